This design comes from an exercise in tuning for small area on the open sky130 flow, not from production work. The RTL was checked by simulation tests, not by an equivalence proof against the original design. Order is by start time. A run may have started before the one above it ended, and the first run may already hold edits. Some runs may be left out. An edit can pass the tests and still lose a function that they never use. Power is estimated from default activity; no workload was simulated.

===== flow/design.v =====
`timescale 1ns/100ps
module instr_decoder (
    input  logic [31:0] instr,
    output logic [3:0]  alu_op,
    output logic        alu_src,
    output logic        mem_read,
    output logic        mem_write,
    output logic        branch,
    output logic        reg_write,
    output logic        mem_to_reg,
    output logic [31:0] imm
);
    localparam logic [6:0] op_load   = 7'b0000011;
    localparam logic [6:0] op_imm    = 7'b0010011;
    localparam logic [6:0] op_store  = 7'b0100011;
    localparam logic [6:0] op_reg    = 7'b0110011;
    localparam logic [6:0] op_branch = 7'b1100011;
    localparam logic [2:0] f3_add_sub = 3'b000;
    localparam logic [2:0] f3_sll     = 3'b001;
    localparam logic [2:0] f3_slt     = 3'b010;
    localparam logic [2:0] f3_sltu    = 3'b011;
    localparam logic [2:0] f3_xor     = 3'b100;
    localparam logic [2:0] f3_srl_sra = 3'b101;
    localparam logic [2:0] f3_or      = 3'b110;
    localparam logic [2:0] f3_and     = 3'b111;
    localparam logic [2:0] f3_blt  = 3'b100;
    localparam logic [2:0] f3_bge  = 3'b101;
    localparam logic [2:0] f3_bltu = 3'b110;
    localparam logic [2:0] f3_bgeu = 3'b111;
    localparam logic [6:0] funct7_alt = 7'b0100000;
    localparam logic [31:0] nop_instr = 32'h0000_0013;
    localparam logic [3:0] alu_add  = 4'd0;
    localparam logic [3:0] alu_sub  = 4'd1;
    localparam logic [3:0] alu_sll  = 4'd2;
    localparam logic [3:0] alu_slt  = 4'd3;
    localparam logic [3:0] alu_sltu = 4'd4;
    localparam logic [3:0] alu_xor  = 4'd5;
    localparam logic [3:0] alu_srl  = 4'd6;
    localparam logic [3:0] alu_sra  = 4'd7;
    localparam logic [3:0] alu_or   = 4'd8;
    localparam logic [3:0] alu_and  = 4'd9;
    logic [6:0] opcode;
    logic [2:0] funct3;
    logic [6:0] funct7;
    logic [3:0] arith_op;
    logic [3:0] branch_op;
    assign opcode = instr[6:0];
    assign funct3 = instr[14:12];
    assign funct7 = instr[31:25];
    always_comb begin
        arith_op = alu_add;
        case (funct3)
            f3_add_sub: begin
                if (opcode == op_reg && funct7 == funct7_alt) begin
                    arith_op = alu_sub;
                end
            end
            f3_sll:  arith_op = alu_sll;
            f3_slt:  arith_op = alu_slt;
            f3_sltu: arith_op = alu_sltu;
            f3_xor:  arith_op = alu_xor;
            f3_srl_sra: begin
                arith_op = (funct7 == funct7_alt) ? alu_sra : alu_srl;
            end
            f3_or:   arith_op = alu_or;
            f3_and:  arith_op = alu_and;
        endcase
    end
    always_comb begin
        case (funct3)
            f3_blt, f3_bge:   branch_op = alu_slt;
            f3_bltu, f3_bgeu: branch_op = alu_sltu;
            default:          branch_op = alu_sub;
        endcase
    end
    always_comb begin
        alu_op     = alu_add;
        alu_src    = 1'b0;
        mem_read   = 1'b0;
        mem_write  = 1'b0;
        branch     = 1'b0;
        reg_write  = 1'b0;
        mem_to_reg = 1'b0;
        case (opcode)
            op_reg: begin
                alu_op    = arith_op;
                reg_write = 1'b1;
            end
            op_imm: begin
                alu_op    = arith_op;
                alu_src   = 1'b1;
                reg_write = 1'b1;
            end
            op_load: begin
                alu_src    = 1'b1;
                mem_read   = 1'b1;
                reg_write  = 1'b1;
                mem_to_reg = 1'b1;
            end
            op_store: begin
                alu_src   = 1'b1;
                mem_write = 1'b1;
            end
            op_branch: begin
                alu_op = branch_op;
                branch = 1'b1;
            end
            default: begin
            end
        endcase
        if (instr == nop_instr) begin
            alu_op     = alu_add;
            alu_src    = 1'b0;
            mem_read   = 1'b0;
            mem_write  = 1'b0;
            branch     = 1'b0;
            reg_write  = 1'b0;
            mem_to_reg = 1'b0;
        end
    end
    always_comb begin
        case (opcode)
            op_store: begin
                imm = {{20{instr[31]}}, instr[31:25], instr[11:7]};
            end
            op_branch: begin
                imm = {{19{instr[31]}}, instr[31], instr[7],
                       instr[30:25], instr[11:8], 1'b0};
            end
            default: begin
                imm = {{20{instr[31]}}, instr[31:20]};
            end
        endcase
    end
endmodule
`timescale 1ns/100ps
module reg_file (
    input  logic        clk,
    input  logic        rst,
    input  logic [4:0]  rs1,
    input  logic [4:0]  rs2,
    output logic [31:0] rs1_data,
    output logic [31:0] rs2_data,
    input  logic        we,
    input  logic [4:0]  rd,
    input  logic [31:0] wd
);
    logic [31:0] regs [0:31];
    logic        wr_en;
    assign wr_en = we && (rd != 5'd0);
    always_ff @(posedge clk) begin
        if (rst) begin
            for (int i = 0; i < 32; i++) begin
                regs[i] <= '0;
            end
            rs1_data <= '0;
            rs2_data <= '0;
        end else begin
            if (wr_en) begin
                regs[rd] <= wd;
            end
            rs1_data <= (wr_en && rd == rs1) ? wd : regs[rs1];
            rs2_data <= (wr_en && rd == rs2) ? wd : regs[rs2];
        end
    end
endmodule
`timescale 1ns/100ps
module pc_fetch #(
    parameter logic [31:0] initial_pc = 32'h0040_0000
) (
    input  logic        clk,
    input  logic        rst,
    input  logic        taken,
    input  logic [31:0] target,
    output logic [31:0] pc
);
    always_ff @(posedge clk) begin
        if (rst) begin
            pc <= initial_pc;
        end else if (taken) begin
            pc <= target;
        end else begin
            pc <= pc + 32'd4;
        end
    end
endmodule
`timescale 1ns/100ps
module alu (
    input  logic [3:0]  op,
    input  logic [31:0] a,
    input  logic [31:0] b,
    output logic [31:0] result,
    output logic        zero
);
    localparam logic [3:0] alu_add  = 4'd0;
    localparam logic [3:0] alu_sub  = 4'd1;
    localparam logic [3:0] alu_sll  = 4'd2;
    localparam logic [3:0] alu_slt  = 4'd3;
    localparam logic [3:0] alu_sltu = 4'd4;
    localparam logic [3:0] alu_xor  = 4'd5;
    localparam logic [3:0] alu_srl  = 4'd6;
    localparam logic [3:0] alu_sra  = 4'd7;
    localparam logic [3:0] alu_or   = 4'd8;
    localparam logic [3:0] alu_and  = 4'd9;
    logic [4:0] shamt;
    assign shamt = b[4:0];
    always_comb begin
        case (op)
            alu_add:  result = a + b;
            alu_sub:  result = a - b;
            alu_sll:  result = a << shamt;
            alu_slt:  result = {31'd0, $signed(a) < $signed(b)};
            alu_sltu: result = {31'd0, a < b};
            alu_xor:  result = a ^ b;
            alu_srl:  result = a >> shamt;
            alu_sra:  result = $unsigned($signed(a) >>> shamt);
            alu_or:   result = a | b;
            alu_and:  result = a & b;
            default:  result = '0;
        endcase
    end
    assign zero = (result == '0);
endmodule
`timescale 1ns/100ps
module branch_resolve (
    input  logic       branch,
    input  logic [2:0] funct3,
    input  logic       zero,
    input  logic       lt,
    output logic       taken
);
    localparam logic [2:0] f3_beq  = 3'b000;
    localparam logic [2:0] f3_bne  = 3'b001;
    localparam logic [2:0] f3_blt  = 3'b100;
    localparam logic [2:0] f3_bge  = 3'b101;
    localparam logic [2:0] f3_bltu = 3'b110;
    localparam logic [2:0] f3_bgeu = 3'b111;
    always_comb begin
        taken = 1'b0;
        if (branch) begin
            case (funct3)
                f3_beq:          taken = zero;
                f3_bne:          taken = !zero;
                f3_blt, f3_bltu: taken = lt;
                f3_bge, f3_bgeu: taken = !lt;
                default:         taken = 1'b0;
            endcase
        end
    end
endmodule
`timescale 1ns/100ps
module riscv_pipeline #(
    parameter logic [31:0] initial_pc = 32'h0040_0000
) (
    input  logic        clk,
    input  logic        rst,
    input  logic [31:0] instruction,
    input  logic [31:0] d_read_data,
    output logic [31:0] pc,
    output logic [31:0] alu_result,
    output logic [31:0] d_address,
    output logic [31:0] d_write_data,
    output logic [31:0] write_back_data,
    output logic        mem_read,
    output logic        mem_write
);
    logic [31:0] pc_id;
    logic [3:0]  id_alu_op;
    logic        id_alu_src;
    logic        id_mem_read;
    logic        id_mem_write;
    logic        id_branch;
    logic        id_reg_write;
    logic        id_mem_to_reg;
    logic [31:0] id_imm;
    logic [31:0] rs1_data;
    logic [31:0] rs2_data;
    logic [31:0] ex_pc;
    logic [31:0] ex_imm;
    logic [3:0]  ex_alu_op;
    logic        ex_alu_src;
    logic        ex_mem_read;
    logic        ex_mem_write;
    logic        ex_branch;
    logic        ex_reg_write;
    logic        ex_mem_to_reg;
    logic [2:0]  ex_funct3;
    logic [4:0]  ex_rd;
    logic [31:0] alu_b;
    logic        ex_zero;
    logic [31:0] mem_alu_result;
    logic [31:0] mem_branch_target;
    logic [31:0] mem_rs2_data;
    logic        mem_mem_read;
    logic        mem_mem_write;
    logic        mem_branch;
    logic        mem_reg_write;
    logic        mem_mem_to_reg;
    logic [2:0]  mem_funct3;
    logic [4:0]  mem_rd;
    logic        mem_zero;
    logic        mem_taken;
    logic [31:0] wb_alu_result;
    logic        wb_mem_to_reg;
    logic        wb_reg_write;
    logic [4:0]  wb_rd;
    pc_fetch #(
        .initial_pc(initial_pc)
    ) u_pc_fetch (
        .clk   (clk),
        .rst   (rst),
        .taken (mem_taken),
        .target(mem_branch_target),
        .pc    (pc)
    );
    always_ff @(posedge clk) begin
        if (rst) begin
            pc_id <= '0;
        end else begin
            pc_id <= pc;
        end
    end
    instr_decoder u_instr_decoder (
        .instr     (instruction),
        .alu_op    (id_alu_op),
        .alu_src   (id_alu_src),
        .mem_read  (id_mem_read),
        .mem_write (id_mem_write),
        .branch    (id_branch),
        .reg_write (id_reg_write),
        .mem_to_reg(id_mem_to_reg),
        .imm       (id_imm)
    );
    reg_file u_reg_file (
        .clk     (clk),
        .rst     (rst),
        .rs1     (instruction[19:15]),
        .rs2     (instruction[24:20]),
        .rs1_data(rs1_data),
        .rs2_data(rs2_data),
        .we      (wb_reg_write),
        .rd      (wb_rd),
        .wd      (write_back_data)
    );
    always_ff @(posedge clk) begin
        if (rst) begin
            ex_pc         <= '0;
            ex_imm        <= '0;
            ex_alu_op     <= '0;
            ex_alu_src    <= 1'b0;
            ex_mem_read   <= 1'b0;
            ex_mem_write  <= 1'b0;
            ex_branch     <= 1'b0;
            ex_reg_write  <= 1'b0;
            ex_mem_to_reg <= 1'b0;
            ex_funct3     <= '0;
            ex_rd         <= '0;
        end else begin
            ex_pc         <= pc_id;
            ex_imm        <= id_imm;
            ex_alu_op     <= id_alu_op;
            ex_alu_src    <= id_alu_src;
            ex_mem_read   <= id_mem_read;
            ex_mem_write  <= id_mem_write;
            ex_branch     <= id_branch;
            ex_reg_write  <= id_reg_write;
            ex_mem_to_reg <= id_mem_to_reg;
            ex_funct3     <= instruction[14:12];
            ex_rd         <= instruction[11:7];
        end
    end
    assign alu_b = ex_alu_src ? ex_imm : rs2_data;
    alu u_alu (
        .op    (ex_alu_op),
        .a     (rs1_data),
        .b     (alu_b),
        .result(alu_result),
        .zero  (ex_zero)
    );
    always_ff @(posedge clk) begin
        if (rst) begin
            mem_alu_result    <= '0;
            mem_branch_target <= '0;
            mem_rs2_data      <= '0;
            mem_mem_read      <= 1'b0;
            mem_mem_write     <= 1'b0;
            mem_branch        <= 1'b0;
            mem_reg_write     <= 1'b0;
            mem_mem_to_reg    <= 1'b0;
            mem_funct3        <= '0;
            mem_rd            <= '0;
            mem_zero          <= 1'b0;
        end else begin
            mem_alu_result    <= alu_result;
            mem_branch_target <= ex_pc + ex_imm;
            mem_rs2_data      <= rs2_data;
            mem_mem_read      <= ex_mem_read;
            mem_mem_write     <= ex_mem_write;
            mem_branch        <= ex_branch;
            mem_reg_write     <= ex_reg_write;
            mem_mem_to_reg    <= ex_mem_to_reg;
            mem_funct3        <= ex_funct3;
            mem_rd            <= ex_rd;
            mem_zero          <= ex_zero;
        end
    end
    branch_resolve u_branch_resolve (
        .branch(mem_branch),
        .funct3(mem_funct3),
        .zero  (mem_zero),
        .lt    (mem_alu_result[0]),
        .taken (mem_taken)
    );
    assign d_address    = mem_alu_result;
    assign d_write_data = mem_rs2_data;
    assign mem_read     = mem_mem_read;
    assign mem_write    = mem_mem_write;
    always_ff @(posedge clk) begin
        if (rst) begin
            wb_alu_result <= '0;
            wb_mem_to_reg <= 1'b0;
            wb_reg_write  <= 1'b0;
            wb_rd         <= '0;
        end else begin
            wb_alu_result <= mem_alu_result;
            wb_mem_to_reg <= mem_mem_to_reg;
            wb_reg_write  <= mem_reg_write;
            wb_rd         <= mem_rd;
        end
    end
    assign write_back_data = wb_mem_to_reg ? d_read_data : wb_alu_result;
endmodule

===== flow/run.sh =====
#!/bin/bash
# synth_recipe.tcl (not shown) runs the flow's synth.tcl, then flattens the netlist and writes it again
# the make line also repeats each setting of config.mk as NAME=value (left out here)
make -C /OpenROAD-flow-scripts/flow DESIGN_CONFIG=/design/flow/config.mk WORK_HOME=/design/flow/orfs CLKGATE_MAP_FILE= SYNTH_SCRIPT=/design/flow/synth_recipe.tcl finish

===== flow/config.mk =====
export PLATFORM = sky130hd
export DESIGN_NAME = riscv_pipeline
export DESIGN_NICKNAME = riscv_pipeline
export VERILOG_FILES = /design/flow/design.v
export SDC_FILE = /design/flow/constraint.sdc
export NUM_CORES = 4
export LEC_CHECK = 0
export CAP_MARGIN = 20
export CORE_MARGIN = 2
export CORE_UTILIZATION = 40
export SLEW_MARGIN = 20

===== flow/constraint.sdc =====
create_clock -name core_clock -period 10.0 [get_ports {clk}]
set_input_delay 2.0000 -clock core_clock [delete_from_list [all_inputs] [get_ports {clk}]]
set_output_delay 2.0000 -clock core_clock [all_outputs]
set_load 0.01 [all_outputs]

==> flow_summary.ini, run 1 <==
[run_status]
outcome = finished clean

[global_routing]
antenna_found_initial = 17
track_usage_pct = 30.95
grt_pass1_wl_mm = 411.1
grt_overflow = 0
grt_pass1_vias = 53595
grt_max_degree = 150

[synth]
synthCells = 5930
ys_types = 97
ys_seq_area_share_pct = 50.83
synthFlopType = edfxtp_1
synth_edf_count = 1024
synth_top_area_cell = edfxtp_1
async_flop_share_pct = 0
yosysWarnings = 6
syn_area_per_cell_um2 = 12.45
yosys.area.top_type_share_pct = 41.67
synth.ff_latch_count = 1362
synth.area.top_cells = edfxtp_1, mux4_2, dfxtp_1, nor2_1, nor2b_1
syn_area_um2 = 73800

[critical_path]
cp_cell_sequence = buf_4 -> inv_1 -> a21oi_1 -> ha_1 -> or4_1 -> or3_1 -> nor3_1 -> a21o_1 -> o211ai_1 -> a21oi_1 -> a21bo_2 -> a311oi_1 -> mux2_1 -> o22ai_1 -> clkdlybuf4s50_1
path_buf_inv = 3
slowest_stage = or4_1
reg2regPathDepth = 18
cp_num_cells = 15
crit_arrival_ns = 7.04
cp-startpoint = ex_alu_src$_SDFF_PP0_
cp_max_fo = 20
slowest_delay_ns = 0.72
cp_top_family = compound AO/OA/AOI/OAI gates
crit_required_ns = 8.00
r2r_end = mem_zero$_SDFF_PP0_
r2r_slack_ns = 3.05
setup.worst_path.end = alu_result[31]
worst-setup-path-type = reg2out
reg2reg_from = ex_alu_src$_SDFF_PP0_
cpMostUsedCell = a21oi_1
startpoint_type = register
critPathCaptureType = output port

[route]
routed_via_density = 6.462
ant_nets = 0
drc = 0
wl_met2_mm = 132.7
wl_met1_mm = 112.8
drtIter0Drc = 8415
highest_layer = met5
dr.pass1.iters = 7
num_vias = 55246
wl_per_cell_um = 34.41
wl_mm = 294.2
dr_wl_met3_mm = 34.09

[floorplan]
dieArea_um2 = 188000
core_area_um2 = 183300
ios = 228
die_y_um = 433.5
die_x_um = 433.5
initial_core_util_pct = 40.27
rows = 157

[flow_run]
cap_violations = 0

[final_layout]
final_nets = 6166
final_util_pct = 45.96
area_delta_synth_final_pct = 14.14
layout.cells.most_common_list = nor2_1, edfxtp_1, mux4_2, dfxtp_1, nor2b_1
drive_gt1_share_pct = 19.91
final_common_cell = nor2_1
finalNonFillerCells = 8550
largest_reg_flops = 1024
fin_area_um2 = 84230
largest_register = u_reg_file.regs
fillers = 16388

[power_and_ir_drop]
p_leak_nw = 29.16
seqPwrFrac_pct = 45.0
p_sw_mw = 4.051
p_sw_share_pct = 28.23
p_per_area_nw_per_um2 = 170.3
pwr-share-comb_pct = 16.3
p_clk_share_pct = 38.7
power_mw = 14.35
irDropWorstVdd_uv = 202.0
internal-power_mw = 10.30

[placement]
place_hpwl_mm = 184.6
pre_cts_ws_ns = 1.935
place_area_um2 = 79330
post-place-cells = 8276
portBuffers = 227
place_congestion = 1.013

[clocking]
cts_tree = built
cts_setup_buffers = 0
holdBufCountCts = 0
cts_resized = 0
cts_root_buf = clkbuf_16
clock-sinks = 1362
path_clk_slew_ns = 0.06
clk_latency_ns = 0.83
cts_made_buffers = 150
htree_levels = 4
clock_path_buffers = 3

[sta]
worstMarginPinSlew_ns = 1.215
timing.hold.ws_ns = 0.4360
fin_skew_ns = 0.04433
rsz0062_at_grt = no
min_period_ns = 9.041
hold_viol = 0
final.setup.tns_ns = 0
setup_ws_ns = 0.9591
slew_headroom_pct = 19.01
slew_viol_final = 0
setup_viol = 0
period_share_pct = 90.41
fmax_mhz = 110.6

[hold_path]
min_from = pc_id[6]$_SDFF_PP0_
hold_path_class = reg2reg
how the worst min path moves through the flow:
stage / endpoint / slack, ns / depth (start not counted)
final: ex_pc[6]$_SDFF_PP0_ / 0.44 / 1
after global routing: ex_pc[3]$_SDFF_PP0_ / 0.45 / 1
after CTS: ex_pc[3]$_SDFF_PP0_ / 0.44 / 1
after detailed placement: ex_pc[3]$_SDFF_PP0_ / 0.42 / 1
after global placement: ex_pc[5]$_SDFF_PP0_ / 0.42 / 1
after floorplan: mem_rs2_data[16]$_SDFF_PP0_ / 0.40 / 2
logic make-up after synthesis:
family                     share of synthesized area [%]
and+or+nand+nor                                    12.38
other                                           0.005081
AOI/OAI and AO/OA                                  7.336
adders and majority gates                          2.336
DFF                                                50.83
buffers and inverters                              3.793
xor gates and xnor gates                          0.8545
muxes                                              22.46
Yosys cell counts (all sizes together), types with 34 or more instances:
library cell and instances:
nor2 1242, nor2b 267, clkbuf 442, ha 133, o21ai 83, edfxtp 1024, buf 103, nand2b 47
mux4 664, a21oi 156, nand2 206, mux2i 150, dfxtp 338, a211oi 201, o211ai 34, a21o 41
nand3 66, inv 174, xnor2 37, nor3 65, xor2 35
power by group through the flow:
stage	clock network (mW)	registers, mW	logic [mW]
2_1_floorplan	0	6.50	1.38
3_3_place_gp	0	6.55	2.30
3_5_place_dp	0	6.56	2.30
4_1_cts	5.60	6.45	2.31
5_1_grt	5.81	6.47	2.44
6_report	5.55	6.45	2.34
per-layer routing:
| layer | global-route usage, % | up-vias |
|---|---|---|
| li1 | - | 22355 |
| met1 | 41.95 | 28268 |
| met2 | 47.62 | 3900 |
| met3 | 7.237 | 701 |
| met4 | 13.34 | 22 |
| met5 | 0 | - |
cell type report:
cell class              count  area (um2)  share of cell area, %
clock inverters            71       734.5                 0.8719
inverters                 174       655.6                 0.7783
well taps                2464        3083                  3.660
diodes                      3       7.507               0.008912
flip-flops and latches   1362       37520                  44.54
repair buffers            396        3662                  4.348
clock buffers             200        4148                  4.924
multi-input cells        3880       34420                  40.87
worst register-to-register path: stages (launching register included):
cell and delay, ns:
dfxtp_1 0.66, buf_4 0.35, mux2i_4 0.25, buf_4 0.37, inv_2 0.08, buf_4 0.33
ha_1 0.32, fa_1 0.44, o21bai_1 0.27, a211o_1 0.21, o211ai_1 0.17, o211ai_1 0.53
a21oi_1 0.32, o311ai_0 0.76, and4_1 0.54, and3b_1 0.22, nand4_1 0.36, nand4bb_1 0.34
nor3_2 0.31
==> inputs of run 2 (changes only) <==
==> flow/design.v (replaced) <==
`timescale 1ns/100ps
`timescale 1ns/100ps
module reg_file (
    input  logic [4:0]    ra1,
    input  logic [4:0]    ra2,
    output logic [31:0]   rd1,
    output logic [31:0]   rd2,
    input  logic [4:0]    wa,
    input  logic          rst,
    output logic [31:1]   wen,
    input  logic [1023:32] q
);
    logic [31:1] sel1, sel2;
    always_comb begin
        for (int i = 1; i < 32; i++) begin
            sel1[i] = ra1 == i[4:0];
            sel2[i] = ra2 == i[4:0];
            wen[i]  = (wa == i[4:0]) | rst;
        end
    end
    for (genvar b = 0; b < 32; b++) begin : g_bit
        logic [30:0] d;
        for (genvar r = 1; r < 32; r++) begin : g_r
            assign d[r - 1] = q[32 * r + b];
        end
        rf_mux31 u_m1 (.sel(sel1), .d(d), .y(rd1[b]));
        rf_mux31 u_m2 (.sel(sel2), .d(d), .y(rd2[b]));
    end
endmodule
module rf_mux31 (
    input  logic [31:1] sel,
    input  logic [30:0] d,
    output logic        y
);
    logic [10:0] n;
    for (genvar k = 0; k < 10; k++) begin : g_aoi
        rf_aoi222 u_aoi (
            .s0(sel[3 * k + 1]), .d0(d[3 * k]),
            .s1(sel[3 * k + 2]), .d1(d[3 * k + 1]),
            .s2(sel[3 * k + 3]), .d2(d[3 * k + 2]),
            .y (n[k])
        );
    end
    rf_nand2 u_last (.a(sel[31]), .b(d[30]), .y(n[10]));
    rf_nand11 u_or (.n(n), .y(y));
endmodule
module rf_aoi222 (
    input  logic s0, d0, s1, d1, s2, d2,
    output logic y
);
    assign y = ~((s0 & d0) | (s1 & d1) | (s2 & d2));
endmodule
module rf_nand2 (
    input  logic a, b,
    output logic y
);
    assign y = ~(a & b);
endmodule
module rf_nand11 (
    input  logic [10:0] n,
    output logic        y
);
    assign y = ~&n;
endmodule
`timescale 1ns/100ps
`timescale 1ns/100ps
module alu (
    input  logic        arith,
    input  logic        reg_op,
    input  logic        branch,
    input  logic [2:0]  f3,
    input  logic        alt,
    input  logic [31:0] a,
    input  logic [31:0] b,
    output logic [31:0] result,
    output logic        taken
);
    logic op_sub, op_slt, op_sltu, op_sll, op_xor, op_sr, op_or, op_and, neg;
    assign op_sub  = (arith & reg_op & alt & f3 == 3'b000) | (branch & ~f3[2]);
    assign op_slt  = (arith & f3 == 3'b010) | (branch & f3[2:1] == 2'b10);
    assign op_sltu = (arith & f3 == 3'b011) | (branch & f3[2:1] == 2'b11);
    assign op_sll  = arith & f3 == 3'b001;
    assign op_xor  = arith & f3 == 3'b100;
    assign op_sr   = arith & f3 == 3'b101;
    assign op_or   = arith & f3 == 3'b110;
    assign op_and  = arith & f3 == 3'b111;
    assign neg     = op_sub | op_slt | op_sltu;
    logic [33:0] sum_x;
    logic [32:0] sum;
    assign sum_x = {1'b0, a, 1'b1} + {1'b0, b ^ {32{neg}}, neg};
    assign sum   = sum_x[33:1];
    logic lt_s, lt_u, zero, lt;
    assign lt_u = ~sum[32];
    assign lt_s = (a[31] ^ b[31]) ? a[31] : sum[31];
    assign zero = sum[31:0] == 32'd0;
    assign lt   = f3[1] ? lt_u : lt_s;
    always_comb begin
        taken = 1'b0;
        if (branch) begin
            case (f3)
                3'b000:         taken = zero;
                3'b001:         taken = ~zero;
                3'b100, 3'b110: taken = lt;
                3'b101, 3'b111: taken = ~lt;
                default:        taken = 1'b0;
            endcase
        end
    end
    logic [31:0] sh_in, sh_out, sh_rev;
    logic        fill;
    always_comb begin
        for (int i = 0; i < 32; i++) begin
            sh_in[i] = op_sll ? a[31 - i] : a[i];
        end
    end
    assign fill   = alt & a[31] & ~op_sll;
    assign sh_out = $unsigned($signed({fill, sh_in}) >>> b[4:0]);
    always_comb begin
        for (int i = 0; i < 32; i++) begin
            sh_rev[i] = sh_out[31 - i];
        end
    end
    logic op_add;
    assign op_add = ~(op_slt | op_sltu | op_sll | op_xor | op_sr | op_or | op_and);
    assign result = ({32{op_add}} & sum[31:0])
                  | {31'd0, op_slt & lt_s}
                  | {31'd0, op_sltu & lt_u}
                  | ({32{op_sll}} & sh_rev)
                  | ({32{op_sr}}  & sh_out)
                  | ({32{op_xor}} & (a ^ b))
                  | ({32{op_or}}  & (a | b))
                  | ({32{op_and}} & (a & b));
endmodule
`timescale 1ns/100ps
module branch_resolve (
    input  logic [31:1] pc,
    input  logic [12:1] off,
    output logic [31:1] target
);
    logic [13:1] c;
    logic [32:13] t;
    logic         sgn;
    assign sgn  = off[12];
    assign c[1] = 1'b0;
    for (genvar g = 1; g < 13; g++) begin : g_add
        assign target[g] = pc[g] ^ off[g] ^ c[g];
        assign c[g + 1]  = (pc[g] & off[g]) | (c[g] & (pc[g] ^ off[g]));
    end
    assign t[13] = c[13] ^ sgn;
    for (genvar g = 13; g < 32; g++) begin : g_inc
        assign target[g] = pc[g] ^ t[g];
        assign t[g + 1]  = t[g] & (pc[g] ^ sgn);
    end
endmodule
`timescale 1ns/100ps
module riscv_pipeline #(
    parameter logic [31:0] initial_pc = 32'h0040_0000
) (
    input  logic        clk,
    input  logic        rst,
    input  logic [31:0] instruction,
    input  logic [31:0] d_read_data,
    output logic [31:0] pc,
    output logic [31:0] alu_result,
    output logic [31:0] d_address,
    output logic [31:0] d_write_data,
    output logic [31:0] write_back_data,
    output logic        mem_read,
    output logic        mem_write
);
    localparam logic [6:0] op_load   = 7'b0000011;
    localparam logic [6:0] op_imm    = 7'b0010011;
    localparam logic [6:0] op_store  = 7'b0100011;
    localparam logic [6:0] op_reg    = 7'b0110011;
    localparam logic [6:0] op_branch = 7'b1100011;
    logic [31:1] pc_q;
    logic [31:1] pc_id;
    logic [31:1] ex_pc;
    logic [6:0]  ex_f7;
    logic [4:0]  ex_rs2;
    logic [4:0]  ex_rs1;
    logic [2:0]  ex_f3;
    logic [4:0]  ex_rd;
    logic        ex_r, ex_i, ex_l, ex_s, ex_b;
    logic [31:0] mem_alu;
    logic [31:0] mem_rs2;
    logic [31:1] mem_target;
    logic [4:0]  mem_rd;
    logic        mem_l, mem_s, mem_taken;
    logic [31:0] wb_alu;
    logic [4:0]  wb_rd;
    logic        wb_l, wb_a;
    logic [31:2] pc_inc;
    logic [32:2] pc_cy;
    assign pc_cy[2] = 1'b1;
    for (genvar g = 2; g < 32; g++) begin : g_inc
        assign pc_inc[g]    = pc_q[g] ^ pc_cy[g];
        assign pc_cy[g + 1] = pc_q[g] & pc_cy[g];
    end
    always_ff @(posedge clk) begin
        if (rst) begin
            pc_q <= initial_pc[31:1];
        end else if (mem_taken) begin
            pc_q <= mem_target;
        end else begin
            pc_q <= {pc_inc, pc_q[1]};
        end
    end
    assign pc = {pc_q, 1'b0};
    always_ff @(posedge clk) begin
        if (rst) begin
            pc_id <= '0;
        end else begin
            pc_id <= pc_q;
        end
    end
    always_ff @(posedge clk) begin
        if (rst) begin
            ex_r <= 1'b0;
            ex_i <= 1'b0;
            ex_l <= 1'b0;
            ex_s <= 1'b0;
            ex_b <= 1'b0;
        end else begin
            ex_r <= instruction[6:0] == op_reg;
            ex_i <= instruction[6:0] == op_imm;
            ex_l <= instruction[6:0] == op_load;
            ex_s <= instruction[6:0] == op_store;
            ex_b <= instruction[6:0] == op_branch;
        end
    end
    always_ff @(posedge clk) begin
        ex_pc  <= pc_id;
        ex_f7  <= instruction[31:25];
        ex_rs2 <= instruction[24:20];
        ex_rs1 <= instruction[19:15];
        ex_f3  <= instruction[14:12];
        ex_rd  <= instruction[11:7];
    end
    logic [31:0]    rdata1, rdata2;
    logic [31:1]    wen;
    logic [1023:32] regs;
    reg_file u_reg_file (
        .ra1 (ex_rs1),
        .ra2 (ex_rs2),
        .rd1 (rdata1),
        .rd2 (rdata2),
        .wa  (wb_rd),
        .rst (rst),
        .wen (wen),
        .q   (regs)
    );
    for (genvar g = 1; g < 32; g++) begin : g_x
        always_ff @(posedge clk) begin
            if (wen[g]) begin
                regs[32 * g +: 32] <= write_back_data;
            end
        end
    end
    logic        use_imm;
    logic [31:0] imm;
    logic [31:0] opb;
    assign use_imm = ex_i | ex_l | ex_s;
    assign imm     = {{20{ex_f7[6]}}, ex_f7, ex_s ? ex_rd : ex_rs2};
    assign opb     = use_imm ? imm : rdata2;
    logic taken;
    alu u_alu (
        .arith (ex_r | ex_i),
        .reg_op(ex_r),
        .branch(ex_b),
        .f3    (ex_f3),
        .alt   (ex_f7 == 7'b0100000),
        .a     (rdata1),
        .b     (opb),
        .result(alu_result),
        .taken (taken)
    );
    logic [31:1] target;
    branch_resolve u_branch_resolve (
        .pc    (ex_pc),
        .off   ({ex_f7[6], ex_rd[0], ex_f7[5:0], ex_rd[4:1]}),
        .target(target)
    );
    always_ff @(posedge clk) begin
        mem_target <= target;
    end
    always_ff @(posedge clk) begin
        if (rst) begin
            mem_alu   <= '0;
            mem_rs2   <= '0;
            mem_rd    <= '0;
            mem_l     <= 1'b0;
            mem_s     <= 1'b0;
            mem_taken <= 1'b0;
        end else begin
            mem_alu   <= alu_result;
            mem_rs2   <= rdata2;
            mem_rd    <= (ex_r | ex_i | ex_l) ? ex_rd : 5'd0;
            mem_l     <= ex_l;
            mem_s     <= ex_s;
            mem_taken <= taken;
        end
    end
    assign d_address    = mem_alu;
    assign d_write_data = mem_rs2;
    assign mem_read     = mem_l;
    assign mem_write    = mem_s;
    always_ff @(posedge clk) begin
        wb_alu <= mem_alu;
    end
    always_ff @(posedge clk) begin
        if (rst) begin
            wb_rd <= '0;
            wb_l  <= 1'b0;
            wb_a  <= 1'b0;
        end else begin
            wb_rd <= mem_rd;
            wb_l  <= mem_l;
            wb_a  <= ~mem_l;
        end
    end
    logic sel_l, sel_a;
    assign sel_l = wb_l & ~rst;
    assign sel_a = wb_a & ~rst;
    assign write_back_data = ({32{sel_l}} & d_read_data) | ({32{sel_a}} & wb_alu);
endmodule
--- a/flow/config.mk
+++ b/flow/config.mk
@@ -9,3 +9,5 @@
 export CORE_MARGIN = 2
 export CORE_UTILIZATION = 40
 export SLEW_MARGIN = 20
+export SYNTH_HIERARCHICAL = 1
+export SYNTH_MINIMUM_KEEP_SIZE = 0
==> run 2 against run 1 <==
Clock-buffer cell count down 18. Via count down 25%. Non-clock buffer count down 29. Critical path type unchanged. Critical path depth up 3. Highest routed layer unchanged. Largest cell class unchanged. Core utilization up 1.9 points. Still clean on timing, DRC and antenna. Total power down 1.4%.
==> flow_summary.ini, run 2 <==
[route]
wl_mm = 212.8
wl_per_cell_um = 34.93
ant_nets = 0
dr_wl_met3_mm = 28.57
dr.pass1.iters = 14
routed_via_density = 6.834
highest_layer = met5
drtIter0Drc = 8921
wl_met1_mm = 79.15
wl_met2_mm = 92.22
drc = 0
num_vias = 41628

[synth]
syn_area_um2 = 54360
yosys.area.top_type_share_pct = 54.79
synth_compound_area_share_pct = 17.35
synth_comb_area_leader = compound AO/OA/AOI/OAI gates
yosys-top-cells-count = edfxtp_1, a222oi_1, dfxtp_1
synthMuxAreaShare_pct = 2.983
synth.area.top_cells = edfxtp_1, a222oi_1, dfxtp_1, ha_1, mux2i_1
yosysWarnings = 9
async_flop_share_pct = 0
yosys.area_share.adder_pct = 3.305
synth-simple-area-share_pct = 8.732
ys_seq_area_share_pct = 64.55
synth_top_area_cell = edfxtp_1
yosys.area_share.xor_xnor_pct = 1.450
yosysMostFrequentCell = edfxtp_1
syn_area_per_cell_um2 = 14.33
synth_edf_count = 992
ys_types = 95
synth.ff_latch_count = 1257
synthFlopType = edfxtp_1
synthCells = 3795

[floorplan]
rows = 135
initial_core_util_pct = 40.23
die_x_um = 372.7
ios = 228
core_area_um2 = 135100
die_y_um = 372.7
dieArea_um2 = 138900

[clocking]
cts_tree = built
holdBufCountCts = 0
htree_levels = 4
clock-sinks = 1257
cts_root_buf = clkbuf_16
path_clk_slew_ns = 0.06
cts_made_buffers = 136
clock_path_buffers = 3
clk_latency_ns = 0.80

[hold_path]
min_from = pc_id[3]$_SDFF_PP0_
holdPathStages = 0
holdPathEnd = ex_pc[3]$_DFF_P_
hold_path_class = reg2reg

[sta]
fmax_mhz = 103.1
min_period_ns = 9.698
rsz0062_at_grt = no
slew_headroom_pct = 17.26
period_share_pct = 96.98
final.setup.tns_ns = 0
fin_skew_ns = 0.05166
timing.hold.ws_ns = 0.3232
slew_viol_final = 0
setup_viol = 0
worstMarginPinSlew_ns = 1.239
hold_viol = 0

[global_routing]
grt_pass1_wl_mm = 294.6
grt_pass1_vias = 38929
track_usage_pct = 29.52
grt_max_degree = 70
antenna_found_initial = 26
grt_overflow = 0

[critical_path]
cp_cell_sequence = nand3b_1 -> nor2_4 -> buf_4 -> a222oi_1 -> nand4_1 -> or3_1 -> nor4_1 -> a21oi_2 -> xnor2_1 -> ha_1 -> nand2_1 -> or4_4 -> nand3_1 -> a311oi_2 -> o41ai_2 -> xor2_1 -> a221o_1 -> clkdlybuf4s50_1
crit_arrival_ns = 7.70
reg2regPathDepth = 21
slowest_delay_ns = 0.62
reg2reg_from = ex_rs2[0]$_DFF_P_
r2r_slack_ns = 2.62
critPathCaptureType = output port
r2r_end = mem_taken$_SDFF_PP0_
slowest_stage = clkdlybuf4s50_1
worst-setup-path-type = reg2out
crit_required_ns = 8.00
cp_max_fo = 17
startpoint_type = register

[final_layout]
fillers = 11777
final_nets = 4384
largest_reg_flops = 992
area_delta_synth_final_pct = 18.90
largest_register = regs
final_common_cell = edfxtp_1
layout.cells.most_common_list = edfxtp_1, a222oi_1, dfxtp_1, clkdlybuf4s50_1, nand2_1
drive_gt1_share_pct = 12.09

[power_and_ir_drop]
power_mw = 14.15
p_leak_nw = 23.04
irDropWorstVdd_uv = 159.6
p_per_area_nw_per_um2 = 218.9

[flow_run]
cap_violations = 0

[placement]
place_hpwl_mm = 142.2
place_congestion = 0.9648
portBuffers = 226

[run_status]
outcome = finished clean
-- run 2: worst max-delay path by stage --
stage / start / to / slack (ns) / depth (start not counted)
after detailed placement: ex_rs2[1]$_DFF_P_ / alu_result[31] / 1.08 / 18
after global routing: ex_rs2[0]$_DFF_P_ / alu_result[31] / 0.05 / 20
after global placement: ex_rs2[1]$_DFF_P_ / alu_result[31] / 1.14 / 18
after floorplan: ex_rs2[2]$_DFF_P_ / alu_result[17] / 2.15 / 20
after CTS: ex_rs2[1]$_DFF_P_ / alu_result[31] / 0.27 / 18
final: ex_rs2[0]$_DFF_P_ / alu_result[31] / 0.30 / 18
-- run 2: kinds of logic (layout without fill, tap and decap cells) --
logic type	count (synthesis)	count (layout)
mux	149	149
buf+inv	212	710
other cells	1	18
fa+ha+maj	137	137
simple gates	876	876
compound gates	1073	1073
flops	1257	1257
xor+xnor	90	90
-- run 2: modules after synthesis, one instance, submodules excluded, a selection --
module          copies in the design  area (um2)
riscv_pipeline                     1       37510
alu                                1        7023
branch_resolve                     1       855.8
reg_file                           1       803.3
rf_nand11                         64       23.77
rf_aoi222                        640       10.01
rf_nand2                          64       3.754
-- run 2: what timing repair did --
item	in CTS	in global routing
endpoints found under the setup margin	0	7
setup buffers	0	2
gates resized for setup	0	2
-- run 2: cell type report --
cell class	count	area [um2]	share of cell area [%]
Sequential cell	1257	35100	54.30
Multi-Input combinational cell	2326	18990	29.38
Clock buffer	182	3750	5.801
Timing Repair Buffer	367	3354	5.190
Tap cell	1781	2228	3.447
Clock inverter	68	827.0	1.279
Inverter	93	349.1	0.5400
Antenna cell	17	42.54	0.06581
-- run 2: where the power goes --
group	switching [mW]	internal (mW)
logic	1.74	0.886
registers	0.247	6.17
clock network	2.14	2.95
total	4.13	10.0
-- run 2: metrics by stage --
| stage | instance area (um2) | setup WS [ns] | util [%] | std cells |
|---|---|---|---|---|
| final | 64640 | 0.3019 | 47.84 | 6091 |
| after global routing | 64600 | 0.04903 | 47.81 | 6076 |
| after CTS | 64530 | 0.2699 | 47.75 | 6071 |
| after detailed placement | 59950 | 1.084 | 44.37 | 5821 |
| after global placement | 59950 | 1.140 | 44.37 | 5821 |
| after floorplan | 54360 | 2.149 | - | 3795 |
-- run 2: worst max-delay path, delay by kind of cell, from the launching register on --
family | cells | cell delay, ns
xor+xnor | 2 | 0.55
simple gates | 8 | 2.89
flops | 1 | 0.58
fa+ha+maj | 1 | 0.42
buf+inv | 2 | 0.94
compound gates | 5 | 1.52
-- run 2: per-layer routing --
metal  up-vias  track usage [%]
met3       469            8.313
met2      3174            43.81
met5         -                0
li1      17196                -
met4        20            16.28
met1     20769            38.99
==> inputs of run 3 (changes only) <==
--- a/flow/design.v
+++ b/flow/design.v
@@ -65,71 +65,120 @@
 `timescale 1ns/100ps
 `timescale 1ns/100ps
 module alu (
-    input  logic        arith,
-    input  logic        reg_op,
-    input  logic        branch,
-    input  logic [2:0]  f3,
-    input  logic        alt,
     input  logic [31:0] a,
     input  logic [31:0] b,
+    input  logic        neg,      
+    input  logic        sll,      
+    input  logic        sra,      
+    input  logic        s_add,    
+    input  logic        s_x,      
+    input  logic        s_g,      
+    input  logic        s_sr,     
+    input  logic        s_sl,     
+    input  logic        s_slt,
+    input  logic        s_sltu,
     output logic [31:0] result,
-    output logic        taken
+    output logic        zero,     
+    output logic        lt_s,     
+    output logic        lt_u      
 );
-    logic op_sub, op_slt, op_sltu, op_sll, op_xor, op_sr, op_or, op_and, neg;
-    assign op_sub  = (arith & reg_op & alt & f3 == 3'b000) | (branch & ~f3[2]);
-    assign op_slt  = (arith & f3 == 3'b010) | (branch & f3[2:1] == 2'b10);
-    assign op_sltu = (arith & f3 == 3'b011) | (branch & f3[2:1] == 2'b11);
-    assign op_sll  = arith & f3 == 3'b001;
-    assign op_xor  = arith & f3 == 3'b100;
-    assign op_sr   = arith & f3 == 3'b101;
-    assign op_or   = arith & f3 == 3'b110;
-    assign op_and  = arith & f3 == 3'b111;
-    assign neg     = op_sub | op_slt | op_sltu;
-    logic [33:0] sum_x;
-    logic [32:0] sum;
-    assign sum_x = {1'b0, a, 1'b1} + {1'b0, b ^ {32{neg}}, neg};
-    assign sum   = sum_x[33:1];
-    logic lt_s, lt_u, zero, lt;
-    assign lt_u = ~sum[32];
-    assign lt_s = (a[31] ^ b[31]) ? a[31] : sum[31];
-    assign zero = sum[31:0] == 32'd0;
-    assign lt   = f3[1] ? lt_u : lt_s;
-    always_comb begin
-        taken = 1'b0;
-        if (branch) begin
-            case (f3)
-                3'b000:         taken = zero;
-                3'b001:         taken = ~zero;
-                3'b100, 3'b110: taken = lt;
-                3'b101, 3'b111: taken = ~lt;
-                default:        taken = 1'b0;
-            endcase
+    logic [31:0] bx, p, g, sum;
+    for (genvar i = 0; i < 32; i++) begin : g_pg
+        c_xor2 u_bx (.a(b[i]), .b(neg), .y(bx[i]));
+        c_ha   u_ha (.a(a[i]), .b(bx[i]), .s(p[i]), .c(g[i]));
+    end
+    logic [32:0] gl [0:9];
+    logic [32:0] pl [0:9];
+    assign gl[0][0] = neg;
+    assign pl[0][0] = 1'b0;
+    assign gl[0][32:1] = g;
+    assign pl[0][32:1] = p;
+    for (genvar lv = 0; lv < 9; lv++) begin : g_lv
+        localparam int D  = (lv < 5) ? (1 << lv) : (1 << (8 - lv));
+        localparam bit UP = lv < 5;
+        for (genvar j = 0; j < 33; j++) begin : g_j
+            if ((UP && (j % (2 * D)) == (2 * D - 1)) ||
+                (!UP && (j % (2 * D)) == (D - 1) && j > 2 * D - 1)) begin : g_node
+                c_ao21 u_g (.a(gl[lv][j]), .b(pl[lv][j]), .c(gl[lv][j - D]), .y(gl[lv + 1][j]));
+                c_and2 u_p (.a(pl[lv][j]), .b(pl[lv][j - D]), .y(pl[lv + 1][j]));
+            end else begin : g_pass
+                assign gl[lv + 1][j] = gl[lv][j];
+                assign pl[lv + 1][j] = pl[lv][j];
+            end
         end
     end
-    logic [31:0] sh_in, sh_out, sh_rev;
+    for (genvar i = 0; i < 32; i++) begin : g_sum
+        c_xor2 u_s (.a(p[i]), .b(gl[9][i]), .y(sum[i]));
+    end
+    assign lt_u = ~gl[9][32];
+    assign lt_s = p[31] ? sum[31] : a[31];
+    c_and32 u_zero (.a(p), .y(zero));
+    logic [31:0] sl [0:5];
     logic        fill;
-    always_comb begin
-        for (int i = 0; i < 32; i++) begin
-            sh_in[i] = op_sll ? a[31 - i] : a[i];
+    logic [4:0]  nb, bf;
+    for (genvar i = 0; i < 32; i++) begin : g_shin
+        c_mux2i u_m (.a(a[i]), .b(a[31 - i]), .s(sll), .y(sl[0][i]));
+    end
+    assign fill = sra & a[31];
+    for (genvar k = 0; k < 5; k++) begin : g_shctl
+        assign nb[k] = ~b[k];
+        assign bf[k] = b[k] & ((k % 2 == 0) ? ~fill : fill);
+    end
+    for (genvar k = 0; k < 5; k++) begin : g_shl
+        for (genvar i = 0; i < 32; i++) begin : g_shb
+            if (i + (1 << k) < 32) begin : g_mux
+                c_mux2i u_m (.a(sl[k][i]), .b(sl[k][i + (1 << k)]), .s(b[k]), .y(sl[k + 1][i]));
+            end else begin : g_fill
+                c_a21oi u_f (.a1(nb[k]), .a2(sl[k][i]), .b1(bf[k]), .y(sl[k + 1][i]));
+            end
         end
     end
-    assign fill   = alt & a[31] & ~op_sll;
-    assign sh_out = $unsigned($signed({fill, sh_in}) >>> b[4:0]);
-    always_comb begin
-        for (int i = 0; i < 32; i++) begin
-            sh_rev[i] = sh_out[31 - i];
+    for (genvar i = 0; i < 32; i++) begin : g_res
+        logic n1, n2;
+        c_aoi222 u_a (.s0(s_add), .d0(sum[i]), .s1(s_x), .d1(p[i]), .s2(s_g), .d2(g[i]), .y(n1));
+        c_aoi22  u_s (.s0(s_sr), .d0(sl[5][i]), .s1(s_sl), .d1(sl[5][31 - i]), .y(n2));
+        if (i == 0) begin : g_b0
+            logic n3;
+            c_aoi22 u_c (.s0(s_slt), .d0(lt_s), .s1(s_sltu), .d1(lt_u), .y(n3));
+            c_nand3 u_o (.a(n1), .b(n2), .c(n3), .y(result[i]));
+        end else begin : g_bn
+            c_nand2 u_o (.a(n1), .b(n2), .y(result[i]));
         end
     end
-    logic op_add;
-    assign op_add = ~(op_slt | op_sltu | op_sll | op_xor | op_sr | op_or | op_and);
-    assign result = ({32{op_add}} & sum[31:0])
-                  | {31'd0, op_slt & lt_s}
-                  | {31'd0, op_sltu & lt_u}
-                  | ({32{op_sll}} & sh_rev)
-                  | ({32{op_sr}}  & sh_out)
-                  | ({32{op_xor}} & (a ^ b))
-                  | ({32{op_or}}  & (a | b))
-                  | ({32{op_and}} & (a & b));
+endmodule
+module c_xor2 (input logic a, b, output logic y);
+    assign y = a ^ b;
+endmodule
+module c_ha (input logic a, b, output logic s, c);
+    assign s = a ^ b;
+    assign c = a & b;
+endmodule
+module c_ao21 (input logic a, b, c, output logic y);
+    assign y = a | (b & c);
+endmodule
+module c_and2 (input logic a, b, output logic y);
+    assign y = a & b;
+endmodule
+module c_nand2 (input logic a, b, output logic y);
+    assign y = ~(a & b);
+endmodule
+module c_nand3 (input logic a, b, c, output logic y);
+    assign y = ~(a & b & c);
+endmodule
+module c_mux2i (input logic a, b, s, output logic y);
+    assign y = ~(s ? b : a);
+endmodule
+module c_a21oi (input logic a1, a2, b1, output logic y);
+    assign y = ~((a1 & a2) | b1);
+endmodule
+module c_aoi22 (input logic s0, d0, s1, d1, output logic y);
+    assign y = ~((s0 & d0) | (s1 & d1));
+endmodule
+module c_aoi222 (input logic s0, d0, s1, d1, s2, d2, output logic y);
+    assign y = ~((s0 & d0) | (s1 & d1) | (s2 & d2));
+endmodule
+module c_and32 (input logic [31:0] a, output logic y);
+    assign y = &a;
 endmodule
 `timescale 1ns/100ps
 module branch_resolve (
@@ -263,18 +312,53 @@
     assign use_imm = ex_i | ex_l | ex_s;
     assign imm     = {{20{ex_f7[6]}}, ex_f7, ex_s ? ex_rd : ex_rs2};
     assign opb     = use_imm ? imm : rdata2;
-    logic taken;
+    logic arith, alt;
+    logic op_sub, op_slt, op_sltu, op_sll, op_xor, op_sr, op_or, op_and, neg;
+    logic zero, lt_s, lt_u, lt, taken;
+    assign arith   = ex_r | ex_i;
+    assign alt     = ex_f7 == 7'b0100000;
+    assign op_sub  = (ex_r & alt & ex_f3 == 3'b000) | (ex_b & ~ex_f3[2]);
+    assign op_slt  = (arith & ex_f3 == 3'b010) | (ex_b & ex_f3[2:1] == 2'b10);
+    assign op_sltu = (arith & ex_f3 == 3'b011) | (ex_b & ex_f3[2:1] == 2'b11);
+    assign op_sll  = arith & ex_f3 == 3'b001;
+    assign op_xor  = arith & ex_f3 == 3'b100;
+    assign op_sr   = arith & ex_f3 == 3'b101;
+    assign op_or   = arith & ex_f3 == 3'b110;
+    assign op_and  = arith & ex_f3 == 3'b111;
+    assign neg     = op_sub | op_slt | op_sltu;
+    logic nr;
+    assign nr = ~rst;
     alu u_alu (
-        .arith (ex_r | ex_i),
-        .reg_op(ex_r),
-        .branch(ex_b),
-        .f3    (ex_f3),
-        .alt   (ex_f7 == 7'b0100000),
         .a     (rdata1),
         .b     (opb),
+        .neg   (neg),
+        .sll   (op_sll),
+        .sra   (op_sr & alt),
+        .s_add (nr & ~(op_slt | op_sltu | op_sll | op_xor | op_sr | op_or | op_and)),
+        .s_x   (nr & (op_xor | op_or)),
+        .s_g   (nr & (op_and | op_or)),
+        .s_sr  (nr & op_sr),
+        .s_sl  (nr & op_sll),
+        .s_slt (nr & op_slt),
+        .s_sltu(nr & op_sltu),
         .result(alu_result),
-        .taken (taken)
+        .zero  (zero),
+        .lt_s  (lt_s),
+        .lt_u  (lt_u)
     );
+    assign lt = ex_f3[1] ? lt_u : lt_s;
+    always_comb begin
+        taken = 1'b0;
+        if (ex_b) begin
+            case (ex_f3)
+                3'b000:         taken = zero;
+                3'b001:         taken = ~zero;
+                3'b100, 3'b110: taken = lt;
+                3'b101, 3'b111: taken = ~lt;
+                default:        taken = 1'b0;
+            endcase
+        end
+    end
     logic [31:1] target;
     branch_resolve u_branch_resolve (
         .pc    (ex_pc),
@@ -282,18 +366,17 @@
         .target(target)
     );
     always_ff @(posedge clk) begin
+        mem_alu    <= alu_result;
         mem_target <= target;
     end
     always_ff @(posedge clk) begin
         if (rst) begin
-            mem_alu   <= '0;
             mem_rs2   <= '0;
             mem_rd    <= '0;
             mem_l     <= 1'b0;
             mem_s     <= 1'b0;
             mem_taken <= 1'b0;
         end else begin
-            mem_alu   <= alu_result;
             mem_rs2   <= rdata2;
             mem_rd    <= (ex_r | ex_i | ex_l) ? ex_rd : 5'd0;
             mem_l     <= ex_l;
--- a/flow/config.mk
+++ b/flow/config.mk
@@ -8,6 +8,9 @@
 export CAP_MARGIN = 20
 export CORE_MARGIN = 2
 export CORE_UTILIZATION = 40
+export CTS_BUF_LIST = sky130_fd_sc_hd__clkbuf_8
+export CTS_CLUSTER_DIAMETER = 50
+export CTS_CLUSTER_SIZE = 20
 export SLEW_MARGIN = 20
 export SYNTH_HIERARCHICAL = 1
 export SYNTH_MINIMUM_KEEP_SIZE = 0
==> run 3 against run 2 <==
Still clean on timing, DRC and antenna. Sequential power barely moved. First-iteration DRC count up 3.5%. Non-clock buffer count increased by 8. Global-route usage decreased by 1.2 points. Sequential cell count stayed put. Register-to-register slack improved by 0.96 ns. Clock skew increased by 0.037 ns. Wire length is 9.2% lower.
==> flow_summary.ini, run 3 <==
[run_status]
outcome = finished clean

[synth]
synth_top_area_cell = edfxtp_1
ys_types = 58
yosys.area.top_type_share_pct = 57.62
synthFlopType = edfxtp_1
yosysWarnings = 14
syn_area_per_cell_um2 = 15.81
synthCells = 3270
synth.ff_latch_count = 1257
yosysMostFrequentCell = edfxtp_1
synth.area.top_cells = edfxtp_1, a222oi_1, dfxtp_1, mux2i_1, nand4_1
yosys-top-cells-count = edfxtp_1, a222oi_1, dfxtp_1
syn_area_um2 = 51700
async_flop_share_pct = 0
ys_seq_area_share_pct = 67.88
synth_edf_count = 992

[sta]
slew_viol_final = 0
hold_viol = 0
min_period_ns = 9.689
period_share_pct = 96.89
slew_headroom_pct = 16.48
setup_viol = 0
worstMarginPinSlew_ns = 1.250
rsz0062_at_grt = no
fmax_mhz = 103.2
final.setup.tns_ns = 0
fin_skew_ns = 0.08838

[floorplan]
initial_core_util_pct = 40.44
core_area_um2 = 127800
die_x_um = 363.5
dieArea_um2 = 132100
rows = 131
ios = 228
die_y_um = 363.5

[route]
ant_nets = 0
routed_via_density = 6.985
drtIter0Drc = 9231
num_vias = 38229
drc = 0
wl_per_cell_um = 35.31
dr.pass1.iters = 13
wl_mm = 193.3

[final_layout]
layout.cells.most_common_list = edfxtp_1, a222oi_1, dfxtp_1, clkdlybuf4s50_1, mux2i_1
area_delta_synth_final_pct = 16.32
largest_reg_flops = 992
seqCellArea_um2 = 35090
largest_register = regs
final_common_cell = edfxtp_1
fillers = 11060
multi_input_area_um2 = 16930
drive_gt1_share_pct = 14.49
final_nets = 3845

[critical_path]
crit_arrival_ns = 7.69
path_buf_inv = 2
worst-setup-path-type = reg2out
cp_cell_sequence = or3b_4 -> nor2_2 -> buf_4 -> a222oi_1 -> nand4_1 -> or3_1 -> a21o_1 -> xor2_1 -> ha_1 -> and2_1 -> and2_1 -> a21o_1 -> a21o_1 -> a21o_1 -> a21o_1 -> a21o_1 -> a21o_1 -> xor2_1 -> a222oi_1 -> nand2_1 -> clkdlybuf4s50_1
cp_top_family = simple AND/OR/NAND/NOR gates
slowest_stage = nor2_2
reg2regPathDepth = 20
cpMostUsedCell = a21o_1
r2r_end = mem_alu[30]$_DFF_P_
reg2reg_from = ex_rs2[2]$_DFF_P_
critPathCaptureType = output port
startpoint_type = register
r2r_slack_ns = 3.58
slowest_delay_ns = 0.89
crit_required_ns = 8.00
cp_max_fo = 17

[clocking]
clk_latency_ns = 0.93
holdBufCountCts = 0
htree_levels = 3
clock-sinks = 1257
cts_resized = 0
cts_tree = built
path_clk_slew_ns = 0.11
cts_root_buf = clkbuf_8
clock_path_buffers = 3
cts_made_buffers = 108
cts_setup_buffers = 0

[placement]
portBuffers = 226
place_congestion = 1.002
place_hpwl_mm = 122.4

[power_and_ir_drop]
p_per_area_nw_per_um2 = 194.9
p_sw_share_pct = 29.71
pwr-share-comb_pct = 16.4
p_leak_nw = 21.48
seqPwrFrac_pct = 54.8
p_sw_mw = 3.483
internal-power_mw = 8.238
power_mw = 11.72
p_clk_share_pct = 28.8
irDropWorstVdd_uv = 149.4

[hold_path]
holdPathEnd = ex_pc[23]$_DFF_P_
hold_path_class = reg2reg
holdPathStages = 0
min_from = pc_id[23]$_SDFF_PP0_

[global_routing]
grt_pass1_vias = 36155
grt_max_degree = 75
antenna_found_initial = 18
track_usage_pct = 28.36
grt_pass1_wl_mm = 269.2
grt_overflow = 0

[flow_run]
cap_violations = 0
run 3: changes by cell type after synthesis, sizes merged, moves of 48 or more:
| cell | delta |
|---|---|
| inv | -86 |
| mux2i | +68 |
| o21ai | -68 |
| ha | -65 |
| a21oi | -62 |
| nand2 | -62 |
| clkbuf | -56 |
| xor2 | +54 |
| xnor2 | -52 |
| a21o | +48 |
run 3: worst max-delay path by stage:
stage                       from              to  slack [ns]  depth (start not counted)
2_1_floorplan    ex_s$_SDFF_PP0_  alu_result[30]        0.99                         18
3_3_place_gp   ex_rs2[1]$_DFF_P_  alu_result[30]        1.54                         21
3_5_place_dp   ex_rs2[1]$_DFF_P_  alu_result[29]        1.52                         20
4_1_cts        ex_rs2[2]$_DFF_P_  alu_result[29]        0.50                         21
5_1_grt        ex_rs2[1]$_DFF_P_  alu_result[30]        0.05                         21
6_report       ex_rs2[2]$_DFF_P_  alu_result[30]        0.31                         21
run 3: kinds of logic (layout without fill, tap and decap cells):
family / after synthesis / count (layout) / share of synthesized area, %
xor gates and xnor gates: 92 / 92 / 1.559
buffers and inverters: 55 / 588 / 0.4986
muxes: 206 / 206 / 4.054
adders and majority gates: 72 / 72 / 1.902
other: 1 / 9 / 0.007253
DFF: 1257 / 1257 / 67.88
AOI/OAI and AO/OA: 906 / 906 / 16.82
and+or+nand+nor: 681 / 681 / 7.280
run 3: area by class of cell:
type                       instances  area share, %
antenna                            8        0.03329
clock buffer                     111          2.540
clock inverter                    95          1.702
inverter                           7        0.04369
multi-input combinational       1958          28.14
sequential                      1257          58.36
tap                             1662          3.458
timing repair buffer             375          5.720
run 3: per-stage QoR:
stage | cells | setup WS [ns] | cell area [um2] | hold WS [ns] | utilization [%]
6_report | 5473 | 0.3114 | 60140 | 0.3287 | 47.04
5_1_grt | 5469 | 0.04882 | 60130 | 0.3351 | 47.03
4_1_cts | 5464 | 0.4996 | 60070 | 0.3294 | 46.99
3_5_place_dp | 5258 | 1.523 | 57520 | 0.3121 | 44.99
3_3_place_gp | 5258 | 1.545 | 57520 | 0.3103 | 44.99
2_1_floorplan | 3270 | 0.9937 | 51700 | 0.3096 | -
run 3: power by group through the flow:
stage | logic (mW) | clock network, mW | registers [mW]
finish | 1.93 | 3.38 | 6.42
global route | 2.00 | 3.62 | 6.46
CTS | 1.88 | 3.41 | 6.41
detailed placement | 1.87 | 0 | 6.52
global placement | 1.87 | 0 | 6.51
floorplan | 1.00 | 0 | 6.48
run 3: Yosys stat by module, one instance, submodules excluded, a selection:
module / copies in the design / cells inside
rf_nand11: 64 / 4
c_aoi22: 33 / 1
c_mux2i: 161 / 1
c_xor2: 64 / 1
c_and32: 1 / 11
c_nand2: 31 / 1
rf_nand2: 64 / 1
c_ha: 32 / 1
riscv_pipeline: 1 / 1584
rf_aoi222: 640 / 1
reg_file: 1 / 143
run 3: metal layers:
metal / vias up / wire length (um) / global-route usage, % / share of wire, %
met5: - / 74 / 0.1816 / 0.038
met4: 12 / 11480 / 14.07 / 5.9
met3: 559 / 25490 / 6.576 / 13
met2: 3185 / 83820 / 42.95 / 43
met1: 18912 / 72380 / 38.31 / 37
li1: 15561 / - / - / -
==> inputs of run 4 (changes only) <==
==> flow/flow/run.sh (new file) <==
#!/bin/bash
# The standard layout (standard.sh), with single-strength buffers on the
# ports instead of the delay-cell buffers ORFS picks by default.
set -euo pipefail
export BUFFER_PORTS_ARGS="-buffer_cell sky130_fd_sc_hd__buf_1"
bash standard.sh > standard.log 2>&1
==> flow/standard.sh (new file) <==
#!/bin/bash
# synth_recipe.tcl (not shown) runs the flow's synth.tcl, then flattens the netlist and writes it again
# the make line also repeats each setting of config.mk as NAME=value (left out here)
make -C /OpenROAD-flow-scripts/flow DESIGN_CONFIG=/design/flow/config.mk WORK_HOME=/design/flow/orfs CLKGATE_MAP_FILE= SYNTH_SCRIPT=/design/flow/synth_recipe.tcl "${@:-finish}"
--- a/flow/config.mk
+++ b/flow/config.mk
@@ -9,8 +9,8 @@
 export CORE_MARGIN = 2
 export CORE_UTILIZATION = 40
 export CTS_BUF_LIST = sky130_fd_sc_hd__clkbuf_8
-export CTS_CLUSTER_DIAMETER = 50
-export CTS_CLUSTER_SIZE = 20
+export CTS_CLUSTER_DIAMETER = 60
+export CTS_CLUSTER_SIZE = 16
 export SLEW_MARGIN = 20
 export SYNTH_HIERARCHICAL = 1
 export SYNTH_MINIMUM_KEEP_SIZE = 0
removed: flow/run.sh
==> run 4 against run 3 <==
Combinational power down 8%. First-iteration DRC count fell by 1.5%. Area after synthesis unchanged. Clock skew fell by 0.0049 ns.
==> flow_summary.ini, run 4 <==
[sta]
slew_viol_final = 0
period_share_pct = 94.62
fin_skew_ns = 0.08343
hold_viol = 0
fmax_mhz = 105.7
rsz0062_at_grt = no
worstMarginPinSlew_ns = 1.165
min_period_ns = 9.462
slew_headroom_pct = 22.33
setup_viol = 0
final.setup.tns_ns = 0
timing.hold.ws_ns = 0.3343
setup_ws_ns = 0.5376

[clocking]
cts_root_buf = clkbuf_8
clock-sinks = 1257
clock_path_buffers = 3
holdBufCountCts = 0
path_clk_slew_ns = 0.09
cts_setup_buffers = 0
htree_levels = 3
cts_tree = built
clk_latency_ns = 0.87
cts_made_buffers = 100
cts_resized = 0

[floorplan]
die_y_um = 363.5
die_x_um = 363.5
ios = 228
initial_core_util_pct = 40.44
core_area_um2 = 127800
dieArea_um2 = 132100
rows = 131

[synth]
syn_area_um2 = 51700
synth_edf_count = 992
yosysMostFrequentCell = edfxtp_1
synth_top_area_cell = edfxtp_1
synthCells = 3270
ys_seq_area_share_pct = 67.88
synth.ff_latch_count = 1257
synthFlopType = edfxtp_1
async_flop_share_pct = 0
ys_types = 58
yosys-top-cells-count = edfxtp_1, a222oi_1, dfxtp_1
yosysWarnings = 14
syn_area_per_cell_um2 = 15.81
synth.area.top_cells = edfxtp_1, a222oi_1, dfxtp_1, mux2i_1, nand4_1
yosys.area.top_type_share_pct = 57.62

[final_layout]
fin_area_um2 = 58040
final_nets = 3832
drive_gt1_share_pct = 13.02
largest_register = regs
layout.cells.most_common_list = edfxtp_1, a222oi_1, dfxtp_1, buf_1, mux2i_1
final_common_cell = edfxtp_1
fillers = 11260
largest_reg_flops = 992
area_delta_synth_final_pct = 12.27

[hold_path]
holdPathStages = 0
holdPathEnd = ex_pc[1]$_DFF_P_
min_from = pc_id[1]$_SDFF_PP0_
hold_path_class = reg2reg

[route]
routed_via_density = 7.055
ant_nets = 0
wl_mm = 191.8
dr.pass1.iters = 11
num_vias = 38286
drtIter0Drc = 9090
drc = 0
wl_per_cell_um = 35.34

[global_routing]
antenna_found_initial = 9
grt_pass1_vias = 35444
track_usage_pct = 28.08
grt_pass1_wl_mm = 265.6
grt_max_degree = 75
grt_overflow = 0

[placement]
portBuffers = 226
place_area_um2 = 56120
pre_cts_ws_ns = 1.602
place_congestion = 0.9340
place_hpwl_mm = 124.4

[critical_path]
r2r_slack_ns = 3.38
cpMostUsedCell = a21o_1
slowest_stage = nand2b_1
cp_cell_sequence = nand2b_1 -> nor2_4 -> buf_4 -> a222oi_1 -> nand4_1 -> or3_1 -> nand2_1 -> o21ai_4 -> buf_4 -> xor2_1 -> ha_1 -> and2_1 -> a21o_1 -> a21o_1 -> a21o_1 -> a21o_1 -> a21o_1 -> a21o_1 -> a21o_1 -> xor2_1 -> a222oi_1 -> nand2_1 -> buf_1
slowest_delay_ns = 0.66
reg2reg_from = ex_rs2[1]$_DFF_P_
startpoint_type = register
reg2regPathDepth = 22
r2r_end = mem_alu[30]$_DFF_P_
cp_max_fo = 31
crit_arrival_ns = 7.46
critPathCaptureType = output port
worst-setup-path-type = reg2out
crit_required_ns = 8.00

[run_status]
outcome = finished clean

[power_and_ir_drop]
p_leak_nw = 20.66
irDropWorstVdd_uv = 132.6
p_per_area_nw_per_um2 = 189.9

[flow_run]
cap_violations = 0
[run 4: cell counts after synthesis]
No cell type changed its count.
[run 4: critical path, delay by kind of cell, from the launching register on]
kind / cells / cell delay (ns)
adder cells (fa/ha/maj): 1 / 0.38
XOR/XNOR: 2 / 0.36
AND/OR/NAND/NOR: 7 / 2.24
AO/OA/AOI/OAI: 10 / 2.41
buffers and inverters: 3 / 0.83
flip-flops: 1 / 0.38
[run 4: report_power, final]
part	internal [mW]	switching, mW	total [mW]
Clock	1.08	1.75	2.83
Combinational	0.539	1.24	1.78
Sequential	6.18	0.238	6.42
[run 4: through the flow]
stage               total power [mW]  util [%]  cells
floorplan                      7.478         -   3270
global placement               8.232     43.90   5254
detailed placement             8.249     43.90   5254
CTS                            11.02     45.39   5425
global route                   11.37     45.40   5426
finish                         11.02     45.40   5427
[run 4: worst max path at each step]
stage | start | cells after the start | slack [ns] | endpoint
2_1_floorplan | ex_s$_SDFF_PP0_ | 18 | 0.99 | alu_result[30]
3_3_place_gp | ex_rs2[1]$_DFF_P_ | 23 | 1.63 | alu_result[30]
6_report | ex_rs2[1]$_DFF_P_ | 23 | 0.54 | alu_result[30]
4_1_cts | ex_rs2[1]$_DFF_P_ | 23 | 0.66 | alu_result[30]
3_5_place_dp | ex_rs2[1]$_DFF_P_ | 23 | 1.60 | alu_result[30]
5_1_grt | ex_rs2[1]$_DFF_P_ | 23 | 0.44 | alu_result[30]
[run 4: cell families (layout without fill, tap and decap cells)]
family	after synthesis	after routing	share of synthesized area, %
and+or+nand+nor	681	681	7.280
other	1	3	0.007253
buffers and inverters	55	548	0.4986
xor gates and xnor gates	92	92	1.559
AOI/OAI and AO/OA	906	906	16.82
adders and majority gates	72	72	1.902
DFF	1257	1257	67.88
muxes	206	206	4.054
[run 4: routing by layer]
layer / track usage, % / share of wire [%] / vias up
met2: 42.57 / 44 / 3250
met4: 12.40 / 5.0 / 2
met5: 0 / 0.0057 / -
li1: - / - / 15493
met3: 6.689 / 13 / 464
met1: 38.37 / 38 / 19077
[run 4: modules after synthesis, one instance, submodules excluded, a selection]
module     times used  cell area (um2)  cells inside  flops+latches
c_and2             26            6.256             1              0
c_aoi222           32            10.01             1              0
c_ha               32            12.51             1              0
c_and32             1            68.82            11              0
rf_nand2           64            3.754             1              0
c_ao21             58            7.507             1              0
rf_nand11          64            23.77             4              0
c_a21oi            31            8.758             1              0
[run 4: cell type report]
cell class,count,area (um2),share of cell area (%)
diodes,2,5.005,0.008623
well taps,1662,2079,3.583
multi-input cells,1958,17000,29.29
repair buffers,370,1933,3.331
clock buffers,105,1445,2.490
clock inverters,66,459.2,0.7912
flip-flops and latches,1257,35090,60.47
inverters,7,26.28,0.04527
==> inputs of run 5 (changes only) <==
==> flow/flow/run.sh (replaced) <==
#!/bin/bash
# The standard layout (standard.sh) with three changes that only affect how
# the layout is built:
#  - single-strength buffers on the ports instead of the delay-cell buffers
#    ORFS picks by default;
#  - clock tree synthesis without dummy load cells;
#  - power recovery (downsizing off-critical cells) after global routing.
set -euo pipefail
export BUFFER_PORTS_ARGS="-buffer_cell sky130_fd_sc_hd__buf_1"
export CTS_ARGS="-sink_clustering_enable -repair_clock_nets -dont_use_dummy_load -buf_list sky130_fd_sc_hd__clkbuf_8 -sink_clustering_size 16 -sink_clustering_max_diameter 60"
export RECOVER_POWER=100
bash standard.sh > standard.log 2>&1
==> run 5 against run 4 <==
Now fails the layout checks on max-capacitance violations, max-slew violations. Critical path depth unchanged. Global-route usage about the same. Final area decreased by 1.7%. Critical path type unchanged. Sequential cell count unchanged. Core utilization decreased by 0.78 points. Maximum frequency decreased by 1.3%. Sequential power about the same.
==> flow_summary.ini, run 5 <==
[run_status]
outcome = finished with violations
so_faults = max-capacitance violations, max-slew violations

[final_layout]
layout.cells.most_common_list = edfxtp_1, a222oi_1, dfxtp_1, buf_1, mux2i_1
finalNonFillerCells = 5359
drive_gt1_share_pct = 9.995
final_nets = 3832
fillers = 11382
largest_register = regs
fin_area_um2 = 57040
final_util_pct = 44.61
final_common_cell = edfxtp_1
area_delta_synth_final_pct = 10.33
largest_reg_flops = 992

[floorplan]
die_y_um = 363.5
core_area_um2 = 127800
initial_core_util_pct = 40.44
ios = 228
rows = 131
dieArea_um2 = 132100
die_x_um = 363.5

[route]
wl_per_cell_um = 35.81
routed_via_density = 7.089
ant_nets = 0
wl_mm = 191.9
dr.pass1.iters = 14
num_vias = 37988
drc = 0
drtIter0Drc = 9154

[hold_path]
holdPathStages = 0
hold_path_class = reg2reg

[critical_path]
cp-startpoint = ex_rs2[1]$_DFF_P_
cp_num_cells = 23
cp_top_family = compound AO/OA/AOI/OAI gates
cpMostUsedCell = a21o_1
reg2regPathDepth = 17
crit_arrival_ns = 7.59
cp_max_fo = 31
critPathCaptureType = output port
setup.worst_path.end = alu_result[30]
path_buf_inv = 3
cp_cell_sequence = nand2b_1 -> nor2_4 -> buf_4 -> a222oi_1 -> nand4_1 -> or3_1 -> nand2_1 -> o21ai_0 -> buf_4 -> xor2_1 -> ha_1 -> and2_0 -> a21o_1 -> a21o_1 -> a21o_1 -> a21o_1 -> a21o_1 -> a21o_1 -> a21o_1 -> xor2_1 -> a222oi_1 -> nand2_1 -> buf_1
crit_required_ns = 8.00
worst-setup-path-type = reg2out
slowest_delay_ns = 0.66
reg2reg_from = ex_rd[1]$_DFF_P_
slowest_stage = nand2b_1
r2r_end = mem_target[31]$_DFF_P_
startpoint_type = register
r2r_slack_ns = 2.97

[sta]
hold_viol = 0
worstMarginPinSlew_ns = 3.662
rsz0062_at_grt = no
period_share_pct = 95.91
slew_headroom_pct = -144.1
slew_viol_final = 1943
setup_viol = 0
fmax_mhz = 104.3
min_period_ns = 9.591
final.setup.tns_ns = 0
fin_skew_ns = 0.1333

[power_and_ir_drop]
p_sw_mw = 3.067
p_leak_nw = 20.00
internal-power_mw = 7.607
p_sw_share_pct = 28.73
power_mw = 10.67
irDropWorstVdd_uv = 132.8
p_clk_share_pct = 23.3
pwr-share-comb_pct = 16.4
seqPwrFrac_pct = 60.3
p_per_area_nw_per_um2 = 187.1

[clocking]
cts_made_buffers = 100
clk_latency_ns = 0.87
holdBufCountCts = 0
path_clk_slew_ns = 0.09
cts_root_buf = clkbuf_8
cts_tree = built
cts_resized = 0
clock_path_buffers = 3
htree_levels = 3
clock-sinks = 1257
cts_setup_buffers = 0

[synth]
synth.area.top_cells = edfxtp_1, a222oi_1, dfxtp_1, mux2i_1, nand4_1
async_flop_share_pct = 0
synth_edf_count = 992
synthFlopType = edfxtp_1
synthMuxAreaShare_pct = 4.054
synthCells = 3270
syn_area_um2 = 51700
yosysMostFrequentCell = edfxtp_1
synth_comb_area_leader = compound AO/OA/AOI/OAI gates
yosys.area.top_type_share_pct = 57.62
synth.ff_latch_count = 1257
ys_seq_area_share_pct = 67.88
yosys.area_share.xor_xnor_pct = 1.559
yosys-top-cells-count = edfxtp_1, a222oi_1, dfxtp_1
synth_top_area_cell = edfxtp_1
yosys.area_share.adder_pct = 1.902
synth_compound_area_share_pct = 16.82
synth-simple-area-share_pct = 7.280
yosysWarnings = 14
ys_types = 58
syn_area_per_cell_um2 = 15.81

[placement]
place_congestion = 0.9340
post-place-cells = 5254
place_hpwl_mm = 124.4
place_area_um2 = 56120
portBuffers = 226

[global_routing]
track_usage_pct = 28.05
grt_max_degree = 75
grt_overflow = 0
grt_pass1_vias = 35421
antenna_found_initial = 9
grt_pass1_wl_mm = 265.3

[flow_run]
cap_violations = 58
## run 5: logic make-up (layout without fill, tap and decap cells)
family | Yosys count | after routing
xor gates and xnor gates | 92 | 92
and+or+nand+nor | 681 | 681
muxes | 206 | 206
other | 1 | 6
DFF | 1257 | 1257
buffers and inverters | 55 | 477
AOI/OAI and AO/OA | 906 | 906
adders and majority gates | 72 | 72
## run 5: worst min-delay path by stage
stage,from,slack (ns),endpoint
CTS,pc_id[14]$_SDFF_PP0_,0.33,ex_pc[14]$_DFF_P_
finish,pc_id[14]$_SDFF_PP0_,0.33,ex_pc[14]$_DFF_P_
global placement,pc_id[31]$_SDFF_PP0_,0.31,ex_pc[31]$_DFF_P_
global route,pc_id[14]$_SDFF_PP0_,0.33,ex_pc[14]$_DFF_P_
floorplan,pc_id[10]$_SDFF_PP0_,0.31,ex_pc[10]$_DFF_P_
detailed placement,pc_id[8]$_SDFF_PP0_,0.31,ex_pc[8]$_DFF_P_
## run 5: per-layer routing
layer / track usage, % / routed length (um) / up-vias
met5: 0 / 13 / -
met4: 12.73 / 10590 / 2
met3: 6.699 / 25530 / 513
met2: 42.36 / 83010 / 3193
met1: 38.33 / 72750 / 18862
li1: - / - / 15418
## run 5: power groups by stage
stage | logic (mW) | clock network (mW) | registers (mW)
floorplan | 1.00 | 0 | 6.48
global placement | 1.72 | 0 | 6.51
detailed placement | 1.73 | 0 | 6.52
CTS | 1.73 | 2.52 | 6.41
global route | 1.82 | 2.70 | 6.48
finish | 1.75 | 2.49 | 6.44
## run 5: metrics by stage
step	hold slack, ns	setup WS, ns
2_1_floorplan	0.3096	0.9937
3_3_place_gp	0.3108	1.633
3_5_place_dp	0.3121	1.602
4_1_cts	0.3314	0.6901
5_1_grt	0.3288	0.3574
6_report	0.3304	0.4087
## run 5: worst register-to-register path, delay by kind of cell, from the launching register on
family | cells | cell delay, ns
fa+ha+maj | 12 | 4.72
mux | 1 | 0.35
xor+xnor | 1 | 0.17
simple gates | 2 | 1.05
compound gates | 1 | 0.24
flops | 1 | 0.41
## run 5: final cells by class
type                       instances  area [um2]  area share (%)
sequential                      1257       35090           61.53
multi-input combinational       1958       16740           29.35
clock buffer                     100        1376           2.413
tap                             1662        2079           3.646
timing repair buffer             370        1708           2.994
inverter                           7       26.28         0.04607
antenna                            5       12.51         0.02194
## run 5: Yosys stat by module, one instance, submodules excluded, excerpt
module | cells | cell area, um2
branch_resolve | 91 | 829.5
c_and32 | 11 | 68.82
c_ha | 1 | 12.51
c_aoi222 | 1 | 10.01
c_ao21 | 1 | 7.507
rf_nand2 | 1 | 3.754
c_nand2 | 1 | 3.754
==> inputs of run 6 (changes only) <==
--- a/flow/design.v
+++ b/flow/design.v
@@ -134,15 +134,15 @@
         end
     end
     for (genvar i = 0; i < 32; i++) begin : g_res
-        logic n1, n2;
-        c_aoi222 u_a (.s0(s_add), .d0(sum[i]), .s1(s_x), .d1(p[i]), .s2(s_g), .d2(g[i]), .y(n1));
-        c_aoi22  u_s (.s0(s_sr), .d0(sl[5][i]), .s1(s_sl), .d1(sl[5][31 - i]), .y(n2));
         if (i == 0) begin : g_b0
-            logic n3;
+            logic r0, n3;
+            c_res   u_r (.s_add(s_add), .sum(sum[i]), .s_x(s_x), .p(p[i]), .s_g(s_g), .g(g[i]),
+                         .s_sr(s_sr), .shr(sl[5][i]), .s_sl(s_sl), .shl(sl[5][31 - i]), .y(r0));
             c_aoi22 u_c (.s0(s_slt), .d0(lt_s), .s1(s_sltu), .d1(lt_u), .y(n3));
-            c_nand3 u_o (.a(n1), .b(n2), .c(n3), .y(result[i]));
+            c_nand2b u_o (.a_n(r0), .b(n3), .y(result[i]));
         end else begin : g_bn
-            c_nand2 u_o (.a(n1), .b(n2), .y(result[i]));
+            c_res   u_r (.s_add(s_add), .sum(sum[i]), .s_x(s_x), .p(p[i]), .s_g(s_g), .g(g[i]),
+                         .s_sr(s_sr), .shr(sl[5][i]), .s_sl(s_sl), .shl(sl[5][31 - i]), .y(result[i]));
         end
     end
 endmodule
@@ -162,8 +162,14 @@
 module c_nand2 (input logic a, b, output logic y);
     assign y = ~(a & b);
 endmodule
-module c_nand3 (input logic a, b, c, output logic y);
-    assign y = ~(a & b & c);
+module c_nand2b (input logic a_n, b, output logic y);
+    assign y = a_n | ~b;
+endmodule
+module c_res (
+    input  logic s_add, sum, s_x, p, s_g, g, s_sr, shr, s_sl, shl,
+    output logic y
+);
+    assign y = (s_add & sum) | (s_x & p) | (s_g & g) | (s_sr & shr) | (s_sl & shl);
 endmodule
 module c_mux2i (input logic a, b, s, output logic y);
     assign y = ~(s ? b : a);
==> run 6 against run 5 <==
The layout still fails its checks (max-capacitance violations, max-slew violations). Combinational power barely moved. First-iteration DRC count rose by 1.5%. Die area shrank 0.30%. Maximum frequency shrank 0.20%. Clock-buffer cell count down 2. Total power fell by 0.30%. Critical endpoint is now alu_result[28]. Highest routed layer unchanged.
==> flow_summary.ini, run 6 <==
[run_status]
outcome = finished with violations
so_faults = max-capacitance violations, max-slew violations

[critical_path]
cp-startpoint = ex_rs1[4]$_DFF_P_
cp_cell_sequence = nand2b_1 -> nor2_1 -> a222oi_1 -> nand4_1 -> or3_1 -> ha_1 -> a21o_1 -> a21o_1 -> a21o_1 -> a21o_1 -> a21o_1 -> a21o_1 -> a21o_1 -> xor2_1 -> a222oi_1 -> nand2_1 -> buf_1
critPathCaptureType = output port
crit_required_ns = 8.00
cpMostUsedCell = a21o_1
cp_max_fo = 16
reg2reg_from = ex_rd[1]$_DFF_P_
startpoint_type = register
r2r_end = mem_target[31]$_DFF_P_
worst-setup-path-type = reg2out
reg2regPathDepth = 17
slowest_delay_ns = 1.78
setup.worst_path.end = alu_result[28]
crit_arrival_ns = 7.61
slowest_stage = nor2_1
r2r_slack_ns = 2.95

[route]
num_vias = 37903
drc = 0
dr.pass1.iters = 14
ant_nets = 0
wl_mm = 189.5
wl_per_cell_um = 35.45
drtIter0Drc = 9287
routed_via_density = 7.091

[synth]
synth.area.top_cells = edfxtp_1, a222oi_1, dfxtp_1, mux2i_1, nand4_1
yosysMostFrequentCell = edfxtp_1
yosys-top-cells-count = edfxtp_1, a222oi_1, dfxtp_1
async_flop_share_pct = 0
synthCells = 3271
syn_area_per_cell_um2 = 15.76
yosysWarnings = 14
synth.ff_latch_count = 1257
ys_types = 58
yosys.area.top_type_share_pct = 57.79
synth_top_area_cell = edfxtp_1
syn_area_um2 = 51540
synth_edf_count = 992
ys_seq_area_share_pct = 68.08
synthFlopType = edfxtp_1

[floorplan]
ios = 228
initial_core_util_pct = 40.37
die_y_um = 363.0
die_x_um = 363.0
core_area_um2 = 127700
rows = 131
dieArea_um2 = 131700

[power_and_ir_drop]
p_leak_nw = 20.02
internal-power_mw = 7.578
p_sw_mw = 3.065
irDropWorstVdd_uv = 138.7
p_per_area_nw_per_um2 = 187.1
p_clk_share_pct = 23.2
power_mw = 10.64
pwr-share-comb_pct = 16.5
seqPwrFrac_pct = 60.4
p_sw_share_pct = 28.80

[clocking]
htree_levels = 3
cts_root_buf = clkbuf_8
cts_resized = 0
cts_setup_buffers = 0
clock-sinks = 1257
cts_tree = built
clk_latency_ns = 0.84
holdBufCountCts = 0
clock_path_buffers = 3
cts_made_buffers = 98
path_clk_slew_ns = 0.10

[final_layout]
final_nets = 3819
largest_register = regs
drive_gt1_share_pct = 9.405
fillers = 11346
area_delta_synth_final_pct = 10.36
layout.cells.most_common_list = edfxtp_1, a222oi_1, dfxtp_1, buf_1, mux2i_1
largest_reg_flops = 992
final_common_cell = edfxtp_1

[sta]
fin_skew_ns = 0.1417
worstMarginPinSlew_ns = 4.221
final.setup.tns_ns = 0
slew_viol_final = 1384
slew_headroom_pct = -181.4
min_period_ns = 9.611
setup_viol = 0
fmax_mhz = 104.1
hold_viol = 0
rsz0062_at_grt = no
period_share_pct = 96.11

[global_routing]
grt_pass1_vias = 35526
grt_pass1_wl_mm = 262.3
grt_overflow = 0
track_usage_pct = 27.61
grt_max_degree = 92
antenna_found_initial = 7

[flow_run]
cap_violations = 41

[hold_path]
hold_path_class = reg2reg

[placement]
place_congestion = 0.9566
portBuffers = 226
place_hpwl_mm = 119.7
==> run 6: worst min path at each step <==
| stage | from | endpoint | cells after the start |
|---|---|---|---|
| 4_1_cts | mem_alu[21]$_DFF_P_ | wb_alu[21]$_DFF_P_ | 0 |
| 6_report | mem_alu[21]$_DFF_P_ | wb_alu[21]$_DFF_P_ | 0 |
| 2_1_floorplan | pc_id[10]$_SDFF_PP0_ | ex_pc[10]$_DFF_P_ | 0 |
| 5_1_grt | mem_alu[21]$_DFF_P_ | wb_alu[21]$_DFF_P_ | 0 |
| 3_5_place_dp | pc_id[28]$_SDFF_PP0_ | ex_pc[28]$_DFF_P_ | 0 |
| 3_3_place_gp | pc_id[24]$_SDFF_PP0_ | ex_pc[24]$_DFF_P_ | 0 |
==> run 6: cells by family (layout without fill, tap and decap cells) <==
| family | count (synthesis) | in the layout | share of synthesized area (%) |
|---|---|---|---|
| flops | 1257 | 1257 | 68.08 |
| compound gates | 906 | 906 | 16.56 |
| simple gates | 682 | 682 | 7.311 |
| mux | 206 | 206 | 4.066 |
| xor+xnor | 92 | 92 | 1.563 |
| fa+ha+maj | 72 | 72 | 1.908 |
| buf+inv | 55 | 463 | 0.5001 |
| other cells | 1 | 5 | 0.007275 |
==> run 6: per-stage QoR <==
step | hold slack (ns) | instance area, um2 | setup WS [ns] | util (%) | instances
after floorplan | 0.3096 | 51540 | 0.9927 | - | 3271
after global placement | 0.3112 | 55940 | 1.884 | 43.81 | 5243
after detailed placement | 0.3121 | 55940 | 1.764 | 43.82 | 5243
after CTS | 0.3253 | 57290 | 0.8631 | 44.87 | 5341
after global routing | 0.3073 | 56880 | 0.3149 | 44.55 | 5342
final | 0.3277 | 56890 | 0.3894 | 44.55 | 5345
==> run 6: cell type report <==
| cell class | instances | area [um2] | share of cell area [%] |
|---|---|---|---|
| flip-flops and latches | 1257 | 35090 | 61.69 |
| multi-input cells | 1959 | 16660 | 29.29 |
| repair buffers | 358 | 1667 | 2.930 |
| diodes | 4 | 10.01 | 0.01760 |
| inverters | 7 | 26.28 | 0.04619 |
| well taps | 1662 | 2079 | 3.656 |
| clock buffers | 98 | 1349 | 2.371 |
==> run 6: Yosys stat by module (local to each module, per instance), excerpt <==
module | copies in the design | cell area (um2) | cells inside | flops+latches
c_xor2 | 64 | 8.758 | 1 | 0
c_ha | 32 | 12.51 | 1 | 0
c_a21oi | 31 | 8.758 | 1 | 0
alu | 1 | 75.07 | 12 | 0
branch_resolve | 1 | 829.5 | 91 | 0
rf_nand2 | 64 | 3.754 | 1 | 0
c_and2 | 26 | 6.256 | 1 | 0
riscv_pipeline | 1 | 37460 | 1584 | 1257
c_mux2i | 161 | 10.01 | 1 | 0
reg_file | 1 | 803.3 | 143 | 0
c_and32 | 1 | 68.82 | 11 | 0
==> run 6: routing by layer <==
layer | global-route usage [%] | wire (um) | vias up | share of wire (%)
met4 | 13.26 | 10780 | 2 | 5.7
met3 | 6.139 | 26360 | 473 | 14
li1 | - | - | 15372 | -
met5 | 0 | 13 | - | 0.0069
met2 | 41.88 | 83180 | 3237 | 44
met1 | 37.62 | 69150 | 18819 | 36
==> run 6: worst max-delay path, delay by kind of cell (launching register included) <==
family / cells / cell delay [ns]
flip-flops: 1 / 0.35
AO/OA/AOI/OAI: 9 / 2.42
AND/OR/NAND/NOR: 5 / 3.29
buffers and inverters: 1 / 0.21
XOR/XNOR: 1 / 0.16
adder cells (fa/ha/maj): 1 / 0.33
==> run 6: power by group through the flow <==
stage	logic, mW	clock network (mW)	registers [mW]
6_report	1.75	2.46	6.43
5_1_grt	1.81	2.68	6.47
4_1_cts	1.73	2.50	6.40
3_5_place_dp	1.72	0	6.51
3_3_place_gp	1.73	0	6.50
2_1_floorplan	0.974	0	6.48
==> inputs of run 7 (changes only) <==
==> flow/flow/run.sh (replaced) <==
#!/bin/bash
# The standard layout (standard.sh) with two changes that only affect how
# the layout is built:
#  - single-strength buffers on the ports instead of the delay-cell buffers
#    ORFS picks by default;
#  - clock tree synthesis without dummy load cells.
set -euo pipefail
export BUFFER_PORTS_ARGS="-buffer_cell sky130_fd_sc_hd__buf_1"
export CTS_ARGS="-sink_clustering_enable -repair_clock_nets -dont_use_dummy_load -buf_list sky130_fd_sc_hd__clkbuf_8 -sink_clustering_size 16 -sink_clustering_max_diameter 60"
bash standard.sh > standard.log 2>&1
==> run 7 against run 6 <==
Now clean on timing, DRC and antenna. Non-clock buffer count stayed put. Synthesized cell count stayed put. Total power hardly changed. Sequential cell count stayed put. Largest cell class unchanged. Combinational power hardly changed. Clock-buffer cell count stayed put. Worst setup slack better by 0.47 ns. Maximum frequency is 5.1% higher. Critical endpoint unchanged.
==> flow_summary.ini, run 7 <==
[hold_path]
hold_path_class = reg2reg

[clocking]
htree_levels = 3
holdBufCountCts = 0
clk_latency_ns = 0.85
clock-sinks = 1257
clock_path_buffers = 3
cts_resized = 0
cts_made_buffers = 98
path_clk_slew_ns = 0.09
cts_setup_buffers = 0
cts_tree = built
cts_root_buf = clkbuf_8

[floorplan]
rows = 131
die_x_um = 363.0
die_y_um = 363.0
dieArea_um2 = 131700
core_area_um2 = 127700
initial_core_util_pct = 40.37
ios = 228

[placement]
place_hpwl_mm = 119.7
place_congestion = 0.9566
place_area_um2 = 55940
portBuffers = 226
pre_cts_ws_ns = 1.764

[power_and_ir_drop]
seqPwrFrac_pct = 60.2
pwr-share-comb_pct = 16.7
internal-power_mw = 7.582
p_clk_share_pct = 23.2
p_sw_share_pct = 28.82
p_sw_mw = 3.070
p_per_area_nw_per_um2 = 185.9
p_leak_nw = 20.23
irDropWorstVdd_uv = 139.3

[critical_path]
r2r_slack_ns = 3.63
worst-setup-path-type = reg2out
crit_required_ns = 8.00
crit_arrival_ns = 7.14
cp_max_fo = 21
startpoint_type = register
critPathCaptureType = output port

[route]
num_vias = 37884
drc = 0
ant_nets = 0
routed_via_density = 7.090
dr.pass1.iters = 13
wl_mm = 189.2
drtIter0Drc = 9835
wl_per_cell_um = 35.41

[final_layout]
layout.cells.most_common_list = edfxtp_1, a222oi_1, dfxtp_1, buf_1, mux2i_1
largest_register = regs
final_util_pct = 44.88
fillers = 11267
drive_gt1_share_pct = 11.23
area_delta_synth_final_pct = 11.18
final_nets = 3819
final_common_cell = edfxtp_1
largest_reg_flops = 992
fin_area_um2 = 57310

[sta]
setup_ws_ns = 0.8591
fin_skew_ns = 0.1417
final.setup.tns_ns = 0
rsz0062_at_grt = no
fmax_mhz = 109.4
slew_viol_final = 0
period_share_pct = 91.41
setup_viol = 0
min_period_ns = 9.141
timing.hold.ws_ns = 0.3307
worstMarginPinSlew_ns = 1.169
slew_headroom_pct = 21.88
hold_viol = 0

[synth]
yosysWarnings = 14
syn_area_per_cell_um2 = 15.76
ys_seq_area_share_pct = 68.08
synthCells = 3271
syn_area_um2 = 51540
synth.ff_latch_count = 1257
synth.area.top_cells = edfxtp_1, a222oi_1, dfxtp_1, mux2i_1, nand4_1
synth_top_area_cell = edfxtp_1
yosysMostFrequentCell = edfxtp_1
ys_types = 58
synthFlopType = edfxtp_1
async_flop_share_pct = 0
yosys-top-cells-count = edfxtp_1, a222oi_1, dfxtp_1
synth_edf_count = 992
yosys.area.top_type_share_pct = 57.79

[global_routing]
antenna_found_initial = 7
grt_pass1_wl_mm = 262.3
grt_overflow = 0
grt_max_degree = 92
grt_pass1_vias = 35526
track_usage_pct = 27.61

[run_status]
outcome = finished clean

[flow_run]
cap_violations = 0
## run 7: cell families after synthesis
logic type / Yosys count / synth area share (%)
buffers and inverters: 55 / 0.5001
multiplexers: 206 / 4.066
other: 1 / 0.007275
flip-flops: 1257 / 68.08
AO/OA/AOI/OAI: 906 / 16.56
adder cells (fa/ha/maj): 72 / 1.908
XOR/XNOR: 92 / 1.563
AND/OR/NAND/NOR: 682 / 7.311
## run 7: critical path, stage by stage (launching register included)
cell,delay [ns]
dfxtp_1,0.38
nand2b_1,0.67
nor2_4,0.32
buf_4,0.30
a222oi_1,0.38
nand4_1,0.34
or3_1,0.47
mux2_2,0.31
xor2_1,0.33
ha_1,0.38
a21o_1,0.22
a21o_1,0.18
a21o_1,0.15
a21o_1,0.24
a21o_1,0.26
a21o_1,0.24
a21o_1,0.18
xor2_1,0.16
a222oi_1,0.32
nand2_1,0.29
buf_1,0.21
## run 7: final timing paths
path	start	endpoint	cells after the start
setup / recovery	ex_rs2[4]$_DFF_P_	alu_result[28]	20
hold / removal	mem_alu[21]$_DFF_P_	wb_alu[21]$_DFF_P_	0
setup reg to reg	ex_rd[1]$_DFF_P_	mem_target[31]$_DFF_P_	17
hold reg to reg	mem_alu[21]$_DFF_P_	wb_alu[21]$_DFF_P_	0
## run 7: routing by layer
metal / vias to the layer above / share of wire (%) / global-route usage [%]
met5: - / 0.0069 / 0
met4: 2 / 5.7 / 13.26
met3: 497 / 14 / 6.139
met2: 3149 / 44 / 41.88
met1: 18871 / 37 / 37.62
li1: 15365 / - / -
## run 7: layout make-up
class / count / area [um2] / share of cell area (%)
Timing Repair Buffer: 358 / 1843 / 3.216
Multi-Input combinational cell: 1959 / 16910 / 29.51
Inverter: 7 / 26.28 / 0.04585
Tap cell: 1662 / 2079 / 3.629
Sequential cell: 1257 / 35090 / 61.24
Clock buffer: 98 / 1349 / 2.354
Antenna cell: 2 / 5.005 / 0.008733
## run 7: power groups by stage
stage	combinational, mW	sequential [mW]	clock (mW)
6_report	1.78	6.41	2.47
5_1_grt	1.84	6.45	2.68
4_1_cts	1.73	6.40	2.50
3_5_place_dp	1.72	6.51	0
3_3_place_gp	1.73	6.50	0
2_1_floorplan	0.974	6.48	0
## run 7: modules after synthesis, one instance, submodules excluded, a selection
module	cells inside	cell area, um2
riscv_pipeline	1584	37460
branch_resolve	91	829.5
reg_file	143	803.3
alu	12	75.07
c_and32	11	68.82
rf_nand11	4	23.77
c_res	3	21.27
c_aoi22	1	12.51
c_mux2i	1	10.01
c_xor2	1	8.758
c_and2	1	6.256
c_nand2b	1	6.256
## run 7: stage by stage
| stage | power [mW] | std cells |
|---|---|---|
| 6_report | 10.65 | 5343 |
| 5_1_grt | 10.97 | 5342 |
| 4_1_cts | 10.63 | 5341 |
| 3_5_place_dp | 8.233 | 5243 |
| 3_3_place_gp | 8.222 | 5243 |
| 2_1_floorplan | 7.452 | 3271 |
==> inputs of run 8 (changes only) <==
--- a/flow/config.mk
+++ b/flow/config.mk
@@ -7,7 +7,7 @@
 export LEC_CHECK = 0
 export CAP_MARGIN = 20
 export CORE_MARGIN = 2
-export CORE_UTILIZATION = 40
+export CORE_UTILIZATION = 55
 export CTS_BUF_LIST = sky130_fd_sc_hd__clkbuf_8
 export CTS_CLUSTER_DIAMETER = 60
 export CTS_CLUSTER_SIZE = 16
==> run 8 against run 7 <==
Maximum frequency shrank 2.2%. Largest cell class unchanged. Wire length shrank 0.46%. Critical path depth grew 2. Non-clock buffer count grew 6. Synthesized cell count is the same. Worst setup slack lost 0.20 ns. Sequential power grew 0.8%. Global-route usage grew 11 points. Cell count shrank 7.4%. Clock-buffer cell count grew 2. Still clean. Final area shrank 1.2%. Clock skew shrank 0.064 ns.
==> flow_summary.ini, run 8 <==
[synth]
synthFlopType = edfxtp_1
async_flop_share_pct = 0
synth_edf_count = 992
synth_top_area_cell = edfxtp_1
synth.area.top_cells = edfxtp_1, a222oi_1, dfxtp_1, mux2i_1, nand4_1
ys_seq_area_share_pct = 68.08
synth.ff_latch_count = 1257
ys_types = 58
yosys-top-cells-count = edfxtp_1, a222oi_1, dfxtp_1
yosysWarnings = 14
yosys.area.top_type_share_pct = 57.79
yosysMostFrequentCell = edfxtp_1
syn_area_per_cell_um2 = 15.76
syn_area_um2 = 51540
synthCells = 3271

[power_and_ir_drop]
p_clk_share_pct = 22.9
power_mw = 10.69
p_leak_nw = 20.27
p_sw_mw = 3.092
seqPwrFrac_pct = 60.4
p_sw_share_pct = 28.92
p_per_area_nw_per_um2 = 188.8
irDropWorstVdd_uv = 129.1
pwr-share-comb_pct = 16.7
internal-power_mw = 7.599

[clocking]
cts_setup_buffers = 0
cts_resized = 0
cts_root_buf = clkbuf_8
htree_levels = 3
clock_path_buffers = 3
path_clk_slew_ns = 0.09
cts_made_buffers = 100
clock-sinks = 1257
holdBufCountCts = 0
cts_tree = built
clk_latency_ns = 0.81

[placement]
place_congestion = 1.070
place_area_um2 = 55220
post-place-cells = 4840
place_hpwl_mm = 116.0
pre_cts_ws_ns = 1.728
portBuffers = 226

[final_layout]
final_common_cell = edfxtp_1
layout.cells.most_common_list = edfxtp_1, a222oi_1, dfxtp_1, buf_1, mux2i_1
largest_register = regs
fillers = 7094
final_nets = 3827
drive_gt1_share_pct = 11.17
fin_area_um2 = 56630
finalNonFillerCells = 4946
largest_reg_flops = 992
area_delta_synth_final_pct = 9.872
final_util_pct = 60.86

[global_routing]
grt_pass1_vias = 36432
grt_overflow = 0
antenna_found_initial = 18
grt_max_degree = 73
grt_pass1_wl_mm = 260.0
track_usage_pct = 38.14

[sta]
hold_viol = 0
slew_viol_final = 0
final.setup.tns_ns = 0
period_share_pct = 93.44
fmax_mhz = 107.0
setup_ws_ns = 0.6562
setup_viol = 0
timing.hold.ws_ns = 0.3321
fin_skew_ns = 0.07730
rsz0062_at_grt = no
slew_headroom_pct = 16.91
min_period_ns = 9.344
worstMarginPinSlew_ns = 1.245

[critical_path]
cp_max_fo = 27
startpoint_type = register
critPathCaptureType = output port
reg2regPathDepth = 20
r2r_slack_ns = 3.24
crit_arrival_ns = 7.34
r2r_end = mem_taken$_SDFF_PP0_
reg2reg_from = ex_rs2[2]$_DFF_P_
crit_required_ns = 8.00
worst-setup-path-type = reg2out

[route]
wl_mm = 188.3
ant_nets = 0
num_vias = 38240
wl_per_cell_um = 38.08
drtIter0Drc = 9590
drc = 0
routed_via_density = 7.732
dr.pass1.iters = 14

[floorplan]
rows = 112
core_area_um2 = 93050
die_x_um = 310.1
dieArea_um2 = 96180
ios = 228
die_y_um = 310.1
initial_core_util_pct = 55.39

[hold_path]
holdPathStages = 0
holdPathEnd = ex_pc[12]$_DFF_P_
min_from = pc_id[12]$_SDFF_PP0_
hold_path_class = reg2reg

[flow_run]
cap_violations = 0

[run_status]
outcome = finished clean
[run 8: worst max path at each step]
stage	startpoint	end	cells past startpoint
after floorplan	ex_s$_SDFF_PP0_	alu_result[30]	18
after global placement	ex_rs2[2]$_DFF_P_	alu_result[30]	22
after detailed placement	ex_rs2[2]$_DFF_P_	alu_result[30]	22
after CTS	ex_rs2[2]$_DFF_P_	alu_result[30]	22
after global routing	ex_rs2[2]$_DFF_P_	alu_result[30]	22
final	ex_rs2[2]$_DFF_P_	alu_result[30]	22
[run 8: worst max-delay path: stages (launching register included)]
cell and delay, ns:
dfxtp_1 0.49, or3b_4 0.46, nor2_2 0.89, buf_4 0.45, a222oi_1 0.17, nand4_1 0.24
or3_1 0.30, nand2_1 0.14, o21ai_4 0.41, xor2_1 0.15, ha_1 0.39, and2_1 0.18
and2_1 0.13, a21o_1 0.26, a21o_1 0.27, a21o_1 0.24, a21o_1 0.22, a21o_1 0.20
a21o_1 0.17, xor2_1 0.16, a222oi_1 0.32, nand2_1 0.15, buf_1 0.16
[run 8: logic make-up after synthesis]
family / Yosys count / synth area share, %
AOI/OAI and AO/OA: 906 / 16.56
other: 1 / 0.007275
buffers and inverters: 55 / 0.5001
and+or+nand+nor: 682 / 7.311
DFF: 1257 / 68.08
xor gates and xnor gates: 92 / 1.563
muxes: 206 / 4.066
adders and majority gates: 72 / 1.908
[run 8: per-layer routing]
| metal | vias up | global-route usage [%] | wire length [um] |
|---|---|---|---|
| li1 | 15389 | - | - |
| met3 | 631 | 13.17 | 28440 |
| met5 | - | 0.2022 | 149 |
| met4 | 20 | 22.57 | 12770 |
| met2 | 3444 | 58.24 | 83850 |
| met1 | 18756 | 47.15 | 63120 |
[run 8: power groups by stage]
| stage | Clock, mW | Combinational [mW] | Sequential [mW] |
|---|---|---|---|
| after floorplan | 0 | 0.974 | 6.48 |
| after global placement | 0 | 1.69 | 6.52 |
| after detailed placement | 0 | 1.71 | 6.55 |
| after CTS | 2.48 | 1.72 | 6.44 |
| after global routing | 2.66 | 1.84 | 6.49 |
| final | 2.45 | 1.79 | 6.46 |
[run 8: layout make-up]
class / count / area [um2] / area share, %
timing repair buffer: 364 / 1901 / 3.356
inverter: 7 / 26.28 / 0.04640
clock buffer: 100 / 1376 / 2.430
multi-input combinational: 1959 / 16650 / 29.41
tap: 1254 / 1569 / 2.770
sequential: 1257 / 35090 / 61.97
antenna: 5 / 12.51 / 0.02209
[run 8: modules after synthesis, one instance, submodules excluded, a selection]
module	flip-flops and latches	copies in the design
c_a21oi	0	31
branch_resolve	0	1
c_and2	0	26
alu	0	1
c_nand2b	0	1
c_res	0	32
rf_nand11	0	64
c_ha	0	32
c_mux2i	0	161
c_ao21	0	58
==> inputs of run 9 (changes only) <==
--- a/flow/design.v
+++ b/flow/design.v
@@ -186,6 +186,12 @@
 module c_and32 (input logic [31:0] a, output logic y);
     assign y = &a;
 endmodule
+module c_mux_clr (input logic rst, s, a, b, output logic y);
+    assign y = ~rst & (s ? a : b);
+endmodule
+module c_mux_set (input logic rst, s, a, b, output logic y);
+    assign y = rst | (s ? a : b);
+endmodule
 `timescale 1ns/100ps
 module branch_resolve (
     input  logic [31:1] pc,
@@ -252,15 +258,19 @@
         assign pc_inc[g]    = pc_q[g] ^ pc_cy[g];
         assign pc_cy[g + 1] = pc_q[g] & pc_cy[g];
     end
-    always_ff @(posedge clk) begin
-        if (rst) begin
-            pc_q <= initial_pc[31:1];
-        end else if (mem_taken) begin
-            pc_q <= mem_target;
-        end else begin
-            pc_q <= {pc_inc, pc_q[1]};
+    logic [31:1] pc_d;
+    logic [31:1] pc_seq;
+    assign pc_seq = {pc_inc, pc_q[1]};
+    for (genvar g = 1; g < 32; g++) begin : g_pcd
+        if (initial_pc[g]) begin : g_one
+            c_mux_set u_n (.rst(rst), .s(mem_taken), .a(mem_target[g]), .b(pc_seq[g]), .y(pc_d[g]));
+        end else begin : g_zero
+            c_mux_clr u_n (.rst(rst), .s(mem_taken), .a(mem_target[g]), .b(pc_seq[g]), .y(pc_d[g]));
         end
     end
+    always_ff @(posedge clk) begin
+        pc_q <= pc_d;
+    end
     assign pc = {pc_q, 1'b0};
     always_ff @(posedge clk) begin
         if (rst) begin
--- a/flow/config.mk
+++ b/flow/config.mk
@@ -7,7 +7,7 @@
 export LEC_CHECK = 0
 export CAP_MARGIN = 20
 export CORE_MARGIN = 2
-export CORE_UTILIZATION = 55
+export CORE_UTILIZATION = 65
 export CTS_BUF_LIST = sky130_fd_sc_hd__clkbuf_8
 export CTS_CLUSTER_DIAMETER = 60
 export CTS_CLUSTER_SIZE = 16
==> run 9 against run 8 <==
Clock-buffer cell count shrank 6. Via count increased by 1.7%. Area after synthesis hardly changed. Core utilization rose by 11 points. Critical path depth up 1. Clock power shrank 3%. Sequential cell count stayed put. Global-route usage rose by 5.3 points. Maximum frequency grew 3.2%. Cell count down 4.3%. Critical path type unchanged. Critical endpoint unchanged. Largest cell class unchanged. Largest power group unchanged.
==> flow_summary.ini, run 9 <==
[critical_path]
cp_max_fo = 27
worst-setup-path-type = reg2out
crit_required_ns = 8.00
crit_arrival_ns = 7.06
critPathCaptureType = output port
startpoint_type = register

[route]
ant_nets = 0
wl_mm = 181.7
drc = 0
drtIter0Drc = 10911
routed_via_density = 8.215
wl_per_cell_um = 38.38
num_vias = 38898
dr.pass1.iters = 14

[global_routing]
grt_max_degree = 81
met1_usage_pct = 57.01
track_usage_pct = 43.41
top_usage_layer = met2
grt_pass1_wl_mm = 255.2
met2_usage_pct = 63.19
grt_overflow = 0
met3_usage_pct = 13.87
grt_pass1_vias = 36976
antenna_found_initial = 14

[run_status]
outcome = finished clean

[floorplan]
dieArea_um2 = 81540
core_area_um2 = 78740
die_x_um = 285.6
ios = 228
initial_core_util_pct = 65.44
die_y_um = 285.6
rows = 103

[synth]
synth.area.top_cells = edfxtp_1, a222oi_1, dfxtp_1, mux2i_1, nand4_1
synth_top_area_cell = edfxtp_1
yosys.area_share.adder_pct = 1.909
async_flop_share_pct = 0
yosys-top-cells-count = edfxtp_1, a222oi_1, dfxtp_1
yosysMostFrequentCell = edfxtp_1
ys_seq_area_share_pct = 68.10
synth_comb_area_leader = compound AO/OA/AOI/OAI gates
synth.ff_latch_count = 1257
synth_edf_count = 992
yosys.area.top_type_share_pct = 57.81
yosys.area_share.xor_xnor_pct = 1.547
syn_area_per_cell_um2 = 15.80
synth_compound_area_share_pct = 16.54
synth-simple-area-share_pct = 7.357
synthMuxAreaShare_pct = 4.121
synthCells = 3262
synthFlopType = edfxtp_1
ys_types = 63
syn_area_um2 = 51530
yosysWarnings = 14

[sta]
period_share_pct = 90.57
final.setup.tns_ns = 0
slew_viol_final = 0
min_period_ns = 9.057
rsz0062_at_grt = no
setup_viol = 0
slew_headroom_pct = 25.01
hold_viol = 0
fin_skew_ns = 0.1160
fmax_mhz = 110.4
timing.hold.ws_ns = 0.3307
worstMarginPinSlew_ns = 1.120

[final_layout]
final_common_cell = edfxtp_1
area_delta_synth_final_pct = 9.266
largest_reg_flops = 992
drive_gt1_share_pct = 11.07
layout.cells.most_common_list = edfxtp_1, a222oi_1, dfxtp_1, buf_1, mux2i_1
final_util_pct = 71.50
largest_register = regs
final_nets = 3817

[power_and_ir_drop]
p_clk_share_pct = 22.4
seqPwrFrac_pct = 60.9
p_sw_mw = 3.019
p_leak_nw = 20.23
power_mw = 10.57
p_per_area_nw_per_um2 = 187.7
internal-power_mw = 7.549
irDropWorstVdd_uv = 154.1
pwr-share-comb_pct = 16.6
p_sw_share_pct = 28.57

[clocking]
htree_levels = 3
clk_latency_ns = 0.78
cts_made_buffers = 94
path_clk_slew_ns = 0.09
cts_setup_buffers = 0
holdBufCountCts = 0
clock_path_buffers = 3
cts_tree = built
clock-sinks = 1257
cts_root_buf = clkbuf_8
cts_resized = 0

[placement]
portBuffers = 226
place_hpwl_mm = 110.3
place_congestion = 0.9644

[flow_run]
cap_violations = 0

[hold_path]
hold_path_class = reg2reg
run 9: power groups by stage:
| stage | Sequential (mW) | Clock (mW) | Combinational (mW) |
|---|---|---|---|
| 6_report | 6.44 | 2.37 | 1.76 |
| 2_1_floorplan | 6.48 | 0 | 0.972 |
| 3_5_place_dp | 6.54 | 0 | 1.67 |
| 5_1_grt | 6.47 | 2.55 | 1.80 |
| 3_3_place_gp | 6.50 | 0 | 1.65 |
| 4_1_cts | 6.42 | 2.37 | 1.67 |
run 9: logic make-up after synthesis:
family,after synthesis
fa+ha+maj,72
flops,1257
other cells,1
xor+xnor,91
mux,209
buf+inv,47
simple gates,681
compound gates,904
run 9: final timing paths:
kind | from | endpoint | slack, ns | cells past startpoint
worst max-delay path | ex_rs2[0]$_DFF_P_ | alu_result[30] | 0.94 | 23
worst min register to register | pc_id[11]$_SDFF_PP0_ | ex_pc[11]$_DFF_P_ | 0.33 | 0
worst min-delay path | pc_id[11]$_SDFF_PP0_ | ex_pc[11]$_DFF_P_ | 0.33 | 0
worst max register to register | ex_rd[1]$_DFF_P_ | mem_target[30]$_DFF_P_ | 3.60 | 17
run 9: cell type report:
| type | count | area (um2) |
|---|---|---|
| fill | 5133 | 22440 |
| multi-input combinational | 1958 | 16670 |
| inverter | 7 | 26.28 |
| sequential | 1257 | 35090 |
| tap | 1050 | 1314 |
| timing repair buffer | 361 | 1886 |
| antenna | 8 | 20.02 |
| clock buffer | 94 | 1294 |
run 9: per-module statistics from Yosys (local to each module, per instance), excerpt:
module / flip-flops and latches / cells
c_mux2i: 0 / 1
rf_aoi222: 0 / 1
c_res: 0 / 3
rf_nand11: 0 / 4
branch_resolve: 0 / 90
riscv_pipeline: 1257 / 1514
c_and32: 0 / 11
alu: 0 / 12
c_mux_set: 0 / 2
c_nand2b: 0 / 1
run 9: routing by layer:
metal | wire length (um) | vias to the layer above
met2 | 77590 | 4086
met5 | 22 | -
met1 | 58890 | 18704
met3 | 31140 | 718
met4 | 14070 | 4
li1 | - | 15386
run 9: critical path, stage by stage, from the launching register on:
cell	delay (ns)
dfxtp_1	0.47
or3b_4	0.46
nor2_2	0.73
buf_4	0.42
a222oi_1	0.18
nand4_1	0.16
or3_1	0.19
nand2_1	0.11
o21ai_4	0.14
buf_4	0.43
xor2_1	0.12
ha_1	0.40
and2_1	0.18
and2_1	0.14
a21o_1	0.31
a21o_1	0.29
a21o_1	0.23
a21o_1	0.21
a21o_1	0.21
a21o_1	0.18
xor2_1	0.16
a222oi_1	0.31
nand2_1	0.12
buf_1	0.15
run 9: metrics by stage:
| stage | cells | worst slack, ns | area, um2 |
|---|---|---|---|
| finish | 4735 | 0.9431 | 56300 |
| global route | 4729 | 0.6921 | 56290 |
| CTS | 4726 | 1.019 | 56240 |
| detailed placement | 4632 | 1.812 | 54940 |
| global placement | 4632 | 1.907 | 54940 |
| floorplan | 3262 | 0.9911 | 51530 |
==> inputs of run 10 (changes only) <==
--- a/flow/config.mk
+++ b/flow/config.mk
@@ -11,6 +11,7 @@
 export CTS_BUF_LIST = sky130_fd_sc_hd__clkbuf_8
 export CTS_CLUSTER_DIAMETER = 60
 export CTS_CLUSTER_SIZE = 16
+export PLACE_DENSITY = 0.8
 export SLEW_MARGIN = 20
 export SYNTH_HIERARCHICAL = 1
 export SYNTH_MINIMUM_KEEP_SIZE = 0
==> run 10 against run 9 <==
Still clean. Worst hold slack got worse by 0.023 ns. Maximum frequency fell by 1.3%. Area after synthesis did not move. Clock power barely moved. Non-clock buffer count fell by 4. Via count rose by 0.65%. Sequential power barely moved. Largest power group unchanged.
==> flow_summary.ini, run 10 <==
[clocking]
path_clk_slew_ns = 0.10
cts_made_buffers = 94
cts_root_buf = clkbuf_8
clock-sinks = 1257
htree_levels = 3
cts_setup_buffers = 0
clock_path_buffers = 3
cts_resized = 0
holdBufCountCts = 0
clk_latency_ns = 0.79
cts_tree = built

[sta]
worstMarginPinSlew_ns = 1.279
fin_skew_ns = 0.1314
rsz0062_at_grt = no
slew_headroom_pct = 14.66
hold_viol = 0
setup_viol = 0
fmax_mhz = 109.0
period_share_pct = 91.72
slew_viol_final = 0
final.setup.tns_ns = 0
min_period_ns = 9.172

[final_layout]
finalNonFillerCells = 4729
drive_gt1_share_pct = 10.97
final_common_cell = edfxtp_1
area_delta_synth_final_pct = 9.200
largest_reg_flops = 992
final_nets = 3813
final_util_pct = 71.46
largest_register = regs
layout.cells.most_common_list = edfxtp_1, a222oi_1, dfxtp_1, buf_1, mux2i_1

[synth]
synth_top_area_cell = edfxtp_1
yosys-top-cells-count = edfxtp_1, a222oi_1, dfxtp_1
syn_area_um2 = 51530
synth_edf_count = 992
syn_area_per_cell_um2 = 15.80
yosysMostFrequentCell = edfxtp_1
yosys.area.top_type_share_pct = 57.81
synth.ff_latch_count = 1257
ys_types = 63
yosysWarnings = 14
synthCells = 3262
async_flop_share_pct = 0
synthFlopType = edfxtp_1
synth.area.top_cells = edfxtp_1, a222oi_1, dfxtp_1, mux2i_1, nand4_1
ys_seq_area_share_pct = 68.10

[global_routing]
antenna_found_initial = 15
grt_pass1_vias = 36922
met1_usage_pct = 54.41
grt_overflow = 0
grt_pass1_wl_mm = 251.5
grt_max_degree = 61
top_usage_layer = met2
track_usage_pct = 42.51
met2_usage_pct = 62.45
met3_usage_pct = 14.14

[route]
dr.pass1.iters = 22
wl_per_cell_um = 37.86
num_vias = 39150
drtIter0Drc = 11850
routed_via_density = 8.279
drc = 0
ant_nets = 0
wl_mm = 179.0

[critical_path]
reg2reg_from = ex_rd[1]$_DFF_P_
reg2regPathDepth = 17
r2r_slack_ns = 3.52
crit_arrival_ns = 7.17
cp_max_fo = 18
crit_required_ns = 8.00
worst-setup-path-type = reg2out
r2r_end = mem_target[29]$_DFF_P_
critPathCaptureType = output port
startpoint_type = register

[floorplan]
die_x_um = 285.6
die_y_um = 285.6
core_area_um2 = 78740
initial_core_util_pct = 65.44
rows = 103
dieArea_um2 = 81540
ios = 228

[power_and_ir_drop]
power_mw = 10.61
internal-power_mw = 7.549
p_sw_share_pct = 28.86
p_clk_share_pct = 22.4
seqPwrFrac_pct = 60.7
irDropWorstVdd_uv = 177.4
pwr-share-comb_pct = 16.9
p_leak_nw = 20.21
p_sw_mw = 3.062
p_per_area_nw_per_um2 = 188.6

[placement]
place_hpwl_mm = 111.1
post-place-cells = 4628
place_congestion = 1.084
portBuffers = 226

[hold_path]
holdPathStages = 0
hold_path_class = reg2reg
min_from = pc_id[6]$_SDFF_PP0_
holdPathEnd = ex_pc[6]$_DFF_P_

[flow_run]
cap_violations = 0

[run_status]
outcome = finished clean
## run 10: cell counts after synthesis
Identical to the previous run, type by type.
## run 10: worst max path at each step
stage	startpoint	endpoint	slack, ns	cells past startpoint
after floorplan	ex_s$_SDFF_PP0_	alu_result[30]	0.99	18
after global placement	ex_rs2[3]$_DFF_P_	alu_result[30]	2.16	23
after detailed placement	ex_rs2[3]$_DFF_P_	alu_result[30]	1.97	23
after CTS	ex_rs2[3]$_DFF_P_	alu_result[30]	1.14	23
after global routing	ex_rs2[3]$_DFF_P_	alu_result[30]	0.70	23
final	ex_rs2[3]$_DFF_P_	alu_result[30]	0.83	21
## run 10: layer usage
layer  vias to the layer above  routed length (um)  share of wire (%)
met2                      4260               77090                 43
met4                        16               14540                8.1
met3                       841               31370                 18
met5                         -                 347               0.19
met1                     18658               55710                 31
li1                      15375                   -                  -
## run 10: logic make-up (layout without fill, tap and decap cells)
logic type,count (synthesis),count (layout),share of synthesized area [%]
XOR/XNOR,91,91,1.547
adder cells (fa/ha/maj),72,72,1.909
buffers and inverters,47,458,0.4128
flip-flops,1257,1257,68.10
other,1,7,0.007277
AND/OR/NAND/NOR,681,681,7.357
AO/OA/AOI/OAI,904,904,16.54
multiplexers,209,209,4.121
## run 10: power groups by stage
stage	registers, mW	clock network (mW)	logic (mW)
after floorplan	6.48	0	0.972
after global placement	6.49	0	1.66
after detailed placement	6.53	0	1.69
after CTS	6.42	2.37	1.69
after global routing	6.47	2.55	1.83
final	6.44	2.38	1.79
## run 10: per-module statistics from Yosys (local to each module, per instance), excerpt
module          flops+latches  area (um2)
c_mux_clr                   0       13.76
c_and32                     0       68.82
rf_aoi222                   0       10.01
c_mux2i                     0       10.01
branch_resolve              0       855.8
c_res                       0       21.27
c_ha                        0       12.51
c_mux_set                   0       15.01
reg_file                    0       803.3
## run 10: cell type report
type / instances / area, um2
timing repair buffer: 357 / 1861
tap: 1050 / 1314
sequential: 1257 / 35090
antenna: 6 / 15.01
fill: 5074 / 22470
multi-input combinational: 1958 / 16670
inverter: 7 / 26.28
clock buffer: 94 / 1294
## run 10: worst max-delay path, stage by stage (launching register included)
cell      delay, ns
dfxtp_1        0.50
or3b_4         0.47
nor2_2         0.97
buf_4          0.46
a222oi_1       0.13
nand4_1        0.26
or3_1          0.35
mux2_2         0.29
xor2_1         0.23
ha_1           0.34
and2_1         0.18
a21o_1         0.19
a21o_1         0.16
a21o_1         0.24
a21o_1         0.24
a21o_1         0.22
a21o_1         0.19
a21o_1         0.17
xor2_1         0.16
a222oi_1       0.35
nand2_1        0.14
buf_1          0.16
## run 10: metrics by stage
step / instance area [um2] / hold WS [ns] / setup slack, ns
after floorplan: 51530 / 0.3096 / 0.9911
after global placement: 54900 / 0.3110 / 2.165
after detailed placement: 54930 / 0.3132 / 1.973
after CTS: 56220 / 0.3180 / 1.141
after global routing: 56260 / 0.3093 / 0.7032
final: 56270 / 0.3076 / 0.8282
==> inputs of run 11 (changes only) <==
--- a/flow/design.v
+++ b/flow/design.v
@@ -115,21 +115,20 @@
     c_and32 u_zero (.a(p), .y(zero));
     logic [31:0] sl [0:5];
     logic        fill;
-    logic [4:0]  nb, bf;
+    logic [4:0]  nbf;
     for (genvar i = 0; i < 32; i++) begin : g_shin
         c_mux2i u_m (.a(a[i]), .b(a[31 - i]), .s(sll), .y(sl[0][i]));
     end
     assign fill = sra & a[31];
     for (genvar k = 0; k < 5; k++) begin : g_shctl
-        assign nb[k] = ~b[k];
-        assign bf[k] = b[k] & ((k % 2 == 0) ? ~fill : fill);
+        assign nbf[k] = ~b[k] | ((k % 2 == 0) ? ~fill : fill);
     end
     for (genvar k = 0; k < 5; k++) begin : g_shl
         for (genvar i = 0; i < 32; i++) begin : g_shb
             if (i + (1 << k) < 32) begin : g_mux
                 c_mux2i u_m (.a(sl[k][i]), .b(sl[k][i + (1 << k)]), .s(b[k]), .y(sl[k + 1][i]));
             end else begin : g_fill
-                c_a21oi u_f (.a1(nb[k]), .a2(sl[k][i]), .b1(bf[k]), .y(sl[k + 1][i]));
+                c_o21ai u_f (.a1(b[k]), .a2(sl[k][i]), .b1(nbf[k]), .y(sl[k + 1][i]));
             end
         end
     end
@@ -192,6 +191,9 @@
 module c_mux_set (input logic rst, s, a, b, output logic y);
     assign y = rst | (s ? a : b);
 endmodule
+module c_o21ai (input logic a1, a2, b1, output logic y);
+    assign y = ~((a1 | a2) & b1);
+endmodule
 `timescale 1ns/100ps
 module branch_resolve (
     input  logic [31:1] pc,
--- a/flow/config.mk
+++ b/flow/config.mk
@@ -11,7 +11,6 @@
 export CTS_BUF_LIST = sky130_fd_sc_hd__clkbuf_8
 export CTS_CLUSTER_DIAMETER = 60
 export CTS_CLUSTER_SIZE = 16
-export PLACE_DENSITY = 0.8
 export SLEW_MARGIN = 20
 export SYNTH_HIERARCHICAL = 1
 export SYNTH_MINIMUM_KEEP_SIZE = 0
==> run 11 against run 10 <==
Sequential share of layout area increased by 0.068 points. Via count decreased by 1.3%. Sequential cell count unchanged. Largest power group unchanged.
==> flow_summary.ini, run 11 <==
[synth]
syn_area_um2 = 51390
yosys-top-cells-count = edfxtp_1, a222oi_1, dfxtp_1
synth_top_area_cell = edfxtp_1
yosys.area.top_type_share_pct = 57.97
syn_area_per_cell_um2 = 15.78
synth.area.top_cells = edfxtp_1, a222oi_1, dfxtp_1, mux2i_1, nand4_1
yosysMostFrequentCell = edfxtp_1
synth.ff_latch_count = 1257
async_flop_share_pct = 0
yosysWarnings = 14
ys_types = 60
ys_seq_area_share_pct = 68.29
synthCells = 3257
synth_edf_count = 992
synthFlopType = edfxtp_1

[critical_path]
reg2reg_from = ex_rs2[1]$_DFF_P_
crit_required_ns = 8.00
reg2regPathDepth = 22
critPathCaptureType = output port
slowest_stage = nor2_2
worst-setup-path-type = reg2out
r2r_end = mem_alu[30]$_DFF_P_
cp_max_fo = 34
cp_cell_sequence = nand2b_1 -> nor2_2 -> buf_4 -> a222oi_1 -> nand4_1 -> or3_1 -> nand2_1 -> o21ai_4 -> buf_4 -> xor2_1 -> ha_1 -> a21o_1 -> a21o_1 -> a21o_1 -> a21o_1 -> a21o_1 -> a21o_1 -> a21o_1 -> a21o_1 -> xor2_1 -> a222oi_1 -> nand2_1 -> buf_1
slowest_delay_ns = 1.07
r2r_slack_ns = 3.37
startpoint_type = register
cpMostUsedCell = a21o_1
crit_arrival_ns = 7.34

[clocking]
cts_tree = built
cts_setup_buffers = 0
path_clk_slew_ns = 0.10
cts_resized = 0
clk_latency_ns = 0.77
cts_root_buf = clkbuf_8
clock_path_buffers = 3
cts_made_buffers = 96
clock-sinks = 1257
htree_levels = 3
holdBufCountCts = 0

[sta]
slew_headroom_pct = 17.04
setup_viol = 0
timing.hold.ws_ns = 0.2855
rsz0062_at_grt = no
min_period_ns = 9.336
worstMarginPinSlew_ns = 1.243
hold_viol = 0
fin_skew_ns = 0.1196
final.setup.tns_ns = 0
fmax_mhz = 107.1
slew_viol_final = 0
period_share_pct = 93.36

[global_routing]
track_usage_pct = 43.16
grt_overflow = 0
grt_max_degree = 75
grt_pass1_wl_mm = 254.3
grt_pass1_vias = 36472
antenna_found_initial = 11

[placement]
place_congestion = 1.014
place_hpwl_mm = 114.0
post-place-cells = 4626
portBuffers = 226

[route]
ant_nets = 0
drc = 0
drtIter0Drc = 10486
dr.pass1.iters = 14
wl_mm = 180.0
routed_via_density = 8.173
num_vias = 38656
wl_per_cell_um = 38.06

[final_layout]
area_delta_synth_final_pct = 9.381
layout.cells.most_common_list = edfxtp_1, a222oi_1, dfxtp_1, buf_1, mux2i_1
fillers = 5176
finalNonFillerCells = 4730
final_common_cell = edfxtp_1
largest_reg_flops = 992
final_nets = 3813
drive_gt1_share_pct = 10.26
largest_register = regs

[run_status]
outcome = finished clean

[hold_path]
holdPathStages = 0
holdPathEnd = wb_alu[26]$_DFF_P_
min_from = mem_alu[26]$_DFF_P_
hold_path_class = reg2reg

[power_and_ir_drop]
irDropWorstVdd_uv = 152.7
p_per_area_nw_per_um2 = 188.2
p_leak_nw = 20.22

[floorplan]
die_y_um = 285.2
initial_core_util_pct = 65.37
core_area_um2 = 78610
rows = 103
die_x_um = 285.2
dieArea_um2 = 81320
ios = 228

[flow_run]
cap_violations = 0
## run 11: area by class of cell
type / instances / area, um2 / area share, %
Inverter: 2 / 7.507 / 0.01336
Timing Repair Buffer: 360 / 1898 / 3.377
Tap cell: 1050 / 1314 / 2.337
Clock buffer: 96 / 1321 / 2.351
Sequential cell: 1257 / 35090 / 62.44
Multi-Input combinational cell: 1958 / 16560 / 29.45
Antenna cell: 7 / 17.52 / 0.03116
## run 11: cells by family (layout without fill, tap and decap cells)
logic type	after synthesis	count (layout)	share of synthesized area, %
buffers and inverters	42	458	0.3774
other	1	8	0.007297
and+or+nand+nor	682	682	7.377
AOI/OAI and AO/OA	903	903	16.36
adders and majority gates	72	72	1.914
xor gates and xnor gates	91	91	1.551
muxes	209	209	4.125
DFF	1257	1257	68.29
## run 11: worst max path at each step
stage	cells after the start	to	start	slack (ns)
floorplan	18	alu_result[30]	ex_s$_SDFF_PP0_	0.97
finish	23	alu_result[30]	ex_rs2[1]$_DFF_P_	0.66
detailed placement	23	alu_result[30]	ex_rs2[1]$_DFF_P_	1.77
global route	23	alu_result[30]	ex_rs2[1]$_DFF_P_	0.57
CTS	23	alu_result[30]	ex_rs2[1]$_DFF_P_	1.01
global placement	23	alu_result[30]	ex_rs2[1]$_DFF_P_	1.91
## run 11: worst max-delay path: cells and delay by family (launching register included)
family	cells	cell delay [ns]
AOI/OAI and AO/OA	11	2.32
xor gates and xnor gates	2	0.29
adders and majority gates	1	0.39
buffers and inverters	3	1.11
DFF	1	0.37
and+or+nand+nor	6	2.10
## run 11: per-module statistics from Yosys, one instance, submodules excluded, a selection
module     cell area, um2  copies in the design  cells
alu                 50.05                     1      7
c_and2              6.256                    26      1
c_and32             68.82                     1     11
c_aoi22             12.51                     1      1
c_ha                12.51                    32      1
c_mux_clr           13.76                    30      2
c_mux_set           15.01                     1      2
c_nand2b            6.256                     1      1
c_o21ai             5.005                    31      1
c_res               21.27                    32      3
c_xor2              8.758                    64      1
reg_file            803.3                     1    143
rf_aoi222           10.01                   640      1
rf_nand11           23.77                    64      4
rf_nand2            3.754                    64      1
## run 11: metal layers
layer / wire length (um) / track usage (%) / vias to the layer above
met1: 57750 / 54.89 / 18611
met4: 13640 / 25.18 / 16
met3: 28890 / 13.38 / 752
met2: 79490 / 65.77 / 3901
li1: - / - / 15376
met5: 262 / 1.337 / -
## run 11: where the power goes
| part | internal (mW) | total, mW | switching [mW] |
|---|---|---|---|
| clock network | 0.855 | 2.38 | 1.53 |
| logic | 0.516 | 1.73 | 1.21 |
| registers | 6.18 | 6.47 | 0.284 |
## run 11: per-stage QoR
step,setup WS (ns),total power [mW],util (%),cell area (um2)
CTS,1.009,10.48,71.42,56150
detailed placement,1.773,8.193,69.74,54830
global route,0.5656,10.83,71.48,56190
finish,0.6638,10.58,71.50,56210
global placement,1.911,8.136,69.70,54790
floorplan,0.9717,7.423,-,51390
==> inputs of run 12 (changes only) <==
--- a/flow/config.mk
+++ b/flow/config.mk
@@ -11,6 +11,7 @@
 export CTS_BUF_LIST = sky130_fd_sc_hd__clkbuf_8
 export CTS_CLUSTER_DIAMETER = 60
 export CTS_CLUSTER_SIZE = 16
+export PLACE_DENSITY = 0.8
 export SLEW_MARGIN = 20
 export SYNTH_HIERARCHICAL = 1
 export SYNTH_MINIMUM_KEEP_SIZE = 0
==> run 12 against run 11 <==
Worst setup slack better by 0.41 ns. Sequential cell count unchanged. Worst hold slack improved by 0.034 ns. Still clean. First-iteration DRC count rose by 20%. Die area stayed put. Non-clock buffer count fell by 1.
==> flow_summary.ini, run 12 <==
[route]
wl_mm = 179.3
wl_per_cell_um = 37.94
num_vias = 39364
dr.pass1.iters = 17
ant_nets = 0
drc = 0
drtIter0Drc = 12546
routed_via_density = 8.327

[clocking]
cts_resized = 0
path_clk_slew_ns = 0.09
cts_made_buffers = 94
htree_levels = 3
holdBufCountCts = 0
cts_tree = built
clk_latency_ns = 0.80
clock_path_buffers = 3
cts_setup_buffers = 0
clock-sinks = 1257
cts_root_buf = clkbuf_8

[floorplan]
core_area_um2 = 78610
dieArea_um2 = 81320
ios = 228
die_y_um = 285.2
die_x_um = 285.2
initial_core_util_pct = 65.37
rows = 103

[sta]
slew_viol_final = 0
timing.hold.ws_ns = 0.3197
worstMarginPinSlew_ns = 1.236
min_period_ns = 8.927
final.setup.tns_ns = 0
period_share_pct = 89.27
setup_viol = 0
fin_skew_ns = 0.1420
rsz0062_at_grt = no
hold_viol = 0
slew_headroom_pct = 17.62
fmax_mhz = 112.0

[power_and_ir_drop]
p_leak_nw = 20.19
p_per_area_nw_per_um2 = 188.5
irDropWorstVdd_uv = 152.3

[global_routing]
grt_overflow = 0
grt_pass1_wl_mm = 252.8
grt_pass1_vias = 37392
track_usage_pct = 42.85
antenna_found_initial = 16
grt_max_degree = 79

[critical_path]
cp_cell_sequence = nand2b_1 -> nor2_2 -> buf_4 -> a222oi_1 -> nand4_1 -> or3_1 -> nand2_1 -> o21ai_4 -> buf_4 -> xor2_1 -> ha_1 -> a21o_1 -> a21o_1 -> a21o_1 -> a21o_1 -> a21o_1 -> a21o_1 -> a21o_1 -> a21o_1 -> xor2_1 -> a222oi_1 -> nand2_1 -> buf_1
slowest_stage = or3_1
cp_top_family = compound AO/OA/AOI/OAI gates
crit_arrival_ns = 6.93
critPathCaptureType = output port
path_buf_inv = 3
cpMostUsedCell = a21o_1
cp_max_fo = 34
slowest_delay_ns = 0.53
worst-setup-path-type = reg2out
crit_required_ns = 8.00
startpoint_type = register

[synth]
synth.area.top_cells = edfxtp_1, a222oi_1, dfxtp_1, mux2i_1, nand4_1
synth.ff_latch_count = 1257
synthFlopType = edfxtp_1
synth_top_area_cell = edfxtp_1
syn_area_um2 = 51390
async_flop_share_pct = 0
syn_area_per_cell_um2 = 15.78
yosys-top-cells-count = edfxtp_1, a222oi_1, dfxtp_1
yosys.area.top_type_share_pct = 57.97
synth_edf_count = 992
ys_seq_area_share_pct = 68.29
yosysWarnings = 14
ys_types = 60
synthCells = 3257
yosysMostFrequentCell = edfxtp_1

[placement]
place_congestion = 1.037
portBuffers = 226
place_hpwl_mm = 110.0

[final_layout]
final_common_cell = edfxtp_1
drive_gt1_share_pct = 10.11
largest_reg_flops = 992
layout.cells.most_common_list = edfxtp_1, a222oi_1, dfxtp_1, buf_1, mux2i_1
largest_register = regs
final_nets = 3810
area_delta_synth_final_pct = 9.255

[flow_run]
cap_violations = 0

[run_status]
outcome = finished clean

[hold_path]
hold_path_class = reg2reg
==> run 12: cells by family after synthesis <==
group,Yosys count,share of synthesized area [%]
buffers and inverters,42,0.3774
flip-flops,1257,68.29
other,1,0.007297
multiplexers,209,4.125
AO/OA/AOI/OAI,903,16.36
adder cells (fa/ha/maj),72,1.914
AND/OR/NAND/NOR,682,7.377
XOR/XNOR,91,1.551
==> run 12: routing by layer <==
layer	up-vias	routed length (um)	GRT usage (%)
met5	-	196	2.326
met1	18535	56000	53.99
met2	4455	76350	62.75
met3	1005	31050	15.01
li1	15355	-	-
met4	14	15750	28.64
==> run 12: final timing paths <==
check	start	end	slack, ns	cells after the start
setup / recovery	ex_rs2[4]$_DFF_P_	alu_result[30]	1.07	23
hold / removal	pc_id[11]$_SDFF_PP0_	ex_pc[11]$_DFF_P_	0.32	0
setup reg to reg	ex_rd[1]$_DFF_P_	mem_target[30]$_DFF_P_	3.49	17
hold reg to reg	pc_id[11]$_SDFF_PP0_	ex_pc[11]$_DFF_P_	0.32	0
==> run 12: through the flow <==
| step | setup slack [ns] | area [um2] | power (mW) | std cells | utilization [%] |
|---|---|---|---|---|---|
| after floorplan | 0.9717 | 51390 | 7.423 | 3257 | - |
| after global placement | 2.361 | 54790 | 8.115 | 4625 | 69.69 |
| after detailed placement | 2.160 | 54790 | 8.185 | 4625 | 69.69 |
| after CTS | 1.366 | 56080 | 10.45 | 4719 | 71.34 |
| after global routing | 0.8577 | 56140 | 10.82 | 4724 | 71.41 |
| final | 1.073 | 56140 | 10.58 | 4727 | 71.42 |
==> run 12: layout make-up <==
type / instances / area (um2)
multi-input combinational: 1958 / 16550
fill: 5035 / 22470
tap: 1050 / 1314
sequential: 1257 / 35090
timing repair buffer: 359 / 1863
antenna: 7 / 17.52
inverter: 2 / 7.507
clock buffer: 94 / 1294
==> run 12: power breakdown <==
group	switching, mW	internal [mW]	leakage, nW
combinational	1.24	0.517	7.11
clock	1.55	0.839	0.676
sequential	0.259	6.18	12.4
total	3.04	7.54	20.2
==> run 12: modules after synthesis, one instance, submodules excluded, a selection <==
module | copies in the design | area [um2] | flip-flops and latches | cells
c_res | 32 | 21.27 | 0 | 3
c_o21ai | 31 | 5.005 | 0 | 1
c_mux_set | 1 | 15.01 | 0 | 2
reg_file | 1 | 803.3 | 0 | 143
c_and2 | 26 | 6.256 | 0 | 1
c_aoi22 | 1 | 12.51 | 0 | 1
c_xor2 | 64 | 8.758 | 0 | 1
rf_aoi222 | 640 | 10.01 | 0 | 1
branch_resolve | 1 | 855.8 | 0 | 90
riscv_pipeline | 1 | 36990 | 1257 | 1514
c_nand2b | 1 | 6.256 | 0 | 1

==> port drivers added, routing unchanged <==
How much do the figures lean on ideal ports? The routed layouts below were timed once more, with nothing changed but the port constraints.
Step 1, drivers: a clkbuf_16 drives clk and a buf_2 each remaining input, both assumed.
Step 2, shift: input delay + t, output delay - t, t = (earliest + latest rising clock arrival at the registers) / 2. This alone moves slack from input paths to output paths.
Three values: ideal, step 1, step 2; two values: the first two.
run | t (ns) | slack for setup (ns) | clock arrival spread, ns | worst slew at a driven data input, ns
run 1 | 0.884 | 0.959 / 0.876 / 1.760 | 0.052 / 0.052 | 0.15
run 2 | 0.849 | 0.302 / 0.224 / 1.073 | 0.052 / 0.053 | 0.10
run 3 | 0.955 | 0.311 / 0.238 / 1.193 | 0.088 / 0.088 | 0.09
run 4 | 0.907 | 0.538 / 0.461 / 1.368 | 0.083 / 0.083 | 0.11
run 5 | 0.875 | 0.409 / 0.332 / 1.186 | 0.134 / 0.133 | 0.11
run 6 | 0.836 | 0.389 / 0.318 / 0.148 | 0.151 / 0.151 | 0.08
run 7 | 0.842 | 0.859 / 0.788 / 1.629 | 0.151 / 0.151 | 0.08
run 8 | 0.854 | 0.656 / 0.579 / 1.433 | 0.088 / 0.088 | 0.12
run 9 | 0.795 | 0.943 / 0.872 / 1.667 | 0.116 / 0.116 | 0.07
run 10 | 0.795 | 0.828 / 0.761 / 1.556 | 0.136 / 0.136 | 0.04
run 11 | 0.775 | 0.664 / 0.599 / 1.375 | 0.119 / 0.119 | 0.06
run 12 | 0.791 | 1.073 / 1.009 / 1.800 | 0.145 / 0.145 | 0.05
For run 6, which loses most, drivers alone change the setup slack by -0.071 ns; drivers and shift together by -0.241 ns.
